Context: an optimization exercise on an open-source flow, tuned for small area and a short achievable clock period. The choices shown serve that exercise and are no tape-out recipe.
In this exercise RTL edits were held to simulation tests only and were not proved equivalent to the original.
Order is by start time. A run may have started before the one above it ended, and the first run may already hold edits.
The series may have gaps, and a smaller design here may also do less where the tests do not look.
Power and IR drop assume default switching activity.

<file path="design/flow/config.mk">
export PLATFORM = sky130hd
export DESIGN_NAME = cam_capture_top
export DESIGN_NICKNAME = cam_capture_top
export VERILOG_FILES = /design/flow/design.v
export SDC_FILE = /design/flow/constraint.sdc
export NUM_CORES = 4
export LEC_CHECK = 0
export CAP_MARGIN = 20
export CORE_MARGIN = 2
export CORE_UTILIZATION = 40
export SLEW_MARGIN = 20
</file>
<file path="design/flow/constraint.sdc">
create_clock -name core_clock -period 5.8 [get_ports {i_mipi_pclk}]
set_input_delay 1.1600 -clock core_clock [delete_from_list [all_inputs] [get_ports {i_mipi_pclk}]]
set_output_delay 1.1600 -clock core_clock [all_outputs]
set_load 0.01 [all_outputs]
</file>
<file path="design/flow/design.v">
package cam_pixel_pkg;
   typedef struct packed {
      logic [8-1:0] b;
      logic [8-1:0] g;
      logic [8-1:0] r;
   } rgb_pixel_t;
   typedef struct packed {
      rgb_pixel_t p1;
      rgb_pixel_t p0;
   } pixel_pair_t;
   typedef struct packed {
      logic        vsync;
      logic        valid;
      pixel_pair_t pair;
   } cam_in_t;
endpackage
package cam_dma_pkg;
   localparam int unsigned BEAT_CNT_W = $clog2(16);
   localparam int unsigned DBG_CNT_W = 32;
   typedef logic [3*8-1:0] dma_pixel_t;
   typedef struct packed {
      dma_pixel_t p1;
      dma_pixel_t p0;
   } fifo_word_t;
   typedef struct packed {
      logic [7:0]                pad1;
      dma_pixel_t p1;
      logic [7:0]                pad0;
      dma_pixel_t p0;
   } dma_beat_t;
   typedef struct packed {
      logic fifo_empty;
      logic dma_write;
      logic dma_wready;
   } dma_status_t;
endpackage
`timescale 1ns/1ps
module cam_frame_packer (
   input  logic                    i_mipi_pclk,
   input  logic                    i_rst_n,
   input  cam_pixel_pkg::cam_in_t  i_cam,
   input  logic                    i_trigger_capture,
   input  logic                    i_continuous_capture,
   input  logic                    i_rgb_gray,
   output logic                    o_fifo_wr,
   output cam_dma_pkg::fifo_word_t o_fifo_wdata,
   output logic                    o_frame_start
);
   logic                      trig_r1;
   logic                      trig_r2;
   logic                      trig_r3;
   logic                      trig_rise;
   logic                      trig_hold;
   logic                      cont_r1;
   logic                      cont_r2;
   logic                      cont_hold;
   logic                      gray_r1;
   logic                      gray_sync;
   logic                      vs_q;
   logic                      vs_fall;
   logic                      capture;
   logic [2*3*8-1:0] pix_in;
   logic [2*3*8-1:0] pix_out;
   function automatic cam_pixel_pkg::rgb_pixel_t to_gray(cam_pixel_pkg::rgb_pixel_t px);
      logic [8+7:0] sum;
      logic [8-1:0] y;
      sum = px.r * 8'd77 + px.g * 8'd150 + px.b * 8'd29;
      y   = sum[8+7:8];
      to_gray = {y, y, y};
   endfunction
   always_ff @(posedge i_mipi_pclk) begin
      if (!i_rst_n) begin
         trig_r1   <= 1'b0;
         trig_r2   <= 1'b0;
         trig_r3   <= 1'b0;
         cont_r1   <= 1'b0;
         cont_r2   <= 1'b0;
         gray_r1   <= 1'b0;
         gray_sync <= 1'b0;
         vs_q      <= 1'b0;
      end else begin
         trig_r1   <= i_trigger_capture;
         trig_r2   <= trig_r1;
         trig_r3   <= trig_r2;
         cont_r1   <= i_continuous_capture;
         cont_r2   <= cont_r1;
         gray_r1   <= i_rgb_gray;
         gray_sync <= gray_r1;
         vs_q      <= i_cam.vsync;
      end
   end
   assign trig_rise = trig_r2 & ~trig_r3;
   assign vs_fall   = vs_q & ~i_cam.vsync;
   always_ff @(posedge i_mipi_pclk) begin
      if (!i_rst_n) begin
         trig_hold <= 1'b0;
         cont_hold <= 1'b0;
         capture   <= 1'b0;
      end else begin
         if (trig_rise) begin
            trig_hold <= 1'b1;
         end else if (o_fifo_wr) begin
            trig_hold <= 1'b0;
         end
         if (cont_r2) begin
            cont_hold <= 1'b1;
         end
         if (vs_fall) begin
            capture <= trig_hold | cont_hold;
         end
      end
   end
   assign pix_in = i_cam.pair;
   always_comb begin
      for (int i = 0; i < 2; i++) begin
         pix_out[i*3*8 +: 3*8] = gray_sync ? to_gray(pix_in[i*3*8 +: 3*8])
                                                                     : pix_in[i*3*8 +: 3*8];
      end
   end
   always_ff @(posedge i_mipi_pclk) begin
      if (!i_rst_n) begin
         o_fifo_wr     <= 1'b0;
         o_frame_start <= 1'b0;
      end else begin
         o_fifo_wr     <= capture & i_cam.valid;
         o_frame_start <= vs_fall;
      end
   end
   always_ff @(posedge i_mipi_pclk) begin
      o_fifo_wdata <= pix_out;
   end
endmodule
`timescale 1ns/1ps
module cam_dma_fifo (
   input  logic                    i_mipi_pclk,
   input  logic                    i_rst_n,
   input  logic                    i_wr,
   input  cam_dma_pkg::fifo_word_t i_wdata,
   input  logic                    i_rd,
   output cam_dma_pkg::fifo_word_t o_rdata,
   output logic                    o_empty,
   output logic                    o_overflow
);
   localparam int unsigned AW = $clog2(64);
   logic [6*8-1:0] mem [0:64-1];
   logic [AW-1:0] wr_ptr;
   logic [AW-1:0] rd_ptr;
   logic [AW:0]   count;
   logic          full;
   logic          wr_en;
   logic          rd_en;
   assign full    = (count == (AW+1)'(64));
   assign o_empty = (count == '0);
   assign wr_en   = i_wr & ~full;
   assign rd_en   = i_rd & ~o_empty;
   assign o_rdata = mem[rd_ptr];
   always_ff @(posedge i_mipi_pclk) begin
      if (wr_en) begin
         mem[wr_ptr] <= i_wdata;
      end
   end
   always_ff @(posedge i_mipi_pclk) begin
      if (!i_rst_n) begin
         wr_ptr     <= '0;
         rd_ptr     <= '0;
         count      <= '0;
         o_overflow <= 1'b0;
      end else begin
         if (wr_en) begin
            wr_ptr <= wr_ptr + 1'b1;
         end
         if (rd_en) begin
            rd_ptr <= rd_ptr + 1'b1;
         end
         case ({wr_en, rd_en})
            2'b10:   count <= count + 1'b1;
            2'b01:   count <= count - 1'b1;
            default: count <= count;
         endcase
         if (i_wr && full) begin
            o_overflow <= 1'b1;
         end
      end
   end
endmodule
`timescale 1ns/1ps
module cam_dma_writer (
   input  logic                              i_mipi_pclk,
   input  logic                              i_rst_n,
   input  logic                              i_dma_init_done,
   input  logic                              i_dma_wready,
   input  cam_dma_pkg::fifo_word_t           i_fifo_rdata,
   input  logic                              i_fifo_empty,
   input  logic                              i_fifo_wr,
   output logic                              o_fifo_rd,
   output logic                              o_dma_wvalid,
   output logic                              o_dma_wlast,
   output cam_dma_pkg::dma_beat_t            o_dma_wdata,
   output cam_dma_pkg::dma_status_t          o_status,
   output logic [cam_dma_pkg::DBG_CNT_W-1:0] o_wcount,
   output logic [cam_dma_pkg::DBG_CNT_W-1:0] o_rcount
);
   localparam int unsigned BEAT_CNT_W = cam_dma_pkg::BEAT_CNT_W;
   localparam logic [BEAT_CNT_W-1:0] LAST_BEAT = BEAT_CNT_W'(16 - 1);
   logic                  init_r1;
   logic                  init_r2;
   logic                  init_r3;
   logic                  init_rise;
   logic                  dma_write;
   logic [BEAT_CNT_W-1:0] beat_cnt;
   logic                  end_of_burst;
   assign init_rise = init_r2 & ~init_r3;
   assign o_fifo_rd    = dma_write & i_dma_wready & ~i_fifo_empty;
   assign o_dma_wvalid = o_fifo_rd;
   assign end_of_burst = (beat_cnt == LAST_BEAT);
   assign o_dma_wlast  = o_dma_wvalid & end_of_burst;
   assign o_dma_wdata = {8'd0, i_fifo_rdata.p1, 8'd0, i_fifo_rdata.p0};
   assign o_status = {i_fifo_empty, dma_write, i_dma_wready};
   always_ff @(posedge i_mipi_pclk) begin
      if (!i_rst_n) begin
         init_r1   <= 1'b0;
         init_r2   <= 1'b0;
         init_r3   <= 1'b0;
         dma_write <= 1'b0;
         beat_cnt  <= '0;
      end else begin
         init_r1 <= i_dma_init_done;
         init_r2 <= init_r1;
         init_r3 <= init_r2;
         if (init_rise) begin
            dma_write <= 1'b1;
         end else if (o_dma_wlast) begin
            dma_write <= 1'b0;
         end
         if (o_dma_wvalid) begin
            beat_cnt <= end_of_burst ? '0 : beat_cnt + 1'b1;
         end
      end
   end
   always_ff @(posedge i_mipi_pclk) begin
      if (!i_rst_n) begin
         o_wcount <= '0;
         o_rcount <= '0;
      end else begin
         if (i_fifo_wr) begin
            o_wcount <= o_wcount + 1'b1;
         end
         if (o_dma_wvalid) begin
            o_rcount <= o_rcount + 1'b1;
         end
      end
   end
endmodule
`timescale 1ns/1ps
module cam_capture_top (
   input  logic                              i_mipi_pclk,
   input  logic                              i_rst_n,
   input  cam_pixel_pkg::cam_in_t            i_cam,
   input  logic                              i_trigger_capture,
   input  logic                              i_continuous_capture,
   input  logic                              i_rgb_gray,
   input  logic                              i_dma_init_done,
   input  logic                              i_dma_wready,
   output logic                              o_dma_wvalid,
   output logic                              o_dma_wlast,
   output cam_dma_pkg::dma_beat_t            o_dma_wdata,
   output logic                              o_frame_start,
   output logic                              o_fifo_overflow,
   output logic [31:0]                       o_dma_status,
   output logic [cam_dma_pkg::DBG_CNT_W-1:0] o_dbg_wcount,
   output logic [cam_dma_pkg::DBG_CNT_W-1:0] o_dbg_rcount
);
   logic        fifo_wr;
   cam_dma_pkg::fifo_word_t  fifo_wdata;
   logic        fifo_rd;
   cam_dma_pkg::fifo_word_t  fifo_rdata;
   logic        fifo_empty;
   cam_dma_pkg::dma_status_t dma_status;
   assign o_dma_status = {29'd0, dma_status};
   cam_frame_packer u_packer (
      .i_mipi_pclk          (i_mipi_pclk),
      .i_rst_n              (i_rst_n),
      .i_cam                (i_cam),
      .i_trigger_capture    (i_trigger_capture),
      .i_continuous_capture (i_continuous_capture),
      .i_rgb_gray           (i_rgb_gray),
      .o_fifo_wr            (fifo_wr),
      .o_fifo_wdata         (fifo_wdata),
      .o_frame_start        (o_frame_start)
   );
   cam_dma_fifo u_fifo (
      .i_mipi_pclk (i_mipi_pclk),
      .i_rst_n     (i_rst_n),
      .i_wr        (fifo_wr),
      .i_wdata     (fifo_wdata),
      .i_rd        (fifo_rd),
      .o_rdata     (fifo_rdata),
      .o_empty     (fifo_empty),
      .o_overflow  (o_fifo_overflow)
   );
   cam_dma_writer u_writer (
      .i_mipi_pclk     (i_mipi_pclk),
      .i_rst_n         (i_rst_n),
      .i_dma_init_done (i_dma_init_done),
      .i_dma_wready    (i_dma_wready),
      .i_fifo_rdata    (fifo_rdata),
      .i_fifo_empty    (fifo_empty),
      .i_fifo_wr       (fifo_wr),
      .o_fifo_rd       (fifo_rd),
      .o_dma_wvalid    (o_dma_wvalid),
      .o_dma_wlast     (o_dma_wlast),
      .o_dma_wdata     (o_dma_wdata),
      .o_status        (dma_status),
      .o_wcount        (o_dbg_wcount),
      .o_rcount        (o_dbg_rcount)
   );
endmodule
</file>
<file path="design/flow/run.sh">
#!/bin/bash
# synth_recipe.tcl (not shown) runs the flow's synth.tcl, then flattens the netlist and writes it again
# the make line also repeats each setting of config.mk as NAME=value (left out here)
make -C /OpenROAD-flow-scripts/flow DESIGN_CONFIG=/design/flow/config.mk WORK_HOME=/design/flow/orfs CLKGATE_MAP_FILE= SYNTH_SCRIPT=/design/flow/synth_recipe.tcl finish
</file>
==> results of run 1 <==
[power breakdown]
group / switching, mW / internal [mW] / total (mW)
logic: 4.53 / 3.60 / 8.13
clock network: 8.69 / 11.7 / 20.4
registers: 1.71 / 28.6 / 30.4
total: 14.9 / 43.9 / 58.9
[repair_timing]
| item | CTS | global route |
|---|---|---|
| cloned | 0 | 0 |
| setup buffers | 5 | 1 |
| pin swaps | 0 | 23 |
| endpoints found under the setup margin | 17 | 29 |
| gates resized for setup | 0 | 59 |
[kinds of logic (layout without fill, tap and decap cells)]
kind of cell | Yosys count | after routing | share of synthesized area (%)
adders and majority gates | 314 | 314 | 3.46
buffers and inverters | 517 | 1437 | 1.75
xor gates and xnor gates | 128 | 128 | 0.862
AOI/OAI and AO/OA | 276 | 276 | 1.34
muxes | 1025 | 1025 | 17.4
other | 1 | 50 | 0.00288
DFF | 3231 | 3231 | 73.3
and+or+nand+nor | 457 | 457 | 1.79
[registers in the layout (all words and copies together) (netlist names), 4 cells and up, named ones only]
signal and flops:
u_fifo.mem 3072, u_packer.o_fifo_wdata 48, u_writer.o_rcount 32, u_writer.o_wcount 32, u_fifo.count 7, u_fifo.rd_ptr 6, u_fifo.wr_ptr 6, u_writer.beat_cnt 4
[cells in the final DEF, fill, tap and decap left out, drive strengths merged, types with 13 or more instances in the layout]
cell type / instances
edfxtp: 3072
mux4: 994
buf: 476
clkbuf: 426
ha: 237
inv: 218
clkdlybuf4s50: 161
dfxtp: 159
nor2: 113
clkinv: 110
and2: 82
nand2: 79
fa: 77
xnor2: 77
a21oi: 76
o21ai: 74
xor2: 51
conb: 45
nand3: 43
a21o: 37
nor2b: 35
mux2i: 28
bufinv: 24
nand4: 23
nor3: 20
and3: 16
a211oi: 16
or3: 14
dlymetal6s2s: 13
[metal layers]
metal | wire (µm) | up-vias
met5 | 21 | -
met4 | 9740 | 4
met3 | 25500 | 513
met2 | 180000 | 2761
met1 | 144000 | 35617
li1 | - | 26039
[final timing paths]
| kind | startpoint | end | slack, ps | depth (start not counted) |
|---|---|---|---|---|
| worst max-delay path | i_cam[27] | u_packer.o_fifo_wdata[47]$_DFF_P_ | 200 | 25 |
| worst min register to register | u_writer.init_r2$_SDFF_PN0_ | u_writer.init_r3$_SDFF_PN0_ | 420 | 1 |
| worst max register to register | u_fifo.count[0]$_SDFFE_PN0P_ | u_fifo.mem[34][44]$_DFFE_PP_ | 1640 | 8 |
| worst min-delay path | u_writer.init_r2$_SDFF_PN0_ | u_writer.init_r3$_SDFF_PN0_ | 420 | 1 |
[layout make-up]
cell class / count / share of cell area [%]
sequential: 3231 / 63.0
multi-input combinational: 2245 / 22.0
clock buffer: 426 / 5.76
timing repair buffer: 650 / 4.11
tap: 4325 / 3.57
clock inverter: 153 / 0.952
inverter: 208 / 0.515
antenna: 5 / 0.00825
==> notes.md, run 1 <==
Run status = finished clean
TritonCTS Sinks = 3,231
Initial antenna violation count = 9
Maximum fanout along the worst path = 3
List of most frequent post-synthesis cells = 3,072 x edfxtp_1, 994 x mux4_2, 237 x ha_1, 207 x inv_1, 159 x dfxtp_1
Placer congestion estimate = 0.791
Mapped Avg Cell Area = 21.9 µm²
Initial DRC count = 8,087
Vias per std cell = 5.78
Most frequent cell on the critical path = ha_1
Synthesis-stage register bit count = 3,231
# port buffers = 175
Number of nets in the layout = 7,031
CTS Buf Count = 324
Worst setup skew after layout = 64.5 ps
Top Ports = 221
Post-route standard cell area excluding fillers = 152,000 µm²
Lkg Pwr = 48.0 nW
Clock latency on the worst-skew pair = 880 ps
Asr flop ratio synth = 0%
Top cell type by total area after synthesis = edfxtp_1
Largest net degree at the start of global routing = 110
Transition time at the pin with the least slew margin = 1190 ps
Count of flip-flops with a built-in enable after synthesis = 3,072
Total length of routed wires = 360,000 µm
Placement row count = 209
Unique masters post-synth = 60
Number of global-route vias before repair = 64,906
Global-route track usage on met3 = 2.88%
Worst min-delay path class = flip-flop to flip-flop
Final Max Tran Viols = 0
Power density relative to cell area = 388 nW/µm²
Buffers & Inverters on Critical Path = 6
Highest clock rate = 178 MHz
Met1 track utilization from global routing = 29.6%
Relative slew margins = 20.8%
Ratio of final minimum period to clock period = 96.6%
CTS H-Tree Depth = 5
Initial Util = 40.2%
Post-route non-filler standard cell count = 11,243
Final-layout fill cell count = 26,529
Placed insts = 10,652
Number of standard cells after synthesis = 5,949
Critical path's top delay family = adder cells
MaxCap Viol Count = 0
Area used by multi-input combinational logic = 33,400 µm²
Endpoints failing hold = 0
Count of warnings emitted by yosys = 3
CP max stage cell = fa_1
Data arrival, critical path = 6320 ps
CTS tree = built
Layer with the highest usage = met2
Crit Path Category = input pin to flip-flop
DP Wirelength = 199,000 µm
Max incr delay on CP = 550 ps
Post-CTS Hold Buffers = 0
Average wire length per cell after detail routing = 32.0 µm
Final Worst Setup Slack = 195 ps
Final total negative setup slack = 0 ps
Flip-flop cell with the highest count after synthesis = edfxtp_1
Final Hold Slack = 422 ps
Final number of setup-violating endpoints = 0
Final standard cell utilization of the core = 46.8%
Vias after detailed routing = 64,934
Remaining antenna violation count after routing = 0
Final critical delay including setup and external delays = 5600 ps
Pre-CTS WS = -888 ps
Global routing usage summed across all routing layers = 21.6%
Cell area after synthesis = 130,000 µm²
Endpoint class of the critical path = flip-flop
M2 GR Usage = 36.4%
Leading post-synthesis cells by cell area = edfxtp_1 71%, mux4_2 17%, dfxtp_1 2.4%, ha_1 2.3%, fa_1 1.2%
Global-route wire length before repair = 503,000 µm
Core region area = 324,000 µm²
Sequential cell area = 95,600 µm²
X dimension of the die = 574 µm
First-pass detailed-route iteration total = 5
Maximum root-to-sink buffer count = 4
Placed cell area = 141,000 µm²
Proportion of layout cells with a drive suffix above 1 = 30.0%
Largest vdd supply drop = 0.000419 V
DRC = 0
Floorplan die area = 330,000 µm²
Gr ovfl total = 0
Clock Pin Slew Worst Setup and Hold Paths = 60 ps
Startpoint class of the critical path = input pin
CTS root buffer = clkbuf_16
Area share of the largest cell type after synthesis = 70.9%
Count leader, synth = edfxtp_1
Part of the Yosys area used for sequential elements = 73.3%
DIE HEIGHT = 574 µm
Overall power consumption = 58.9 mW
Area Growth Syn to Fin = 16.5%
Data required time at the worst endpoint = 6520 ps
==> inputs of run 2 (changes only) <==
--- a/design/flow/design.v
+++ b/design/flow/design.v
@@ -56,18 +56,15 @@
    logic                      cont_hold;
    logic                      gray_r1;
    logic                      gray_sync;
+   logic                      gray_q;
    logic                      vs_q;
    logic                      vs_fall;
    logic                      capture;
-   logic [2*3*8-1:0] pix_in;
+   logic [2*3*8-1:0] pix_q;
    logic [2*3*8-1:0] pix_out;
-   function automatic cam_pixel_pkg::rgb_pixel_t to_gray(cam_pixel_pkg::rgb_pixel_t px);
-      logic [8+7:0] sum;
-      logic [8-1:0] y;
-      sum = px.r * 8'd77 + px.g * 8'd150 + px.b * 8'd29;
-      y   = sum[8+7:8];
-      to_gray = {y, y, y};
-   endfunction
+   logic [2*11-1:0]               ha_q;
+   logic [2*11-1:0]               hb_q;
+   logic [2*12-1:0]               hc_q;
    always_ff @(posedge i_mipi_pclk) begin
       if (!i_rst_n) begin
          trig_r1   <= 1'b0;
@@ -110,13 +107,6 @@
          end
       end
    end
-   assign pix_in = i_cam.pair;
-   always_comb begin
-      for (int i = 0; i < 2; i++) begin
-         pix_out[i*3*8 +: 3*8] = gray_sync ? to_gray(pix_in[i*3*8 +: 3*8])
-                                                                     : pix_in[i*3*8 +: 3*8];
-      end
-   end
    always_ff @(posedge i_mipi_pclk) begin
       if (!i_rst_n) begin
          o_fifo_wr     <= 1'b0;
@@ -126,9 +116,49 @@
          o_frame_start <= vs_fall;
       end
    end
+   function automatic logic [31:0] csa(logic [15:0] a, logic [15:0] b, logic [15:0] c);
+      logic [15:0] s;
+      logic [15:0] k;
+      s   = a ^ b ^ c;
+      k   = (a & b) | (a & c) | (b & c);
+      csa = {k[14:0], 1'b0, s};
+   endfunction
+   function automatic logic [15:0] add4(logic [15:0] a, logic [15:0] b, logic [15:0] c, logic [15:0] d);
+      logic [31:0] c1;
+      logic [31:0] c2;
+      c1   = csa(a, b, c);
+      c2   = csa(c1[15:0], c1[31:16], d);
+      add4 = c2[15:0] + c2[31:16];
+   endfunction
    always_ff @(posedge i_mipi_pclk) begin
-      o_fifo_wdata <= pix_out;
+      pix_q  <= i_cam.pair;
+      gray_q <= gray_sync;
+      for (int i = 0; i < 2; i++) begin
+         logic [15:0] r;
+         logic [15:0] g;
+         logic [15:0] b;
+         logic [15:0] t;
+         r = 16'(i_cam.pair[i*24 +: 8]);
+         g = 16'(i_cam.pair[i*24+8 +: 8]);
+         b = 16'(i_cam.pair[i*24+16 +: 8]);
+         t = add4(r, r << 2, g << 1, b);
+         ha_q[i*11 +: 11] <= t[10:0];
+         t = add4(r << 1, g, b, b << 1);
+         hb_q[i*11 +: 11] <= t[10:0];
+         t = add4(r << 2, g << 3, g, b);
+         hc_q[i*12 +: 12] <= t[11:0];
+      end
    end
+   always_comb begin
+      for (int i = 0; i < 2; i++) begin
+         logic [31:0] c1;
+         logic [15:0] sum;
+         c1  = csa(16'(ha_q[i*11 +: 11]), {3'b0, hb_q[i*11 +: 11], 2'b0}, {hc_q[i*12 +: 12], 4'b0});
+         sum = c1[15:0] + c1[31:16];
+         pix_out[i*24 +: 24] = gray_q ? {sum[15:8], sum[15:8], sum[15:8]} : pix_q[i*24 +: 24];
+      end
+   end
+   assign o_fifo_wdata = pix_out;
 endmodule
 `timescale 1ns/1ps
 module cam_dma_fifo (
@@ -139,44 +169,117 @@
    input  logic                    i_rd,
    output cam_dma_pkg::fifo_word_t o_rdata,
    output logic                    o_empty,
+   output logic                    o_empty_nxt,
    output logic                    o_overflow
 );
-   localparam int unsigned AW = $clog2(64);
-   logic [6*8-1:0] mem [0:64-1];
-   logic [AW-1:0] wr_ptr;
-   logic [AW-1:0] rd_ptr;
-   logic [AW:0]   count;
-   logic          full;
-   logic          wr_en;
-   logic          rd_en;
-   assign full    = (count == (AW+1)'(64));
-   assign o_empty = (count == '0);
+   localparam int unsigned DEPTH = 64;
+   localparam int unsigned AW    = $clog2(64);
+   localparam int unsigned DW    = 6*8;
+   localparam int unsigned RA    = 7;
+   localparam int unsigned RB    = 9;
+   logic [DW-1:0]    mem [0:RA*RB-1];
+   logic [DW-1:0]    stage;
+   logic             stage_wr;
+   logic [RA-1:0]    wa;
+   logic [RB-1:0]    wb;
+   logic [RA-1:0]    wsa;
+   logic [RB-1:0]    wsb;
+   logic [RA-1:0]    ra;
+   logic [RB-1:0]    rb;
+   logic [DW-1:0]    head;
+   logic             to_head;
+   logic             to_ring;
+   logic [AW:0]      count;
+   logic             full;
+   logic             one;
+   logic             two;
+   logic             wr_en;
+   logic [AW:0]      cnt_nr;
+   logic [AW:0]      cnt_r;
+   logic [DW-1:0]    mem_word;
+   logic [DW-1:0]    nx_word;
    assign wr_en   = i_wr & ~full;
-   assign rd_en   = i_rd & ~o_empty;
-   assign o_rdata = mem[rd_ptr];
+   assign o_rdata = head;
+   assign to_head = wr_en & (o_empty | (one & i_rd));
+   assign to_ring = wr_en & ~to_head;
+   always_ff @(posedge i_mipi_pclk) begin
+      stage <= i_wdata;
+   end
    always_ff @(posedge i_mipi_pclk) begin
-      if (wr_en) begin
-         mem[wr_ptr] <= i_wdata;
+      for (int a = 0; a < RA; a++) begin
+         for (int b = 0; b < RB; b++) begin
+            if (wsa[a] && wsb[b]) begin
+               mem[a*RB+b] <= stage;
+            end
+         end
+      end
+   end
+   always_comb begin
+      mem_word = '0;
+      for (int a = 0; a < RA; a++) begin
+         logic [DW-1:0] row;
+         row = '0;
+         for (int b = 0; b < RB; b++) begin
+            row = row | ({DW{rb[b]}} & mem[a*RB+b]);
+         end
+         mem_word = mem_word | ({DW{ra[a]}} & row);
+      end
+   end
+   assign nx_word = (two && stage_wr) ? stage : mem_word;
+   always_ff @(posedge i_mipi_pclk) begin
+      if (to_head) begin
+         head <= i_wdata;
+      end else if (i_rd) begin
+         head <= nx_word;
       end
    end
+   assign cnt_nr = wr_en ? count + 1'b1 : count;
+   assign cnt_r  = wr_en ? count : count - 1'b1;
+   assign o_empty_nxt = i_rd ? (cnt_r == '0) : (cnt_nr == '0);
    always_ff @(posedge i_mipi_pclk) begin
       if (!i_rst_n) begin
-         wr_ptr     <= '0;
-         rd_ptr     <= '0;
+         stage_wr   <= 1'b0;
+         wa         <= RA'(1);
+         wb         <= RB'(1);
+         wsa        <= '0;
+         wsb        <= '0;
+         ra         <= RA'(1);
+         rb         <= RB'(1);
          count      <= '0;
+         full       <= 1'b0;
+         one        <= 1'b0;
+         two        <= 1'b0;
+         o_empty    <= 1'b1;
          o_overflow <= 1'b0;
       end else begin
-         if (wr_en) begin
-            wr_ptr <= wr_ptr + 1'b1;
+         stage_wr <= to_ring;
+         wsa      <= wa;
+         wsb      <= to_ring ? wb : '0;
+         if (to_ring) begin
+            wb <= {wb[RB-2:0], wb[RB-1]};
+            if (wb[RB-1]) begin
+               wa <= {wa[RA-2:0], wa[RA-1]};
+            end
          end
-         if (rd_en) begin
-            rd_ptr <= rd_ptr + 1'b1;
+         if (i_rd && !one) begin
+            rb <= {rb[RB-2:0], rb[RB-1]};
+            if (rb[RB-1]) begin
+               ra <= {ra[RA-2:0], ra[RA-1]};
+            end
+         end
+         if (i_rd) begin
+            count   <= cnt_r;
+            full    <= (cnt_r == (AW+1)'(DEPTH));
+            one     <= (cnt_r == (AW+1)'(1));
+            two     <= (cnt_r == (AW+1)'(2));
+            o_empty <= (cnt_r == '0);
+         end else begin
+            count   <= cnt_nr;
+            full    <= (cnt_nr == (AW+1)'(DEPTH));
+            one     <= (cnt_nr == (AW+1)'(1));
+            two     <= (cnt_nr == (AW+1)'(2));
+            o_empty <= (cnt_nr == '0);
          end
-         case ({wr_en, rd_en})
-            2'b10:   count <= count + 1'b1;
-            2'b01:   count <= count - 1'b1;
-            default: count <= count;
-         endcase
          if (i_wr && full) begin
             o_overflow <= 1'b1;
          end
@@ -191,6 +294,7 @@
    input  logic                              i_dma_wready,
    input  cam_dma_pkg::fifo_word_t           i_fifo_rdata,
    input  logic                              i_fifo_empty,
+   input  logic                              i_fifo_empty_nxt,
    input  logic                              i_fifo_wr,
    output logic                              o_fifo_rd,
    output logic                              o_dma_wvalid,
@@ -207,15 +311,31 @@
    logic                  init_r3;
    logic                  init_rise;
    logic                  dma_write;
+   logic                  dma_write_nxt;
    logic [BEAT_CNT_W-1:0] beat_cnt;
+   logic [BEAT_CNT_W-1:0] beat_cnt_nxt;
    logic                  end_of_burst;
+   logic                  arm;
+   logic                  arm_last;
+   logic                  beat;
    assign init_rise = init_r2 & ~init_r3;
-   assign o_fifo_rd    = dma_write & i_dma_wready & ~i_fifo_empty;
-   assign o_dma_wvalid = o_fifo_rd;
+   assign beat         = arm & i_dma_wready;
+   assign o_fifo_rd    = beat;
+   assign o_dma_wvalid = beat;
+   assign o_dma_wlast  = arm_last & i_dma_wready;
    assign end_of_burst = (beat_cnt == LAST_BEAT);
-   assign o_dma_wlast  = o_dma_wvalid & end_of_burst;
    assign o_dma_wdata = {8'd0, i_fifo_rdata.p1, 8'd0, i_fifo_rdata.p0};
    assign o_status = {i_fifo_empty, dma_write, i_dma_wready};
+   always_comb begin
+      if (init_rise) begin
+         dma_write_nxt = 1'b1;
+      end else if (beat && end_of_burst) begin
+         dma_write_nxt = 1'b0;
+      end else begin
+         dma_write_nxt = dma_write;
+      end
+   end
+   assign beat_cnt_nxt = beat ? beat_cnt + 1'b1 : beat_cnt;
    always_ff @(posedge i_mipi_pclk) begin
       if (!i_rst_n) begin
          init_r1   <= 1'b0;
@@ -223,18 +343,16 @@
          init_r3   <= 1'b0;
          dma_write <= 1'b0;
          beat_cnt  <= '0;
+         arm       <= 1'b0;
+         arm_last  <= 1'b0;
       end else begin
-         init_r1 <= i_dma_init_done;
-         init_r2 <= init_r1;
-         init_r3 <= init_r2;
-         if (init_rise) begin
-            dma_write <= 1'b1;
-         end else if (o_dma_wlast) begin
-            dma_write <= 1'b0;
-         end
-         if (o_dma_wvalid) begin
-            beat_cnt <= end_of_burst ? '0 : beat_cnt + 1'b1;
-         end
+         init_r1   <= i_dma_init_done;
+         init_r2   <= init_r1;
+         init_r3   <= init_r2;
+         dma_write <= dma_write_nxt;
+         beat_cnt  <= beat_cnt_nxt;
+         arm       <= dma_write_nxt & ~i_fifo_empty_nxt;
+         arm_last  <= dma_write_nxt & ~i_fifo_empty_nxt & (beat_cnt_nxt == LAST_BEAT);
       end
    end
    always_ff @(posedge i_mipi_pclk) begin
@@ -245,7 +363,7 @@
          if (i_fifo_wr) begin
             o_wcount <= o_wcount + 1'b1;
          end
-         if (o_dma_wvalid) begin
+         if (beat) begin
             o_rcount <= o_rcount + 1'b1;
          end
       end
@@ -275,6 +393,7 @@
    logic        fifo_rd;
    cam_dma_pkg::fifo_word_t  fifo_rdata;
    logic        fifo_empty;
+   logic        fifo_empty_nxt;
    cam_dma_pkg::dma_status_t dma_status;
    assign o_dma_status = {29'd0, dma_status};
    cam_frame_packer u_packer (
@@ -296,6 +415,7 @@
       .i_rd        (fifo_rd),
       .o_rdata     (fifo_rdata),
       .o_empty     (fifo_empty),
+      .o_empty_nxt (fifo_empty_nxt),
       .o_overflow  (o_fifo_overflow)
    );
    cam_dma_writer u_writer (
@@ -305,6 +425,7 @@
       .i_dma_wready    (i_dma_wready),
       .i_fifo_rdata    (fifo_rdata),
       .i_fifo_empty    (fifo_empty),
+      .i_fifo_empty_nxt(fifo_empty_nxt),
       .i_fifo_wr       (fifo_wr),
       .o_fifo_rd       (fifo_rd),
       .o_dma_wvalid    (o_dma_wvalid),
--- a/design/flow/config.mk
+++ b/design/flow/config.mk
@@ -7,5 +7,6 @@
 export LEC_CHECK = 0
 export CAP_MARGIN = 20
 export CORE_MARGIN = 2
-export CORE_UTILIZATION = 40
+export CORE_UTILIZATION = 45
+export SETUP_SLACK_MARGIN = 3.0
 export SLEW_MARGIN = 20
==> notes.md, run 2 <==
Highest-count cells in the layout ignoring fill and taps = 3,072 x edfxtp_1, 373 x a22oi_1, 351 x clkbuf_16, 339 x a222oi_1, 331 x a221oi_1
Number of cells on the worst reg-to-reg path = 9
Register with the most flip-flops = u_fifo.mem
Vias after detailed routing = 75,660
Clock Pin Slew Worst Setup and Hold Paths = 60 ps
Initial DRC count = 14,103
Largest net degree at the start of global routing = 89
Synthesized-area fraction occupied by ao, oa, aoi and oai cells = 12.6%
Number of global-route vias before repair = 72,709
Switching part of the total power = 24.3%
Relative slew margins = 20.9%
Max FFs per register = 3,024
Final total negative setup slack = 0 ps
Transition time at the pin with the least slew margin = 1190 ps
Worst setup skew after layout = 75.2 ps
Average wire length per cell after detail routing = 37.3 µm
CTS Buf Count = 337
Number of standard cells after synthesis = 6,996
DIE HEIGHT = 530 µm
Data arrival, critical path = 3690 ps
Run status = finished clean
Cell area after synthesis = 125,000 µm²
Xor/xnor cell area share of the yosys netlist = 0.758%
Asr flop ratio synth = 0%
Remaining antenna violation count after routing = 0
List of most frequent post-synthesis cells = 3,072 x edfxtp_1, 373 x a22oi_1, 342 x clkbuf_1, 339 x a221oi_1, 339 x a222oi_1
Endpoint class of the critical path = flip-flop
Ratio of final minimum period to clock period = 53.5%
Area Growth Syn to Fin = 15.9%
Lkg Pwr = 46.1 nW
Highest clock rate = 322 MHz
Sw power = 13.9 mW
Share of total power in the clock network = 37.2%
Final number of setup-violating endpoints = 0
MaxCap Viol Count = 0
Hold Path Depth = 0
Most common library cell in the layout ignoring fill and taps = edfxtp_1
Mux contribution to synthesized area = 0.150%
Floorplan die area = 281,000 µm²
Power density relative to cell area = 397 nW/µm²
Top Ports = 221
Leading post-synthesis cells by cell area = edfxtp_1 74%, dfxtp_1 4.9%, a222oi_1 2.7%, a221oi_1 2.4%, a22oi_1 2.2%
Placed insts = 10,624
Count of flip-flops with a built-in enable after synthesis = 3,072
Largest vdd supply drop = 0.000344 V
Vias per std cell = 6.68
Synthesis-stage register bit count = 3,379
Post-route standard cell area excluding fillers = 145,000 µm²
Area share of the largest cell type after synthesis = 74.0%
CTS H-Tree Depth = 5
Worst hold path startpoint = u_packer.gray_sync$_SDFF_PN0_
DRC = 0
Top cell type by total area after synthesis = edfxtp_1
Count leader, synth = edfxtp_1
Final Max Tran Viols = 0
Simple-gate portion of the synthesized area = 3.16%
Unrepaired setup endpoints after global routing = yes
Overall power consumption = 57.4 mW
Count of warnings emitted by yosys = 4
Terminating pin of the worst hold path = u_packer.gray_q$_DFF_P_
Startpoint of the most critical register-to-register path = u_fifo.rb[2]$_SDFFE_PN0P_
Number of nets in the layout = 7,616
Post-CTS Hold Buffers = 0
Logic gate share of total power = 10.5%
Combinational family with the most area after synthesis = compound AO/OA/AOI/OAI gates
Global routing usage summed across all routing layers = 29.3%
Placer congestion estimate = 0.825
Gr ovfl total = 0
Placed cell area = 132,000 µm²
Global-route wire length before repair = 575,000 µm
X dimension of the die = 530 µm
Core region area = 276,000 µm²
Part of the power in registers = 52.3%
Worst min-delay path class = flip-flop to flip-flop
Unique masters post-synth = 69
Proportion of layout cells with a drive suffix above 1 = 15.9%
Int Pwr = 43.4 mW
Mapped Avg Cell Area = 17.8 µm²
Slack of the worst reg-to-reg path = 2700 ps
CTS tree = built
Total length of routed wires = 422,000 µm
Final-layout fill cell count = 21,813
Initial antenna violation count = 14
Adder and majority cell fraction of the synthesized area = 2.59%
Flip-flop cell with the highest count after synthesis = edfxtp_1
Maximum root-to-sink buffer count = 4
Placement row count = 193
Endpoint of the worst-slack reg-to-reg timing path = u_fifo.head[6]$_DFFE_PP_
Maximum fanout along the worst path = 36
Post-route non-filler standard cell count = 11,324
Crit Path Category = flip-flop to flip-flop
TritonCTS Sinks = 3,379
Startpoint class of the critical path = flip-flop
Data required time at the worst endpoint = 6380 ps
Clock latency on the worst-skew pair = 910 ps
CTS root buffer = clkbuf_16
Endpoints failing hold = 0
# port buffers = 175
Part of the Yosys area used for sequential elements = 78.9%
Initial Util = 45.2%
Final critical delay including setup and external delays = 3100 ps
First-pass detailed-route iteration total = 10
DP Wirelength = 216,000 µm
==> run 2: power groups by stage <==
stage	Combinational (mW)	Sequential, mW	Clock [mW]
2_1_floorplan	2.25	30.5	0
3_3_place_gp	4.03	30.4	0
3_5_place_dp	4.15	30.5	0
4_1_cts	5.29	30.0	21.4
5_1_grt	6.42	30.1	22.4
6_report	6.01	30.0	21.3
==> run 2: per-stage QoR <==
step | setup WS, ps | hold slack (ps) | utilization, %
after floorplan | 2160 | 310 | -
after global placement | 1280 | 317 | 47.6
after detailed placement | 1300 | 321 | 47.7
after CTS | 2710 | 332 | 52.1
after global routing | 2640 | 335 | 52.4
final | 2700 | 329 | 52.4
==> run 2: repair_timing <==
action | 4_1_cts | 5_1_grt
pin swaps | 102 | 98
setup buffers | 62 | 30
gates resized for setup | 665 | 144
cloned | 3 | 1
endpoints found under the setup margin | 300 | 95
==> run 2: cell type report <==
type / count / area (µm²) / share of cell area (%)
inverters: 90 / 364 / 0.252
repair buffers: 461 / 4570 / 3.16
clock inverters: 159 / 1330 / 0.920
clock buffers: 442 / 9290 / 6.43
repair inverters: 1 / 5.00 / 0.00346
diodes: 1 / 2.50 / 0.00173
multi-input cells: 3086 / 25800 / 17.8
well taps: 3705 / 4640 / 3.21
flip-flops and latches: 3379 / 98500 / 68.2
==> run 2: metal layers <==
layer / part of all wire, % / global-route usage, %
met2: 46 / 45.8
met4: 4.8 / 12.5
met1: 37 / 39.4
met5: 0.011 / 0
met3: 13 / 6.57
==> run 2: worst max-delay path by stage <==
stage,startpoint,endpoint,slack [ps],cells after the start
after global routing,u_packer.hc_q[3]$_DFF_P_,u_fifo.head[6]$_DFFE_PP_,2640,9
after floorplan,i_cam[1],u_packer.hc_q[11]$_DFF_P_,2160,11
final,u_fifo.rb[2]$_SDFFE_PN0P_,u_fifo.head[6]$_DFFE_PP_,2700,9
after detailed placement,i_cam[11],u_packer.hc_q[11]$_DFF_P_,1300,12
after global placement,i_cam[25],u_packer.hc_q[23]$_DFF_P_,1280,12
after CTS,i_cam[8],u_packer.hc_q[11]$_DFF_P_,2710,12
==> run 2: logic make-up (layout without fill, tap and decap cells) <==
family | Yosys count | count (layout)
compound gates | 1962 | 1962
xor+xnor | 108 | 108
fa+ha+maj | 203 | 203
buf+inv | 575 | 1153
flops | 3379 | 3379
mux | 18 | 18
other cells | 1 | 46
simple gates | 750 | 750
==> run 2: critical path, stage by stage, from the launching register on <==
cell      delay [ps]
dfxtp_4          400
buf_16           210
buf_12           260
buf_6            210
a22oi_1          220
nand3_1          110
a221oi_1         420
o22ai_1          230
nor4b_2          530
a311oi_2          80
==> inputs of run 3 (changes only) <==
--- a/design/flow/design.v
+++ b/design/flow/design.v
@@ -44,6 +44,8 @@
    input  logic                    i_rgb_gray,
    output logic                    o_fifo_wr,
    output cam_dma_pkg::fifo_word_t o_fifo_wdata,
+   output cam_dma_pkg::fifo_word_t o_fifo_ldata,
+   output logic                    o_fifo_gray,
    output logic                    o_frame_start
 );
    logic                      trig_r1;
@@ -61,10 +63,8 @@
    logic                      vs_fall;
    logic                      capture;
    logic [2*3*8-1:0] pix_q;
-   logic [2*3*8-1:0] pix_out;
-   logic [2*11-1:0]               ha_q;
-   logic [2*11-1:0]               hb_q;
-   logic [2*12-1:0]               hc_q;
+   logic [2*3*8-1:0] pix_gray;
+   logic [2*48-1:0]               luma_q;
    always_ff @(posedge i_mipi_pclk) begin
       if (!i_rst_n) begin
          trig_r1   <= 1'b0;
@@ -123,42 +123,47 @@
       k   = (a & b) | (a & c) | (b & c);
       csa = {k[14:0], 1'b0, s};
    endfunction
-   function automatic logic [15:0] add4(logic [15:0] a, logic [15:0] b, logic [15:0] c, logic [15:0] d);
-      logic [31:0] c1;
-      logic [31:0] c2;
-      c1   = csa(a, b, c);
-      c2   = csa(c1[15:0], c1[31:16], d);
-      add4 = c2[15:0] + c2[31:16];
+   function automatic logic [47:0] luma_rows(logic [7:0] r8, logic [7:0] g8, logic [7:0] b8);
+      logic [15:0] r;
+      logic [15:0] g;
+      logic [15:0] b;
+      logic [31:0] l1a, l1b, l1c, l1d;
+      logic [31:0] l2a, l2b;
+      logic [31:0] l3a, l3b;
+      logic [31:0] l4;
+      r = 16'(r8);
+      g = 16'(g8);
+      b = 16'(b8);
+      l1a = csa(r, b, g << 1);
+      l1b = csa(r << 2, g << 2, b << 2);
+      l1c = csa(r << 3, b << 3, g << 4);
+      l1d = csa(b << 4, r << 6, g << 7);
+      l2a = csa(l1a[15:0], l1a[31:16], l1b[15:0]);
+      l2b = csa(l1b[31:16], l1c[15:0], l1c[31:16]);
+      l3a = csa(l2a[15:0], l2a[31:16], l2b[15:0]);
+      l3b = csa(l2b[31:16], l1d[15:0], l1d[31:16]);
+      l4  = csa(l3a[15:0], l3a[31:16], l3b[15:0]);
+      luma_rows = {l3b[31:16], l4};
    endfunction
    always_ff @(posedge i_mipi_pclk) begin
       pix_q  <= i_cam.pair;
       gray_q <= gray_sync;
       for (int i = 0; i < 2; i++) begin
-         logic [15:0] r;
-         logic [15:0] g;
-         logic [15:0] b;
-         logic [15:0] t;
-         r = 16'(i_cam.pair[i*24 +: 8]);
-         g = 16'(i_cam.pair[i*24+8 +: 8]);
-         b = 16'(i_cam.pair[i*24+16 +: 8]);
-         t = add4(r, r << 2, g << 1, b);
-         ha_q[i*11 +: 11] <= t[10:0];
-         t = add4(r << 1, g, b, b << 1);
-         hb_q[i*11 +: 11] <= t[10:0];
-         t = add4(r << 2, g << 3, g, b);
-         hc_q[i*12 +: 12] <= t[11:0];
+         luma_q[i*48 +: 48] <= luma_rows(i_cam.pair[i*24 +: 8], i_cam.pair[i*24+8 +: 8], i_cam.pair[i*24+16 +: 8]);
       end
    end
    always_comb begin
       for (int i = 0; i < 2; i++) begin
-         logic [31:0] c1;
+         logic [31:0] c;
          logic [15:0] sum;
-         c1  = csa(16'(ha_q[i*11 +: 11]), {3'b0, hb_q[i*11 +: 11], 2'b0}, {hc_q[i*12 +: 12], 4'b0});
-         sum = c1[15:0] + c1[31:16];
-         pix_out[i*24 +: 24] = gray_q ? {sum[15:8], sum[15:8], sum[15:8]} : pix_q[i*24 +: 24];
+         c   = csa(luma_q[i*48 +: 16], luma_q[i*48+16 +: 16], luma_q[i*48+32 +: 16]);
+         sum = c[15:0] + c[31:16];
+         pix_gray[i*24 +: 24] = {sum[15:8], sum[15:8], sum[15:8]};
       end
    end
-   assign o_fifo_wdata = pix_out;
+   assign o_fifo_wdata = pix_q;
+   assign o_fifo_ldata = pix_gray;
+   assign o_fifo_gray  = gray_q;
 endmodule
 `timescale 1ns/1ps
 module cam_dma_fifo (
@@ -166,6 +171,8 @@
    input  logic                    i_rst_n,
    input  logic                    i_wr,
    input  cam_dma_pkg::fifo_word_t i_wdata,
+   input  cam_dma_pkg::fifo_word_t i_ldata,
+   input  logic                    i_gray,
    input  logic                    i_rd,
    output cam_dma_pkg::fifo_word_t o_rdata,
    output logic                    o_empty,
@@ -203,7 +210,7 @@
    assign to_head = wr_en & (o_empty | (one & i_rd));
    assign to_ring = wr_en & ~to_head;
    always_ff @(posedge i_mipi_pclk) begin
-      stage <= i_wdata;
+      stage <= i_gray ? i_ldata : i_wdata;
    end
    always_ff @(posedge i_mipi_pclk) begin
       for (int a = 0; a < RA; a++) begin
@@ -227,10 +234,8 @@
    end
    assign nx_word = (two && stage_wr) ? stage : mem_word;
    always_ff @(posedge i_mipi_pclk) begin
-      if (to_head) begin
-         head <= i_wdata;
-      end else if (i_rd) begin
-         head <= nx_word;
+      if (to_head || i_rd) begin
+         head <= (to_head && i_gray) ? i_ldata : (to_head ? i_wdata : nx_word);
       end
    end
    assign cnt_nr = wr_en ? count + 1'b1 : count;
@@ -390,6 +395,8 @@
 );
    logic        fifo_wr;
    cam_dma_pkg::fifo_word_t  fifo_wdata;
+   cam_dma_pkg::fifo_word_t  fifo_ldata;
+   logic        fifo_gray;
    logic        fifo_rd;
    cam_dma_pkg::fifo_word_t  fifo_rdata;
    logic        fifo_empty;
@@ -405,6 +412,8 @@
       .i_rgb_gray           (i_rgb_gray),
       .o_fifo_wr            (fifo_wr),
       .o_fifo_wdata         (fifo_wdata),
+      .o_fifo_ldata         (fifo_ldata),
+      .o_fifo_gray          (fifo_gray),
       .o_frame_start        (o_frame_start)
    );
    cam_dma_fifo u_fifo (
@@ -412,6 +421,8 @@
       .i_rst_n     (i_rst_n),
       .i_wr        (fifo_wr),
       .i_wdata     (fifo_wdata),
+      .i_ldata     (fifo_ldata),
+      .i_gray      (fifo_gray),
       .i_rd        (fifo_rd),
       .o_rdata     (fifo_rdata),
       .o_empty     (fifo_empty),
--- a/design/flow/config.mk
+++ b/design/flow/config.mk
@@ -8,5 +8,7 @@
 export CAP_MARGIN = 20
 export CORE_MARGIN = 2
 export CORE_UTILIZATION = 45
-export SETUP_SLACK_MARGIN = 3.0
+export CTS_CLUSTER_DIAMETER = 100
+export CTS_CLUSTER_SIZE = 30
+export SETUP_SLACK_MARGIN = 3.2
 export SLEW_MARGIN = 20
==> notes.md, run 3 <==
Area share of the largest cell type after synthesis = 74.5%
DIE HEIGHT = 528 µm
Maximum root-to-sink buffer count = 4
Data arrival, critical path = 3690 ps
Transition time at the pin with the least slew margin = 1220 ps
Final-layout fill cell count = 21,811
Number of standard cells after synthesis = 6,832
Final total negative setup slack = 0 ps
Met1 track utilization from global routing = 41.0%
CTS Buf Count = 141
MaxCap Viol Count = 0
Mux contribution to synthesized area = 0.101%
Core region area = 274,000 µm²
TritonCTS Sinks = 3,379
Post-route non-filler standard cell count = 10,823
Initial Util = 45.2%
Final critical delay including setup and external delays = 3050 ps
Number of global-route vias before repair = 70,113
Post-CTS Hold Buffers = 0
Ratio of final minimum period to clock period = 52.7%
Global-route wire length before repair = 586,000 µm
Mapped Avg Cell Area = 18.1 µm²
First-pass detailed-route iteration total = 8
Highest clock rate = 327 MHz
Global routing usage summed across all routing layers = 30.4%
Endpoint class of the critical path = flip-flop
Area used by multi-input combinational logic = 24,800 µm²
Maximum fanout along the worst path = 33
Data required time at the worst endpoint = 6440 ps
Flip-flop cell with the highest count after synthesis = edfxtp_1
Endpoints failing hold = 0
Worst setup skew after layout = 71.0 ps
Largest net degree at the start of global routing = 83
Clock latency on the worst-skew pair = 880 ps
Unrepaired setup endpoints after global routing = yes
Final Max Tran Viols = 0
Largest vdd supply drop = 0.000275 V
Post-route standard cell area excluding fillers = 140,000 µm²
Floorplan die area = 279,000 µm²
Combinational family with the most area after synthesis = compound AO/OA/AOI/OAI gates
CTS root buffer = clkbuf_16
Number of nets in the layout = 7,408
Register with the most flip-flops = u_fifo.mem
Adder and majority cell fraction of the synthesized area = 2.55%
Placer congestion estimate = 0.846
Lkg Pwr = 43.8 nW
Int Pwr = 34.3 mW
List of most frequent post-synthesis cells = 3,072 x edfxtp_1, 350 x a222oi_1, 346 x a22oi_1, 335 x a22o_1, 332 x a221oi_1
Relative slew margins = 18.6%
Sequential cell area = 98,700 µm²
Vias per std cell = 6.96
Initial DRC count = 15,790
Switching part of the total power = 23.8%
Count of flip-flops with a built-in enable after synthesis = 3,072
Logic gate share of total power = 8.6%
Clock Pin Slew Worst Setup and Hold Paths = 120 ps
Placed insts = 10,363
Cell area after synthesis = 124,000 µm²
Proportion of layout cells with a drive suffix above 1 = 17.5%
Crit Path Category = flip-flop to flip-flop
Max FFs per register = 3,024
Count of warnings emitted by yosys = 4
M2 GR Usage = 46.7%
CTS H-Tree Depth = 4
X dimension of the die = 528 µm
Remaining antenna violation count after routing = 0
DRC = 0
Layer with the highest usage = met2
# port buffers = 175
Unique masters post-synth = 73
Most common library cell in the layout ignoring fill and taps = edfxtp_1
Gr ovfl total = 0
Run status = finished clean
Asr flop ratio synth = 0%
Part of the power in registers = 64.6%
Total length of routed wires = 440,000 µm
Highest-count cells in the layout ignoring fill and taps = 3,072 x edfxtp_1, 350 x a222oi_1, 342 x a22oi_1, 335 x a22o_1, 305 x buf_4
Startpoint class of the critical path = flip-flop
Initial antenna violation count = 25
DP Wirelength = 216,000 µm
Top Ports = 221
Top cell type by total area after synthesis = edfxtp_1
CTS tree = built
Area Growth Syn to Fin = 12.7%
Synthesized-area fraction occupied by ao, oa, aoi and oai cells = 12.4%
Sw power = 10.7 mW
Vias after detailed routing = 75,340
Xor/xnor cell area share of the yosys netlist = 0.531%
Overall power consumption = 45.1 mW
Power density relative to cell area = 323 nW/µm²
Final number of setup-violating endpoints = 0
Worst min-delay path class = flip-flop to flip-flop
Share of total power in the clock network = 26.8%
Placement row count = 192
Average wire length per cell after detail routing = 40.7 µm
Count leader, synth = edfxtp_1
Leading post-synthesis cells by cell area = edfxtp_1 75%, dfxtp_1 5.0%, a222oi_1 2.8%, a22o_1 2.4%, a221oi_1 2.3%
Part of the Yosys area used for sequential elements = 79.5%
Synthesis-stage register bit count = 3,379
Simple-gate portion of the synthesized area = 2.71%
Global-route track usage on met3 = 6.76%
Placed cell area = 130,000 µm²
Regs by FF count = u_fifo.mem: 3024 flops, u_packer.luma_q: 62 flops
-- run 3: changes by cell type in the layout (fill, tap and decap cells not counted), sizes merged, moves of 27 or more --
cell         before  now
a22oi           373  346
clkbuf          459  178
ha              111   51
buf             353  602
o21ai            67   99
dlygate4sd2      61    4
a22o            303  335
inv              91  152
fa               92  126
a31oi           295  249
nand3            88  123
clkinv          129   14
nand2           154  109
-- run 3: logic make-up after synthesis --
logic type,after synthesis
other cells,1
compound gates,1907
simple gates,643
mux,12
fa+ha+maj,177
buf+inv,638
xor+xnor,75
flops,3379
-- run 3: timing repair --
item | CTS | global route
gates cloned | 34 | 11
pin swaps | 157 | 146
resized for setup | 1177 | 171
setup buffers | 162 | 50
setup endpoints to repair | 281 | 153
-- run 3: final cells by class --
class,instances,area share [%]
antenna,19,0.0341
clock buffer,171,2.65
clock inverter,13,0.140
inverter,156,0.474
multi-input combinational,2863,17.7
sequential,3379,70.7
tap,3589,3.22
timing repair buffer,633,5.03
-- run 3: worst max-delay path, cell delays in order, from the launching register on --
cell      delay (ps)
dfxtp_4          430
buf_4            160
buf_12           170
a22o_1           240
a221oi_1         260
a31oi_2          240
nor4_4           640
a21oi_1          270
a221o_1          310
-- run 3: power groups by stage --
stage | clock network (mW) | registers, mW | logic [mW]
4_1_cts | 12.0 | 29.1 | 3.53
3_5_place_dp | 0 | 29.7 | 3.11
6_report | 12.1 | 29.1 | 3.90
5_1_grt | 12.8 | 29.2 | 4.23
2_1_floorplan | 0 | 29.7 | 1.60
3_3_place_gp | 0 | 29.6 | 3.04
-- run 3: routing by layer --
layer  share of wire (%)  routed length [µm]
met5               0.030                 132
met4                 5.7               25200
met3                  13               59100
met2                  45              200000
met1                  35              156000
-- run 3: metrics by stage --
step / util [%] / worst slack (ps) / hold WS [ps]
after floorplan: - / 2460 / 310
after global placement: 47.7 / 1630 / 313
after detailed placement: 47.7 / 1660 / 323
after CTS: 50.5 / 2750 / 341
after global routing: 51.0 / 2660 / 348
final: 51.0 / 2750 / 332
-- run 3: final timing paths --
kind                                 start                         to  depth (start not counted)  slack [ps]
max              u_fifo.rb[0]$_SDFFE_PN1P_  u_fifo.head[38]$_DFFE_PP_                          8        2750
max reg2reg      u_fifo.rb[0]$_SDFFE_PN1P_  u_fifo.head[38]$_DFFE_PP_                          8        2750
min reg2reg  u_packer.gray_sync$_SDFF_PN0_    u_packer.gray_q$_DFF_P_                          0         330
min          u_packer.gray_sync$_SDFF_PN0_    u_packer.gray_q$_DFF_P_                          0         330
==> inputs of run 4 (changes only) <==
--- a/design/flow/design.v
+++ b/design/flow/design.v
@@ -145,6 +145,23 @@
       l4  = csa(l3a[15:0], l3a[31:16], l3b[15:0]);
       luma_rows = {l3b[31:16], l4};
    endfunction
+   function automatic logic [15:0] add16(logic [15:0] x, logic [15:0] y);
+      logic [15:0] p;
+      logic [15:0] g;
+      logic [15:0] pp;
+      logic [15:0] gg;
+      p = x ^ y;
+      g = x & y;
+      for (int d = 1; d < 16; d = d * 2) begin
+         pp = p;
+         gg = g;
+         for (int k = d; k < 16; k++) begin
+            g[k] = gg[k] | (pp[k] & gg[k-d]);
+            p[k] = pp[k] & pp[k-d];
+         end
+      end
+      add16 = (x ^ y) ^ {g[14:0], 1'b0};
+   endfunction
    always_ff @(posedge i_mipi_pclk) begin
       pix_q  <= i_cam.pair;
       gray_q <= gray_sync;
@@ -157,7 +174,7 @@
          logic [31:0] c;
          logic [15:0] sum;
          c   = csa(luma_q[i*48 +: 16], luma_q[i*48+16 +: 16], luma_q[i*48+32 +: 16]);
-         sum = c[15:0] + c[31:16];
+         sum = add16(c[15:0], c[31:16]);
          pix_gray[i*24 +: 24] = {sum[15:8], sum[15:8], sum[15:8]};
       end
    end
==> notes.md, run 4 <==
Final critical delay including setup and external delays = 2970 ps
Final standard cell utilization of the core = 51.4%
Area Growth Syn to Fin = 14.0%
MaxCap Viol Count = 0
Total length of routed wires = 449,000 µm
Highest-count cells in the layout ignoring fill and taps = 3,072 x edfxtp_1, 433 x a22oi_1, 372 x a222oi_1, 363 x nand3_1, 351 x a22o_1
Number of nets in the layout = 7,523
Global-route wire length before repair = 593,000 µm
Endpoints failing hold = 0
Ratio of final minimum period to clock period = 51.2%
Register with the most flip-flops = u_fifo.mem
Clock Pin Slew Worst Setup and Hold Paths = 110 ps
Max FFs per register = 3,024
Worst setup skew after layout = 67.3 ps
Floorplan die area = 281,000 µm²
Final number of setup-violating endpoints = 0
Placer congestion estimate = 0.844
Count leader, synth = edfxtp_1
Synthesis-stage register bit count = 3,379
CTS root buffer = clkbuf_16
Final-layout fill cell count = 22,036
Regs by FF count = u_fifo.mem: 3024 flops, u_packer.luma_q: 62 flops
First-pass detailed-route iteration total = 10
Asr flop ratio synth = 0%
Initial antenna violation count = 15
Highest clock rate = 337 MHz
Maximum fanout along the worst path = 1
Vias after detailed routing = 75,614
Worst min-delay path class = flip-flop to flip-flop
Endpoint class of the critical path = output pin
Max incr delay on CP = 700 ps
Power density relative to cell area = 327 nW/µm²
Data required time at the worst endpoint = 4640 ps
Gr ovfl total = 0
Core region area = 276,000 µm²
Crit Path Category = flip-flop to output pin
CTS Buf Count = 145
Top cell type by total area after synthesis = edfxtp_1
Proportion of layout cells with a drive suffix above 1 = 18.3%
DIE HEIGHT = 530 µm
Post-CTS Hold Buffers = 0
List of most frequent post-synthesis cells = 3,072 x edfxtp_1, 451 x a22oi_1, 375 x nand3_1, 372 x a222oi_1, 352 x a22o_1
Unique masters post-synth = 70
CTS H-Tree Depth = 4
Cell area after synthesis = 124,000 µm²
Count of flip-flops with a built-in enable after synthesis = 3,072
Initial DRC count = 16,442
Count of warnings emitted by yosys = 4
Final total negative setup slack = 0 ps
Remaining antenna violation count after routing = 0
Startpoint class of the critical path = flip-flop
Global routing usage summed across all routing layers = 30.6%
Number of global-route vias before repair = 70,246
Relative slew margins = 18.1%
Data arrival, critical path = 1810 ps
Mapped Avg Cell Area = 18.0 µm²
Run status = finished clean
Number of standard cells after synthesis = 6,897
Vias per std cell = 6.83
CP max stage cell = edfxtp_1
Clock latency on the worst-skew pair = 920 ps
DRC = 0
Part of the Yosys area used for sequential elements = 79.1%
Most common library cell in the layout ignoring fill and taps = edfxtp_1
Transition time at the pin with the least slew margin = 1230 ps
Unrepaired setup endpoints after global routing = yes
CTS tree = built
Average wire length per cell after detail routing = 40.6 µm
Final Max Tran Viols = 0
Top Ports = 221
Flip-flop cell with the highest count after synthesis = edfxtp_1
# port buffers = 175
DP Wirelength = 203,000 µm
Buffers & Inverters on Critical Path = 1
Largest vdd supply drop = 0.000269 V
Area share of the largest cell type after synthesis = 74.1%
Initial Util = 45.1%
Lkg Pwr = 45.4 nW
Leading post-synthesis cells by cell area = edfxtp_1 74%, dfxtp_1 4.9%, a222oi_1 3.0%, a22oi_1 2.7%, a22o_1 2.5%
Critical path's top delay family = flip-flops
X dimension of the die = 530 µm
Largest net degree at the start of global routing = 81
TritonCTS Sinks = 3,379
Placement row count = 193
Maximum root-to-sink buffer count = 4
Cells traversed along the worst timing path = buf_2
-- run 4: cell types whose count changed after synthesis, moves of 29 or more --
cell      change
a21boi_0     +36
a21oi_1      -70
a22oi_1     +105
a31oi_1     -242
and2_1       +69
and3_1       -29
and4_1       +39
nand3_1     +252
nor2_1       -60
nor4_1       -31
-- run 4: path summary, 6_finish.rpt --
check | startpoint | end | slack, ps | depth (start not counted)
worst max register to register | u_fifo.rb[0]$_SDFFE_PN1P_ | u_fifo.head[32]$_DFFE_PP_ | 2920 | 9
worst max-delay path | u_fifo.head[25]$_DFFE_PP_ | o_dma_wdata[33] | 2830 | 1
worst min-delay path | u_packer.gray_sync$_SDFF_PN0_ | u_packer.gray_q$_DFF_P_ | 330 | 0
worst min register to register | u_packer.gray_sync$_SDFF_PN0_ | u_packer.gray_q$_DFF_P_ | 330 | 0
-- run 4: metrics by stage --
stage / setup WS, ps / hold WS, ps / area, µm² / cells / power (mW)
6_report: 2830 / 333 / 142000 / 11069 / 46.4
5_1_grt: 2790 / 350 / 142000 / 11064 / 47.5
4_1_cts: 2860 / 337 / 139000 / 10941 / 45.7
3_5_place_dp: 1560 / 320 / 131000 / 10495 / 32.9
3_3_place_gp: 1590 / 316 / 131000 / 10495 / 32.8
2_1_floorplan: 2460 / 310 / 125000 / 6941 / 31.4
-- run 4: routing by layer --
metal  up-vias  routed length (µm)  track usage (%)
met2      6239              200000             47.0
met1     39167              159000             41.7
li1      29182                   -                -
met4         2               24200             13.2
met3      1024               65400             7.48
met5         -                 186                0
-- run 4: area by class of cell --
cell class | count | area [µm²] | share of cell area [%]
inverters | 144 | 586 | 0.413
clock buffers | 191 | 3910 | 2.76
multi-input cells | 2933 | 25400 | 17.9
well taps | 3705 | 4640 | 3.27
repair buffers | 685 | 8300 | 5.85
flip-flops and latches | 3379 | 98700 | 69.6
clock inverters | 21 | 294 | 0.207
diodes | 10 | 25.0 | 0.0176
repair inverters | 1 | 8.76 | 0.00618
-- run 4: report_power, final --
| part | internal, mW | total [mW] | switching (mW) |
|---|---|---|---|
| registers | 28.2 | 29.0 | 0.793 |
| clock network | 4.92 | 12.5 | 7.58 |
| logic | 1.86 | 4.86 | 3.00 |
-- run 4: kinds of logic after synthesis --
logic type	count (synthesis)	synth area share [%]
flip-flops	3379	79.1
AO/OA/AOI/OAI	1730	11.7
AND/OR/NAND/NOR	893	3.90
buffers and inverters	632	2.22
adder cells (fa/ha/maj)	177	2.54
XOR/XNOR	74	0.521
multiplexers	11	0.0915
other	1	0.00301
-- run 4: what timing repair did --
action / in CTS / in global routing
endpoints found under the setup margin: 307 / 138
pin swaps: 145 / 219
gates resized for setup: 1134 / 305
setup buffers: 183 / 96
gates cloned: 51 / 21
hold endpoints to repair: 0 / 0
==> inputs of run 5 (changes only) <==
--- a/design/flow/design.v
+++ b/design/flow/design.v
@@ -250,10 +250,17 @@
       end
    end
    assign nx_word = (two && stage_wr) ? stage : mem_word;
+   logic sel_l;
+   logic sel_w;
+   logic sel_n;
+   logic sel_h;
+   assign sel_l = to_head & i_gray;
+   assign sel_w = to_head & ~i_gray;
+   assign sel_n = ~to_head & i_rd;
+   assign sel_h = ~to_head & ~i_rd;
    always_ff @(posedge i_mipi_pclk) begin
-      if (to_head || i_rd) begin
-         head <= (to_head && i_gray) ? i_ldata : (to_head ? i_wdata : nx_word);
-      end
+      head <= ({DW{sel_l}} & i_ldata) | ({DW{sel_w}} & i_wdata)
+            | ({DW{sel_n}} & nx_word) | ({DW{sel_h}} & head);
    end
    assign cnt_nr = wr_en ? count + 1'b1 : count;
    assign cnt_r  = wr_en ? count : count - 1'b1;
--- a/design/flow/config.mk
+++ b/design/flow/config.mk
@@ -8,7 +8,8 @@
 export CAP_MARGIN = 20
 export CORE_MARGIN = 2
 export CORE_UTILIZATION = 45
-export CTS_CLUSTER_DIAMETER = 100
+export CTS_CLUSTER_DIAMETER = 70
 export CTS_CLUSTER_SIZE = 30
 export SETUP_SLACK_MARGIN = 3.2
 export SLEW_MARGIN = 20
+export TNS_END_PERCENT = 5
==> notes.md, run 5 <==
Post-CTS Hold Buffers = 0
Logic gate share of total power = 9.8%
Area share of the largest cell type after synthesis = 73.5%
Mux contribution to synthesized area = 0.0567%
Total length of routed wires = 436,000 µm
CTS Buf Count = 150
Most common library cell in the layout ignoring fill and taps = edfxtp_1
Count of flip-flops with a built-in enable after synthesis = 3,024
Core region area = 273,000 µm²
Worst min-delay path class = flip-flop to flip-flop
Max FFs per register = 3,024
Placement row count = 192
Relative slew margins = 19.3%
Part of the Yosys area used for sequential elements = 79.3%
Worst setup skew after layout = 62.1 ps
Ratio of final minimum period to clock period = 48.6%
First-pass detailed-route iteration total = 10
Final critical delay including setup and external delays = 2820 ps
X dimension of the die = 528 µm
Largest net degree at the start of global routing = 88
Maximum root-to-sink buffer count = 3
Data arrival, critical path = 3590 ps
MaxCap Viol Count = 0
Endpoint class of the critical path = flip-flop
CTS H-Tree Depth = 4
Final total negative setup slack = 0 ps
Vias after detailed routing = 74,868
Endpoints failing hold = 0
DRC = 0
Highest-count cells in the layout ignoring fill and taps = 3,024 x edfxtp_1, 345 x a22oi_1, 342 x a22o_1, 336 x a222oi_1, 324 x a31oi_1
Synthesized-area fraction occupied by ao, oa, aoi and oai cells = 12.9%
Average wire length per cell after detail routing = 40.3 µm
Leading post-synthesis cells by cell area = edfxtp_1 74%, dfxtp_1 5.8%, a222oi_1 2.7%, a22o_1 2.4%, a221oi_1 2.4%
Global routing usage summed across all routing layers = 29.9%
# port buffers = 175
Highest clock rate = 355 MHz
Top Ports = 221
Met1 track utilization from global routing = 41.1%
Sw power = 12.0 mW
Unrepaired setup endpoints after global routing = yes
Initial antenna violation count = 28
Part of the power in registers = 61.9%
CTS tree = built
Flip-flop cell with the highest count after synthesis = edfxtp_1
Proportion of layout cells with a drive suffix above 1 = 14.8%
Asr flop ratio synth = 0%
TritonCTS Sinks = 3,379
Simple-gate portion of the synthesized area = 2.44%
Startpoint class of the critical path = flip-flop
Area Growth Syn to Fin = 12.5%
DIE HEIGHT = 528 µm
CTS root buffer = clkbuf_16
Initial DRC count = 16,470
Number of nets in the layout = 7,329
Lkg Pwr = 43.3 nW
Adder and majority cell fraction of the synthesized area = 2.56%
Switching part of the total power = 25.1%
Placer congestion estimate = 0.837
Transition time at the pin with the least slew margin = 1210 ps
Share of total power in the clock network = 28.3%
Xor/xnor cell area share of the yosys netlist = 0.546%
List of most frequent post-synthesis cells = 3,024 x edfxtp_1, 355 x dfxtp_1, 349 x a31oi_1, 345 x a22oi_1, 342 x a22o_1
DP Wirelength = 222,000 µm
Register with the most flip-flops = u_fifo.mem
Largest vdd supply drop = 0.000369 V
Power density relative to cell area = 343 nW/µm²
Remaining antenna violation count after routing = 0
Int Pwr = 35.7 mW
Maximum fanout along the worst path = 9
Number of standard cells after synthesis = 6,867
Data required time at the worst endpoint = 6570 ps
Vias per std cell = 6.93
Global-route wire length before repair = 580,000 µm
Clock Pin Slew Worst Setup and Hold Paths = 110 ps
Final number of setup-violating endpoints = 0
Count leader, synth = edfxtp_1
Global-route track usage on met3 = 7.90%
Crit Path Category = flip-flop to flip-flop
Cell area after synthesis = 124,000 µm²
Final-layout fill cell count = 21,789
Mapped Avg Cell Area = 18.0 µm²
Run status = finished clean
Clock latency on the worst-skew pair = 900 ps
Final standard cell utilization of the core = 50.8%
Final Max Tran Viols = 0
Layer with the highest usage = met2
Number of global-route vias before repair = 69,880
Synthesis-stage register bit count = 3,379
Count of warnings emitted by yosys = 4
M2 GR Usage = 45.6%
Top cell type by total area after synthesis = edfxtp_1
Regs by FF count = u_fifo.mem: 3024 flops, u_packer.luma_q: 62 flops
Initial Util = 45.2%
Gr ovfl total = 0
Unique masters post-synth = 70
Combinational family with the most area after synthesis = compound AO/OA/AOI/OAI gates
Floorplan die area = 279,000 µm²
## run 5: changes by cell type after synthesis, sizes merged, moves of 39 or more
cell,before,now
nand3,375,36
dfxtp,307,355
a21oi,17,76
edfxtp,3072,3024
and2,166,101
a31oi,6,349
clkbuf,239,300
nor4,9,103
nor2,53,105
a22oi,451,345
buf,249,191
and4,46,7
## run 5: worst max-delay path: stages, from the launching register on
cell and delay (ps):
dfxtp_4 450, buf_6 160, buf_12 160, clkbuf_16 210, a22o_1 210, a221oi_1 280
a31oi_1 150, nor4_2 580, a21oi_2 130, a311o_1 340
## run 5: path summary, 6_finish.rpt
path                                 start                 endpoint  slack (ps)  depth (start not counted)
min          u_packer.gray_sync$_SDFF_PN0_  u_packer.gray_q$_DFF_P_         340                          0
max              u_fifo.rb[5]$_SDFFE_PN0P_  u_fifo.head[16]$_DFF_P_        2980                          9
min reg2reg  u_packer.gray_sync$_SDFF_PN0_  u_packer.gray_q$_DFF_P_         340                          0
max reg2reg      u_fifo.rb[5]$_SDFFE_PN0P_  u_fifo.head[16]$_DFF_P_        2980                          9
## run 5: what timing repair did
action                                  in CTS  in global routing
pin swaps                                   59                 96
gates resized for setup                    665                184
cloned                                      17                 19
setup buffers                               66                 25
endpoints found under the setup margin     248                226
## run 5: metrics by stage
step | instance area, µm² | instances | power [mW] | setup WS (ps) | hold WS [ps]
finish | 139000 | 10803 | 47.6 | 2980 | 335
detailed placement | 130000 | 10404 | 33.9 | 1400 | 316
global placement | 130000 | 10401 | 33.7 | 1380 | 316
CTS | 138000 | 10748 | 47.3 | 3050 | 336
global route | 139000 | 10795 | 48.8 | 2960 | 348
floorplan | 124000 | 6911 | 31.9 | 2460 | 310
## run 5: cell families after synthesis
logic type,Yosys count
flops,3379
compound gates,2007
buf+inv,654
simple gates,565
fa+ha+maj,177
xor+xnor,77
mux,7
other cells,1
## run 5: power groups by stage
stage               sequential, mW  combinational [mW]  clock [mW]
detailed placement            30.0                3.97           0
floorplan                     30.1                1.77           0
global route                  29.5                5.06        14.3
CTS                           29.4                4.34        13.5
finish                        29.5                4.68        13.5
global placement              29.9                3.83           0
## run 5: routing by layer
metal	routed length, µm	vias to the layer above
met4	20200	17
met2	194000	6237
met1	158000	38738
met5	149	-
met3	63600	956
li1	-	28920
## run 5: cell type report
cell class / count / area [µm²] / share of cell area [%]
sequential: 3379 / 98200 / 70.7
multi-input combinational: 2879 / 24600 / 17.7
antenna: 10 / 25.0 / 0.0180
clock inverter: 81 / 871 / 0.627
inverter: 163 / 628 / 0.452
clock buffer: 180 / 4140 / 2.98
timing repair buffer: 522 / 5980 / 4.31
tap: 3589 / 4490 / 3.23
==> inputs of run 6 (changes only) <==
--- a/design/flow/config.mk
+++ b/design/flow/config.mk
@@ -12,4 +12,4 @@
 export CTS_CLUSTER_SIZE = 30
 export SETUP_SLACK_MARGIN = 3.2
 export SLEW_MARGIN = 20
-export TNS_END_PERCENT = 5
+export TNS_END_PERCENT = 0
==> notes.md, run 6 <==
Run status = finished clean
Unrepaired setup endpoints after global routing = yes
Maximum fanout along the worst path = 10
Initial Util = 45.2%
Clock Pin Slew Worst Setup and Hold Paths = 110 ps
Remaining antenna violation count after routing = 0
Data required time at the worst endpoint = 6590 ps
MaxCap Viol Count = 0
Final Hold Slack = 335 ps
Ratio of final minimum period to clock period = 48.8%
Final standard cell utilization of the core = 50.5%
Initial antenna violation count = 21
CTS H-Tree Depth = 4
Max incr delay on CP = 460 ps
Switching part of the total power = 25.0%
Data arrival, critical path = 3620 ps
Crit Path Category = flip-flop to flip-flop
Global-route wire length before repair = 576,000 µm
CP max stage cell = nor4_2
Count leader, synth = edfxtp_1
Maximum root-to-sink buffer count = 3
Placer congestion estimate = 0.837
Final critical delay including setup and external delays = 2830 ps
Asr flop ratio synth = 0%
Share of total power in the clock network = 28.4%
Part of the power in registers = 62.2%
Part of the Yosys area used for sequential elements = 79.3%
Post-route standard cell area excluding fillers = 138,000 µm²
Final total negative setup slack = 0 ps
Lkg Pwr = 43.0 nW
Gr ovfl total = 0
Power density relative to cell area = 343 nW/µm²
Initial DRC count = 15,715
TritonCTS Sinks = 3,379
Core region area = 273,000 µm²
Cells traversed along the worst timing path = buf_12 > buf_12 > buf_4 > clkbuf_16 > a22o_1 > a221oi_1 > a31oi_1 > nor4_2 > nand2_1 > a221o_1
Routed wl met3 = 61,300 µm
Most common library cell in the layout ignoring fill and taps = edfxtp_1
Synthesis-stage register bit count = 3,379
List of most frequent post-synthesis cells = 3,024 x edfxtp_1, 355 x dfxtp_1, 349 x a31oi_1, 345 x a22oi_1, 342 x a22o_1
Sequential cell area = 98,200 µm²
Final number of setup-violating endpoints = 0
X dimension of the die = 528 µm
Leading post-synthesis cells by cell area = edfxtp_1 74%, dfxtp_1 5.8%, a222oi_1 2.7%, a22o_1 2.4%, a221oi_1 2.4%
Count of warnings emitted by yosys = 4
Global routing usage summed across all routing layers = 29.6%
Endpoint class of the critical path = flip-flop
Number of global-route vias before repair = 70,003
DIE HEIGHT = 528 µm
DP Wirelength = 222,000 µm
Number of standard cells after synthesis = 6,867
Worst setup skew after layout = 68.6 ps
Highest metal layer used by the detailed router = met5
Mapped Avg Cell Area = 18.0 µm²
Transition time at the pin with the least slew margin = 1240 ps
Area share of the largest cell type after synthesis = 73.5%
Total length of routed wires = 429,000 µm
Clock latency on the worst-skew pair = 910 ps
Max FFs per register = 3,024
Flip-flop cell with the highest count after synthesis = edfxtp_1
Placement row count = 192
Startpoint class of the critical path = flip-flop
Regs by FF count = u_fifo.mem: 3024 flops, u_packer.luma_q: 62 flops
Area Growth Syn to Fin = 11.8%
Wire length on met2 = 192,000 µm
Vias after detailed routing = 74,433
Count of flip-flops with a built-in enable after synthesis = 3,024
Floorplan die area = 279,000 µm²
Unique masters post-synth = 70
Relative slew margins = 17.6%
Logic gate share of total power = 9.4%
Number of nets in the layout = 7,306
Most frequent cell on the critical path = buf_12
CTS Buf Count = 150
Highest-count cells in the layout ignoring fill and taps = 3,024 x edfxtp_1, 345 x a22oi_1, 342 x a22o_1, 336 x a222oi_1, 332 x a31oi_1
First-pass detailed-route iteration total = 10
Top Ports = 221
Top cell type by total area after synthesis = edfxtp_1
CTS root buffer = clkbuf_16
Endpoints failing hold = 0
Largest vdd supply drop = 0.000374 V
Largest net degree at the start of global routing = 88
Average wire length per cell after detail routing = 39.8 µm
CTS tree = built
Post-CTS Hold Buffers = 0
Highest clock rate = 353 MHz
Placed cell area = 130,000 µm²
Pre-CTS WS = 1400 ps
Final Max Tran Viols = 0
Worst min-delay path class = flip-flop to flip-flop
# port buffers = 175
Proportion of layout cells with a drive suffix above 1 = 14.1%
Final Worst Setup Slack = 2970 ps
Area used by multi-input combinational logic = 24,400 µm²
Final-layout fill cell count = 21,868
Post-Route M1 WL = 157,000 µm
Sw power = 11.9 mW
Vias per std cell = 6.90
Int Pwr = 35.5 mW
Cell area after synthesis = 124,000 µm²
DRC = 0
Register with the most flip-flops = u_fifo.mem
==> run 6: layout make-up <==
type / instances / share of cell area [%]
clock buffer: 180 / 3.00
clock inverter: 81 / 0.631
sequential: 3379 / 71.1
inverter: 163 / 0.452
timing repair buffer: 499 / 3.84
antenna: 11 / 0.0199
tap: 3589 / 3.25
multi-input combinational: 2879 / 17.7
==> run 6: critical path, delay by kind of cell, from the launching register on <==
kind / cells / cell delay [ps]
buf+inv: 4 / 710
flops: 1 / 400
compound gates: 4 / 990
simple gates: 2 / 640
==> run 6: per-layer routing <==
layer  vias to the layer above  global-route usage [%]
li1                      28881                       -
met1                     38548                    40.7
met2                      6123                    45.4
met3                       871                    7.88
met4                        10                    10.8
met5                         -                  0.0866
==> run 6: kinds of logic (layout without fill, tap and decap cells) <==
logic type	count (synthesis)	count (layout)	share of synthesized area [%]
XOR/XNOR	77	77	0.546
AND/OR/NAND/NOR	565	566	2.44
adder cells (fa/ha/maj)	177	177	2.56
AO/OA/AOI/OAI	2007	2007	12.9
other	1	56	0.00304
flip-flops	3379	3379	79.3
buffers and inverters	654	923	2.19
multiplexers	7	7	0.0567
==> run 6: final timing paths <==
path              slack [ps]                 endpoint  cells after the start                          start
setup reg to reg        2970  u_fifo.head[17]$_DFF_P_                     10      u_fifo.rb[2]$_SDFFE_PN0P_
hold reg to reg          330  u_packer.gray_q$_DFF_P_                      0  u_packer.gray_sync$_SDFF_PN0_
hold / removal           330  u_packer.gray_q$_DFF_P_                      0  u_packer.gray_sync$_SDFF_PN0_
setup / recovery        2970  u_fifo.head[17]$_DFF_P_                     10      u_fifo.rb[2]$_SDFFE_PN0P_
==> run 6: power by group through the flow <==
stage / clock (mW) / sequential (mW) / combinational [mW]
after global routing: 14.3 / 29.6 / 4.83
after global placement: 0 / 29.9 / 3.83
final: 13.5 / 29.5 / 4.44
after detailed placement: 0 / 30.0 / 3.97
after CTS: 13.5 / 29.4 / 4.20
after floorplan: 0 / 30.1 / 1.77
==> run 6: per-stage QoR <==
stage | total power [mW] | std cells
after floorplan | 31.9 | 6911
after global placement | 33.7 | 10401
after detailed placement | 33.9 | 10404
after CTS | 47.1 | 10727
after global routing | 48.6 | 10771
final | 47.4 | 10781
==> run 6: repair_timing <==
action	in CTS	in global routing
resized for setup	626	176
cloned	9	12
setup endpoints to repair	248	226
pin swaps	44	72
setup buffers	53	31
==> inputs of run 7 (changes only) <==
--- a/design/flow/config.mk
+++ b/design/flow/config.mk
@@ -5,11 +5,11 @@
 export SDC_FILE = /design/flow/constraint.sdc
 export NUM_CORES = 4
 export LEC_CHECK = 0
-export CAP_MARGIN = 20
+export CAP_MARGIN = 10
 export CORE_MARGIN = 2
 export CORE_UTILIZATION = 45
 export CTS_CLUSTER_DIAMETER = 70
 export CTS_CLUSTER_SIZE = 30
 export SETUP_SLACK_MARGIN = 3.2
-export SLEW_MARGIN = 20
+export SLEW_MARGIN = 10
 export TNS_END_PERCENT = 0
==> notes.md, run 7 <==
Run status = finished clean
Top Ports = 221
Remaining antenna violation count after routing = 0
Number of standard cells after synthesis = 6,867
Area Growth Syn to Fin = 11.4%
Number of nets in the layout = 7,284
Largest net degree at the start of global routing = 88
Wire length on met2 = 191,000 µm
Initial Util = 45.2%
DRC = 0
Adder and majority cell fraction of the synthesized area = 2.56%
Synthesized-area fraction occupied by ao, oa, aoi and oai cells = 12.9%
Synthesis-stage register bit count = 3,379
Largest vdd supply drop = 0.000363 V
Routed wl met3 = 59,000 µm
DIE HEIGHT = 528 µm
List of most frequent post-synthesis cells = 3,024 x edfxtp_1, 355 x dfxtp_1, 349 x a31oi_1, 345 x a22oi_1, 342 x a22o_1
Worst setup skew after layout = 56.8 ps
Transition time at the pin with the least slew margin = 1350 ps
CTS tree = built
First-pass detailed-route iteration total = 8
Area used by multi-input combinational logic = 24,200 µm²
CTS Buf Count = 155
CTS H-Tree Depth = 4
Average wire length per cell after detail routing = 39.6 µm
# port buffers = 175
Total length of routed wires = 426,000 µm
Clock latency on the worst-skew pair = 910 ps
Combinational family with the most area after synthesis = compound AO/OA/AOI/OAI gates
CTS root buffer = clkbuf_16
Endpoints failing hold = 0
Maximum root-to-sink buffer count = 3
Vias per std cell = 6.90
Maximum fanout along the worst path = 85
Post-CTS Hold Buffers = 0
Most common library cell in the layout ignoring fill and taps = edfxtp_1
Final Hold Slack = 335 ps
Final-layout fill cell count = 21,982
Highest clock rate = 342 MHz
Mapped Avg Cell Area = 18.0 µm²
Simple-gate portion of the synthesized area = 2.44%
MaxCap Viol Count = 0
Asr flop ratio synth = 0%
Data required time at the worst endpoint = 6600 ps
Worst min-delay path class = flip-flop to flip-flop
Final critical delay including setup and external delays = 2920 ps
Endpoint class of the critical path = flip-flop
Count leader, synth = edfxtp_1
Highest-count cells in the layout ignoring fill and taps = 3,024 x edfxtp_1, 345 x a22oi_1, 342 x a22o_1, 336 x a31oi_1, 336 x a222oi_1
Part of the Yosys area used for sequential elements = 79.3%
Core region area = 273,000 µm²
Count of warnings emitted by yosys = 4
Initial antenna violation count = 22
Global routing usage summed across all routing layers = 29.6%
Clock Pin Slew Worst Setup and Hold Paths = 110 ps
Proportion of layout cells with a drive suffix above 1 = 13.8%
Final number of setup-violating endpoints = 0
Count of flip-flops with a built-in enable after synthesis = 3,024
Max FFs per register = 3,024
Startpoint class of the critical path = flip-flop
Gr ovfl total = 0
Regs by FF count = u_fifo.mem: 3024 flops, u_packer.luma_q: 62 flops
Slack of the worst reg-to-reg path = 2880 ps
Number of global-route vias before repair = 70,082
Cell area after synthesis = 124,000 µm²
Top cell type by total area after synthesis = edfxtp_1
Unrepaired setup endpoints after global routing = yes
Power density relative to cell area = 348 nW/µm²
Placer congestion estimate = 0.837
Leading post-synthesis cells by cell area = edfxtp_1 74%, dfxtp_1 5.8%, a222oi_1 2.7%, a22o_1 2.4%, a221oi_1 2.4%
Xor/xnor cell area share of the yosys netlist = 0.546%
Crit Path Category = flip-flop to flip-flop
Vias after detailed routing = 74,313
Register with the most flip-flops = u_fifo.mem
TritonCTS Sinks = 3,379
Floorplan die area = 279,000 µm²
Placement row count = 192
Sequential cell area = 98,100 µm²
Final Max Tran Viols = 0
X dimension of the die = 528 µm
Area share of the largest cell type after synthesis = 73.5%
Initial DRC count = 15,409
Mux contribution to synthesized area = 0.0567%
Global-route wire length before repair = 576,000 µm
DP Wirelength = 221,000 µm
Highest metal layer used by the detailed router = met5
Data arrival, critical path = 3720 ps
Relative slew margins = 10.3%
Final total negative setup slack = 0 ps
Ratio of final minimum period to clock period = 50.4%
Unique masters post-synth = 70
Lkg Pwr = 42.9 nW
Post-Route M1 WL = 157,000 µm
Final standard cell utilization of the core = 50.4%
Flip-flop cell with the highest count after synthesis = edfxtp_1
run 7: cell counts after synthesis:
No cell type changed its count.
run 7: logic make-up after synthesis:
logic type,count (synthesis)
AO/OA/AOI/OAI,2007
AND/OR/NAND/NOR,565
adder cells (fa/ha/maj),177
other,1
buffers and inverters,654
multiplexers,7
XOR/XNOR,77
flip-flops,3379
run 7: cell type report:
cell class | count | share of cell area [%]
diodes | 6 | 0.0109
clock buffers | 177 | 2.98
clock inverters | 98 | 0.909
inverters | 163 | 0.454
multi-input cells | 2879 | 17.6
flip-flops and latches | 3379 | 71.3
well taps | 3589 | 3.26
repair buffers | 472 | 3.51
run 7: power breakdown:
part	internal [mW]	switching, mW
registers	28.5	1.01
logic	1.45	2.94
clock network	5.79	8.17
total	35.7	12.1
run 7: through the flow:
| stage | power (mW) | area, µm² | std cells | worst slack [ps] |
|---|---|---|---|---|
| 6_report | 47.8 | 138000 | 10763 | 2880 |
| 5_1_grt | 49.1 | 138000 | 10758 | 3000 |
| 4_1_cts | 47.5 | 137000 | 10729 | 3020 |
| 3_5_place_dp | 33.9 | 130000 | 10401 | 1390 |
| 3_3_place_gp | 33.7 | 130000 | 10401 | 1380 |
| 2_1_floorplan | 31.9 | 124000 | 6911 | 2460 |
run 7: worst max-delay path, cell delays in order, from the launching register on:
cell      delay (ps)
dfxtp_4          470
buf_12           230
a222oi_1         520
a31oi_1          340
nor4_2           580
a21oi_1          130
a311o_1          330
run 7: path summary, 6_finish.rpt:
kind                            startpoint                       to  depth (start not counted)
max              u_fifo.rb[5]$_SDFFE_PN0P_   u_fifo.head[8]$_DFF_P_                          6
max reg2reg      u_fifo.rb[5]$_SDFFE_PN0P_   u_fifo.head[8]$_DFF_P_                          6
min          u_packer.gray_sync$_SDFF_PN0_  u_packer.gray_q$_DFF_P_                          0
min reg2reg  u_packer.gray_sync$_SDFF_PN0_  u_packer.gray_q$_DFF_P_                          0
run 7: what timing repair did:
| action | CTS | global route |
|---|---|---|
| endpoints found under the setup margin | 249 | 229 |
| resized for setup | 522 | 187 |
| cloned | 7 | 7 |
| pin swaps | 23 | 52 |
| setup buffers | 46 | 21 |
run 7: routing by layer:
| layer | vias up | GRT usage (%) |
|---|---|---|
| li1 | 28818 | - |
| met1 | 38540 | 40.5 |
| met2 | 6020 | 45.3 |
| met3 | 913 | 7.79 |
| met4 | 22 | 11.3 |
| met5 | - | 0.0866 |
==> inputs of run 8 (changes only) <==
==> design/flow/config.mk (replaced) <==
export PLATFORM = sky130hd
export DESIGN_NAME = cam_capture_top
export DESIGN_NICKNAME = cam_capture_top
export VERILOG_FILES = /design/flow/design.v
export SDC_FILE = /design/flow/constraint.sdc
export NUM_CORES = 4
export LEC_CHECK = 0
export CAP_MARGIN = 20
export CORE_MARGIN = 2
export CORE_UTILIZATION = 50
export CTS_CLUSTER_DIAMETER = 70
export CTS_CLUSTER_SIZE = 30
export SETUP_SLACK_MARGIN = 3.2
export SLEW_MARGIN = 20
export TNS_END_PERCENT = 0
==> notes.md, run 8 <==
Met1 track utilization from global routing = 47.6%
Max incr delay on CP = 700 ps
CTS root buffer = clkbuf_16
Gr ovfl total = 0
Synthesis-stage register bit count = 3,379
Global-route wire length before repair = 579,000 µm
Core region area = 246,000 µm²
Post-CTS Hold Buffers = 0
Unrepaired setup endpoints after global routing = yes
M2 GR Usage = 50.1%
Startpoint class of the critical path = flip-flop
Endpoint class of the critical path = flip-flop
Run status = finished clean
Area Growth Syn to Fin = 11.7%
Sw power = 12.2 mW
Remaining antenna violation count after routing = 0
Final critical delay including setup and external delays = 2860 ps
Number of nets in the layout = 7,292
Data arrival, critical path = 3620 ps
Lkg Pwr = 43.2 nW
Worst hold path startpoint = u_packer.gray_sync$_SDFF_PN0_
Part of the power in registers = 61.7%
Mux contribution to synthesized area = 0.0567%
Most common library cell in the layout ignoring fill and taps = edfxtp_1
Clock latency on the worst-skew pair = 890 ps
Total length of routed wires = 430,000 µm
Worst setup skew after layout = 72.9 ps
Leading post-synthesis cells by cell area = edfxtp_1 74%, dfxtp_1 5.8%, a222oi_1 2.7%, a22o_1 2.4%, a221oi_1 2.4%
DRC = 0
Logic gate share of total power = 8.9%
Combinational family with the most area after synthesis = compound AO/OA/AOI/OAI gates
Initial Util = 50.3%
DIE HEIGHT = 501 µm
Asr flop ratio synth = 0%
CTS Buf Count = 159
Buffers & Inverters on Critical Path = 2
Unique masters post-synth = 70
CTS H-Tree Depth = 4
Synthesized-area fraction occupied by ao, oa, aoi and oai cells = 12.9%
Adder and majority cell fraction of the synthesized area = 2.56%
Clock Pin Slew Worst Setup and Hold Paths = 100 ps
Switching part of the total power = 25.4%
Number of standard cells after synthesis = 6,867
Maximum root-to-sink buffer count = 3
Crit Path Category = flip-flop to flip-flop
Startpoint of the most critical register-to-register path = u_fifo.rb[3]$_SDFFE_PN0P_
Mapped Avg Cell Area = 18.0 µm²
Regs by FF count = u_fifo.mem: 3024 flops, u_packer.luma_q: 62 flops
CP max stage cell = nor4_4
Count of flip-flops with a built-in enable after synthesis = 3,024
Count of warnings emitted by yosys = 4
Final total negative setup slack = 0 ps
Average wire length per cell after detail routing = 41.3 µm
Final number of setup-violating endpoints = 0
Critical path's top delay family = compound AO/OA/AOI/OAI gates
Global routing usage summed across all routing layers = 33.4%
Final Max Tran Viols = 0
Count leader, synth = edfxtp_1
Simple-gate portion of the synthesized area = 2.44%
Max FFs per register = 3,024
Initial DRC count = 16,253
Vias per std cell = 7.18
# port buffers = 175
Share of total power in the clock network = 29.4%
Placer congestion estimate = 0.845
Proportion of layout cells with a drive suffix above 1 = 13.9%
Relative slew margins = 19.8%
Top cell type by total area after synthesis = edfxtp_1
Xor/xnor cell area share of the yosys netlist = 0.546%
Placed cell area = 130,000 µm²
Register with the most flip-flops = u_fifo.mem
Number of global-route vias before repair = 69,957
Data required time at the worst endpoint = 6560 ps
Largest net degree at the start of global routing = 95
Part of the Yosys area used for sequential elements = 79.3%
Post-route standard cell area excluding fillers = 138,000 µm²
CTS tree = built
Cell area after synthesis = 124,000 µm²
Initial antenna violation count = 19
Highest clock rate = 350 MHz
Cells traversed along the worst timing path = buf_8 > buf_12 > a22o_1 > a221oi_1 > a31oi_1 > nor4_4 > a21o_1 > o211ai_1
Vias after detailed routing = 74,742
Placement row count = 182
DP Wirelength = 221,000 µm
Int Pwr = 35.8 mW
Top Ports = 221
Highest-count cells in the layout ignoring fill and taps = 3,024 x edfxtp_1, 343 x a22oi_1, 341 x a22o_1, 336 x a222oi_1, 335 x a31oi_1
Floorplan die area = 251,000 µm²
Global-route track usage on met3 = 8.50%
List of most frequent post-synthesis cells = 3,024 x edfxtp_1, 355 x dfxtp_1, 349 x a31oi_1, 345 x a22oi_1, 342 x a22o_1
Area share of the largest cell type after synthesis = 73.5%
Maximum fanout along the worst path = 74
TritonCTS Sinks = 3,379
Endpoints failing hold = 0
Power density relative to cell area = 348 nW/µm²
Worst min-delay path class = flip-flop to flip-flop
Transition time at the pin with the least slew margin = 1200 ps
First-pass detailed-route iteration total = 9
Ratio of final minimum period to clock period = 49.2%
MaxCap Viol Count = 0
Flip-flop cell with the highest count after synthesis = edfxtp_1
X dimension of the die = 501 µm
Layer with the highest usage = met2
Critical Path Source = u_fifo.rb[3]$_SDFFE_PN0P_
Largest vdd supply drop = 0.000291 V
-- run 8: cell counts after synthesis --
Identical to the previous run, type by type.
-- run 8: timing repair --
| action | 4_1_cts | 5_1_grt |
|---|---|---|
| gates resized for setup | 584 | 105 |
| endpoints found under the setup margin | 236 | 279 |
| gates cloned | 12 | 6 |
| pin swaps | 47 | 42 |
| setup buffers | 56 | 17 |
| hold endpoints to repair | 0 | 0 |
-- run 8: kinds of logic after synthesis --
logic type,Yosys count
XOR/XNOR,77
AO/OA/AOI/OAI,2007
flip-flops,3379
multiplexers,7
AND/OR/NAND/NOR,565
buffers and inverters,654
other,1
adder cells (fa/ha/maj),177
-- run 8: final timing paths --
check	end	cells after the start	slack, ps
setup / recovery	u_fifo.head[23]$_DFF_P_	8	2940
hold / removal	u_packer.gray_q$_DFF_P_	0	340
setup reg to reg	u_fifo.head[23]$_DFF_P_	8	2940
hold reg to reg	u_packer.gray_q$_DFF_P_	0	340
-- run 8: worst register-to-register path, cell delays in order (launching register included) --
cell and delay [ps]:
dfxtp_4 400, buf_8 170, buf_12 190, a22o_1 510
a221oi_1 220, a31oi_1 190, nor4_4 700, a21o_1 250
o211ai_1 90
-- run 8: through the flow --
step	hold WS [ps]	power [mW]	instances	utilization, %	setup WS (ps)
2_1_floorplan	310	31.9	6911	-	2460
3_3_place_gp	323	33.7	10026	52.8	1650
3_5_place_dp	327	33.9	10026	52.9	1710
4_1_cts	344	47.7	10379	55.9	3040
5_1_grt	345	49.2	10403	56.1	2980
6_report	342	48.0	10412	56.1	2940
-- run 8: area by class of cell --
type	instances	area (µm²)
Sequential cell	3379	98200
Tap cell	3220	4030
Timing Repair Buffer	476	5170
Multi-Input combinational cell	2879	24400
Clock inverter	107	1310
Clock buffer	178	4170
Antenna cell	10	25.0
Fill cell	18649	108000
Inverter	163	638
-- run 8: layer usage --
layer | wire length, µm | part of all wire, %
met1 | 160000 | 37
met2 | 191000 | 45
met3 | 60800 | 14
met4 | 17600 | 4.1
met5 | 13 | 0.0030
-- run 8: power by group through the flow --
stage          clock network (mW)  logic, mW  registers, mW
5_1_grt                      14.9       4.67           29.6
6_report                     14.1       4.27           29.6
2_1_floorplan                   0       1.77           30.1
3_5_place_dp                    0       3.85           30.0
3_3_place_gp                    0       3.72           30.0
4_1_cts                      14.1       4.07           29.5
==> inputs of run 9 (changes only) <==
--- a/design/flow/design.v
+++ b/design/flow/design.v
@@ -201,7 +201,8 @@
    localparam int unsigned DW    = 6*8;
    localparam int unsigned RA    = 7;
    localparam int unsigned RB    = 9;
-   logic [DW-1:0]    mem [0:RA*RB-1];
+   localparam int unsigned RING  = RA*RB-1;
+   logic [DW-1:0]    mem [0:RING-1];
    logic [DW-1:0]    stage;
    logic             stage_wr;
    logic [RA-1:0]    wa;
@@ -213,6 +214,8 @@
    logic [DW-1:0]    head;
    logic             to_head;
    logic             to_ring;
+   logic             hold;
+   logic             pull;
    logic [AW:0]      count;
    logic             full;
    logic             one;
@@ -226,14 +229,18 @@
    assign o_rdata = head;
    assign to_head = wr_en & (o_empty | (one & i_rd));
    assign to_ring = wr_en & ~to_head;
+   assign pull    = i_rd & ~one;
+   assign hold    = full & ~pull;
    always_ff @(posedge i_mipi_pclk) begin
-      stage <= i_gray ? i_ldata : i_wdata;
+      if (!full) begin
+         stage <= i_gray ? i_ldata : i_wdata;
+      end
    end
    always_ff @(posedge i_mipi_pclk) begin
       for (int a = 0; a < RA; a++) begin
          for (int b = 0; b < RB; b++) begin
-            if (wsa[a] && wsb[b]) begin
-               mem[a*RB+b] <= stage;
+            if (a*RB+b < RING && wsa[a] && wsb[b] && !hold) begin
+               mem[(a*RB+b) % RING] <= stage;
             end
          end
       end
@@ -244,7 +251,9 @@
          logic [DW-1:0] row;
          row = '0;
          for (int b = 0; b < RB; b++) begin
-            row = row | ({DW{rb[b]}} & mem[a*RB+b]);
+            if (a*RB+b < RING) begin
+               row = row | ({DW{rb[b]}} & mem[(a*RB+b) % RING]);
+            end
          end
          mem_word = mem_word | ({DW{ra[a]}} & row);
       end
@@ -281,19 +290,31 @@
          o_empty    <= 1'b1;
          o_overflow <= 1'b0;
       end else begin
-         stage_wr <= to_ring;
-         wsa      <= wa;
-         wsb      <= to_ring ? wb : '0;
+         if (!hold) begin
+            stage_wr <= to_ring;
+            wsa      <= wa;
+            wsb      <= to_ring ? wb : '0;
+         end
          if (to_ring) begin
-            wb <= {wb[RB-2:0], wb[RB-1]};
-            if (wb[RB-1]) begin
-               wa <= {wa[RA-2:0], wa[RA-1]};
+            if (wa[RA-1] && wb[RB-2]) begin
+               wa <= RA'(1);
+               wb <= RB'(1);
+            end else begin
+               wb <= {wb[RB-2:0], wb[RB-1]};
+               if (wb[RB-1]) begin
+                  wa <= {wa[RA-2:0], wa[RA-1]};
+               end
             end
          end
-         if (i_rd && !one) begin
-            rb <= {rb[RB-2:0], rb[RB-1]};
-            if (rb[RB-1]) begin
-               ra <= {ra[RA-2:0], ra[RA-1]};
+         if (pull) begin
+            if (ra[RA-1] && rb[RB-2]) begin
+               ra <= RA'(1);
+               rb <= RB'(1);
+            end else begin
+               rb <= {rb[RB-2:0], rb[RB-1]};
+               if (rb[RB-1]) begin
+                  ra <= {ra[RA-2:0], ra[RA-1]};
+               end
             end
          end
          if (i_rd) begin
==> design/flow/config.mk (replaced) <==
export PLATFORM = sky130hd
export DESIGN_NAME = cam_capture_top
export DESIGN_NICKNAME = cam_capture_top
export VERILOG_FILES = /design/flow/design.v
export SDC_FILE = /design/flow/constraint.sdc
export NUM_CORES = 4
export LEC_CHECK = 0
export CAP_MARGIN = 10
export CORE_MARGIN = 2
export CORE_UTILIZATION = 45
export CTS_CLUSTER_DIAMETER = 70
export CTS_CLUSTER_SIZE = 30
export SETUP_SLACK_MARGIN = 3.2
export SLEW_MARGIN = 10
export TNS_END_PERCENT = 0
==> notes.md, run 9 <==
DRC = 0
CTS tree = built
Number of global-route vias before repair = 70,422
Data required time at the worst endpoint = 6550 ps
Part of the Yosys area used for sequential elements = 79.0%
Endpoint of the worst-slack reg-to-reg timing path = u_fifo.head[47]$_DFF_P_
Terminating pin of the worst hold path = u_packer.gray_q$_DFF_P_
Mapped Avg Cell Area = 17.7 µm²
Sequential cell area = 97,100 µm²
Max incr delay on CP = 890 ps
Vias after detailed routing = 74,294
Gr ovfl total = 0
Slack of the worst reg-to-reg path = 2650 ps
Final number of setup-violating endpoints = 0
Number of cells on the worst reg-to-reg path = 6
Top Ports = 221
Area Growth Syn to Fin = 11.8%
Global-route wire length before repair = 583,000 µm
Placement row count = 191
Int Pwr = 35.2 mW
Initial DRC count = 15,367
First-pass detailed-route iteration total = 8
DIE HEIGHT = 526 µm
Top cell type by total area after synthesis = edfxtp_1
Area share of the largest cell type after synthesis = 74.0%
Count leader, synth = edfxtp_1
Transition time at the pin with the least slew margin = 1250 ps
Floorplan die area = 277,000 µm²
Ratio of final minimum period to clock period = 54.4%
Total length of routed wires = 426,000 µm
Initial Util = 45.3%
Run status = finished clean
Regs by FF count = u_fifo.mem: 2976 flops, u_packer.luma_q: 62 flops
Crit Path Category = flip-flop to flip-flop
Relative slew margins = 16.8%
Average wire length per cell after detail routing = 39.4 µm
Synthesis-stage register bit count = 3,331
Unique masters post-synth = 73
Final total negative setup slack = 0 ps
Initial antenna violation count = 22
Logic gate share of total power = 10.1%
Final-layout fill cell count = 21,891
Clock latency on the worst-skew pair = 900 ps
Worst min-delay path class = flip-flop to flip-flop
Asr flop ratio synth = 0%
CTS Buf Count = 163
Maximum root-to-sink buffer count = 3
Largest vdd supply drop = 0.000300 V
Sw power = 12.2 mW
TritonCTS Sinks = 3,331
Data arrival, critical path = 3900 ps
CTS root buffer = clkbuf_16
Unrepaired setup endpoints after global routing = yes
Critical Path Source = u_fifo.rb[3]$_SDFFE_PN0P_
Maximum fanout along the worst path = 33
Count of warnings emitted by yosys = 4
Register with the most flip-flops = u_fifo.mem
Lkg Pwr = 43.1 nW
Most common library cell in the layout ignoring fill and taps = edfxtp_1
X dimension of the die = 526 µm
Count of flip-flops with a built-in enable after synthesis = 3,024
Global routing usage summed across all routing layers = 30.1%
Startpoint class of the critical path = flip-flop
Leading post-synthesis cells by cell area = edfxtp_1 74%, dfxtp_1 5.0%, a22oi_1 4.0%, a222oi_1 2.3%, fa_1 2.1%
CTS H-Tree Depth = 4
Number of nets in the layout = 7,343
List of most frequent post-synthesis cells = 3,024 x edfxtp_1, 648 x a22oi_1, 307 x dfxtp_1, 288 x a222oi_1, 246 x clkbuf_1
Endpoint class of the critical path = flip-flop
Share of total power in the clock network = 30.0%
Area used by multi-input combinational logic = 24,000 µm²
Worst setup skew after layout = 59.1 ps
Part of the power in registers = 59.9%
Placed insts = 10,474
Cells traversed along the worst timing path = buf_6 > a222oi_1 > a31oi_1 > or4b_1 > o221ai_1 > o2111ai_1
Post-route non-filler standard cell count = 10,822
# port buffers = 175
DP Wirelength = 236,000 µm
Number of standard cells after synthesis = 6,920
Cell area after synthesis = 123,000 µm²
Remaining antenna violation count after routing = 0
Final critical delay including setup and external delays = 3150 ps
Largest net degree at the start of global routing = 91
Final Max Tran Viols = 0
Highest clock rate = 317 MHz
Max FFs per register = 2,976
Flip-flop cell with the highest count after synthesis = edfxtp_1
Highest-count cells in the layout ignoring fill and taps = 3,024 x edfxtp_1, 647 x a22oi_1, 288 x a222oi_1, 234 x dfxtp_1, 227 x nand3_1
Worst hold path startpoint = u_packer.gray_sync$_SDFF_PN0_
Placer congestion estimate = 0.866
Power density relative to cell area = 345 nW/µm²
Core region area = 271,000 µm²
Clock Pin Slew Worst Setup and Hold Paths = 110 ps
Proportion of layout cells with a drive suffix above 1 = 11.4%
Endpoints failing hold = 0
Hold Path Depth = 0
MaxCap Viol Count = 0
CP max stage cell = a222oi_1
Startpoint of the most critical register-to-register path = u_fifo.rb[3]$_SDFFE_PN0P_
Vias per std cell = 6.87
Switching part of the total power = 25.8%
==> run 9: repair_timing <==
item	4_1_cts	5_1_grt
gates resized for setup	348	4
endpoints found under the hold margin	0	0
pin swaps	20	4
gates cloned	6	0
hold buffers	0	0
setup buffers	32	2
setup endpoints to repair	3248	2835
==> run 9: cell families (layout without fill, tap and decap cells) <==
kind of cell / Yosys count / after routing / share of synthesized area (%)
xor gates and xnor gates: 67 / 67 / 0.478
AOI/OAI and AO/OA: 1917 / 1917 / 12.3
DFF: 3331 / 3331 / 79.0
muxes: 3 / 3 / 0.0245
and+or+nand+nor: 774 / 774 / 3.39
other: 1 / 62 / 0.00306
buffers and inverters: 650 / 921 / 2.24
adders and majority gates: 177 / 177 / 2.58
==> run 9: per-layer routing <==
layer  GRT usage (%)  vias up  wire length, µm
li1                -    29039                -
met5               0        -               67
met3            7.58      876            57200
met2            45.5     6021           191000
met4            13.5       12            21800
met1            41.3    38346           156000
==> run 9: final cells by class <==
type,count,share of cell area [%]
Antenna cell,17,0.0310
Multi-Input combinational cell,2983,17.5
Sequential cell,3331,70.8
Clock buffer,183,3.10
Timing Repair Buffer,469,3.88
Inverter,161,0.451
Tap cell,3570,3.25
Clock inverter,108,1.05
==> run 9: per-stage QoR <==
stage | instance area [µm²] | hold WS, ps | worst slack, ps | total power, mW | util (%)
2_1_floorplan | 123000 | 310 | 2460 | 31.1 | -
3_3_place_gp | 130000 | 317 | 1350 | 33.5 | 48.1
3_5_place_dp | 130000 | 328 | 1330 | 33.5 | 48.1
4_1_cts | 137000 | 372 | 2810 | 47.4 | 50.6
5_1_grt | 137000 | 379 | 2680 | 48.7 | 50.6
6_report | 137000 | 370 | 2650 | 47.4 | 50.6
==> run 9: worst max-delay path: cells and delay by family, from the launching register on <==
kind | cells | cell delay [ps]
simple gates | 1 | 680
flops | 1 | 540
buf+inv | 1 | 320
compound gates | 4 | 1430
==> run 9: worst max path at each step <==
stage | endpoint | slack [ps] | cells past startpoint
floorplan | u_packer.luma_q[4]$_DFF_P_ | 2460 | 8
global placement | u_fifo.mem[6][47]$_DFFE_PP_ | 1350 | 8
detailed placement | u_fifo.mem[6][29]$_DFFE_PP_ | 1330 | 8
CTS | u_fifo.head[15]$_DFF_P_ | 2810 | 10
global route | u_fifo.mem[20][25]$_DFFE_PP_ | 2680 | 8
finish | u_fifo.head[47]$_DFF_P_ | 2650 | 6
==> run 9: power by group through the flow <==
stage,combinational (mW),clock [mW],sequential [mW]
2_1_floorplan,1.60,0,29.5
3_3_place_gp,4.60,0,28.9
3_5_place_dp,4.63,0,28.9
4_1_cts,4.77,14.3,28.4
5_1_grt,5.18,15.1,28.4
6_report,4.79,14.2,28.4
==> inputs of run 10 (changes only) <==
==> design/flow/design.v: back to that of run 5 <==
--- a/design/flow/config.mk
+++ b/design/flow/config.mk
@@ -5,11 +5,12 @@
 export SDC_FILE = /design/flow/constraint.sdc
 export NUM_CORES = 4
 export LEC_CHECK = 0
-export CAP_MARGIN = 10
+export CAP_MARGIN = 20
 export CORE_MARGIN = 2
 export CORE_UTILIZATION = 45
 export CTS_CLUSTER_DIAMETER = 70
 export CTS_CLUSTER_SIZE = 30
+export PLACE_DENSITY = 0.72
 export SETUP_SLACK_MARGIN = 3.2
-export SLEW_MARGIN = 10
+export SLEW_MARGIN = 20
 export TNS_END_PERCENT = 0
==> notes.md, run 10 <==
Initial Util = 45.2%
Unrepaired setup endpoints after global routing = yes
Clock Pin Slew Worst Setup and Hold Paths = 120 ps
Remaining antenna violation count after routing = 0
Asr flop ratio synth = 0%
Number of standard cells after synthesis = 6,867
Total length of routed wires = 405,000 µm
CTS tree = built
Placed insts = 10,421
Clock latency on the worst-skew pair = 890 ps
Data required time at the worst endpoint = 6590 ps
Max incr delay on CP = 530 ps
Count of flip-flops with a built-in enable after synthesis = 3,024
Worst setup skew after layout = 42.1 ps
Highest clock rate = 348 MHz
Final-layout fill cell count = 21,424
Worst min-delay path class = flip-flop to flip-flop
Initial DRC count = 17,360
Part of the Yosys area used for sequential elements = 79.3%
Global-route wire length before repair = 547,000 µm
Leading post-synthesis cells by cell area = edfxtp_1 74%, dfxtp_1 5.8%, a222oi_1 2.7%, a22o_1 2.4%, a221oi_1 2.4%
Count leader, synth = edfxtp_1
CP max stage cell = nor4_2
Proportion of layout cells with a drive suffix above 1 = 13.3%
Endpoint of the worst-slack reg-to-reg timing path = u_fifo.head[37]$_DFF_P_
Regs by FF count = u_fifo.mem: 3024 flops, u_packer.luma_q: 62 flops
Number of nets in the layout = 7,296
Transition time at the pin with the least slew margin = 1280 ps
X dimension of the die = 528 µm
CTS H-Tree Depth = 4
Part of the power in registers = 63.3%
Startpoint class of the critical path = flip-flop
Count of warnings emitted by yosys = 4
Area share of the largest cell type after synthesis = 73.5%
Global routing usage summed across all routing layers = 27.8%
Floorplan die area = 279,000 µm²
Ratio of final minimum period to clock period = 49.5%
Largest vdd supply drop = 0.000301 V
Run status = finished clean
Cell area after synthesis = 124,000 µm²
Power density relative to cell area = 335 nW/µm²
Sw power = 11.2 mW
TritonCTS Sinks = 3,379
First-pass detailed-route iteration total = 12
Flip-flop cell with the highest count after synthesis = edfxtp_1
DIE HEIGHT = 528 µm
Int Pwr = 34.8 mW
Cells traversed along the worst timing path = buf_12 > buf_12 > buf_6 > a22o_1 > a221oi_1 > a31oi_1 > nor4_2 > a21oi_1 > a221o_1
List of most frequent post-synthesis cells = 3,024 x edfxtp_1, 355 x dfxtp_1, 349 x a31oi_1, 345 x a22oi_1, 342 x a22o_1
Critical Path Source = u_fifo.rb[4]$_SDFFE_PN0P_
Number of logic stages on the critical path including buffering = 9
Gr ovfl total = 0
Crit Path Category = flip-flop to flip-flop
Initial antenna violation count = 21
Number of cells on the worst reg-to-reg path = 9
Placer congestion estimate = 0.890
Share of total power in the clock network = 27.0%
Startpoint of the most critical register-to-register path = u_fifo.rb[4]$_SDFFE_PN0P_
Slack of the worst reg-to-reg path = 2930 ps
Buffers & Inverters on Critical Path = 3
Max FFs per register = 3,024
DRC = 0
Largest net degree at the start of global routing = 90
Endpoint class of the critical path = flip-flop
DP Wirelength = 211,000 µm
Number of global-route vias before repair = 70,023
Maximum root-to-sink buffer count = 3
Final total negative setup slack = 0 ps
Maximum fanout along the worst path = 52
Average wire length per cell after detail routing = 37.7 µm
Placement row count = 192
Final number of setup-violating endpoints = 0
Relative slew margins = 14.5%
Post-CTS Hold Buffers = 0
Lkg Pwr = 42.7 nW
Top Ports = 221
Mapped Avg Cell Area = 18.0 µm²
Top cell type by total area after synthesis = edfxtp_1
Final critical delay including setup and external delays = 2870 ps
Unique masters post-synth = 70
Area Growth Syn to Fin = 11.0%
Switching part of the total power = 24.3%
Vias per std cell = 6.99
Endpoints failing hold = 0
Synthesis-stage register bit count = 3,379
Final Max Tran Viols = 0
Most common library cell in the layout ignoring fill and taps = edfxtp_1
Post-route non-filler standard cell count = 10,743
# port buffers = 175
Critical path's top delay family = compound AO/OA/AOI/OAI gates
Data arrival, critical path = 3660 ps
Most frequent cell on the critical path = buf_12
Highest-count cells in the layout ignoring fill and taps = 3,024 x edfxtp_1, 345 x a22oi_1, 342 x a22o_1, 337 x a31oi_1, 336 x a222oi_1
Core region area = 273,000 µm²
MaxCap Viol Count = 0
CP endpoint = u_fifo.head[37]$_DFF_P_
CTS Buf Count = 140
Logic gate share of total power = 9.8%
Vias after detailed routing = 75,115
Register with the most flip-flops = u_fifo.mem
Hold Path Depth = 0
CTS root buffer = clkbuf_16
==> run 10: layout make-up <==
type	count	area (µm²)	area share (%)
inverters	163	641	0.467
diodes	8	20.0	0.0146
well taps	3589	4490	3.27
clock inverters	50	571	0.416
repair buffers	500	5220	3.80
clock buffers	176	3780	2.75
flip-flops and latches	3379	98100	71.5
multi-input cells	2878	24300	17.7
==> run 10: stage by stage <==
stage | utilization (%) | hold WS (ps) | power (mW) | instance area, µm² | setup slack (ps)
after floorplan | - | 310 | 31.9 | 124000 | 2460
after global placement | 47.6 | 317 | 33.6 | 130000 | 1660
after detailed placement | 47.8 | 326 | 33.8 | 131000 | 1670
after CTS | 49.9 | 343 | 45.6 | 136000 | 3070
after global routing | 50.2 | 347 | 47.1 | 137000 | 3000
final | 50.2 | 341 | 46.0 | 137000 | 2930
==> run 10: power groups by stage <==
stage                     clock network (mW)  logic (mW)  registers, mW
after detailed placement                   0        4.18           29.6
after CTS                               12.3        4.27           29.0
final                                   12.4        4.50           29.1
after global placement                     0        4.01           29.6
after floorplan                            0        1.77           30.1
after global routing                    13.1        4.87           29.1
==> run 10: worst min path at each step <==
stage / startpoint / endpoint / slack [ps]
floorplan: u_packer.gray_sync$_SDFF_PN0_ / u_packer.gray_q$_DFF_P_ / 310
global placement: u_packer.gray_sync$_SDFF_PN0_ / u_packer.gray_q$_DFF_P_ / 320
detailed placement: u_packer.gray_sync$_SDFF_PN0_ / u_packer.gray_q$_DFF_P_ / 330
CTS: u_packer.gray_sync$_SDFF_PN0_ / u_packer.gray_q$_DFF_P_ / 340
global route: u_packer.gray_sync$_SDFF_PN0_ / u_packer.gray_q$_DFF_P_ / 350
finish: u_packer.gray_sync$_SDFF_PN0_ / u_packer.gray_q$_DFF_P_ / 340
==> run 10: what timing repair did <==
action / in CTS / in global routing
pin swaps: 35 / 41
setup buffers: 48 / 28
cloned: 5 / 7
setup endpoints to repair: 237 / 224
resized for setup: 634 / 75
==> run 10: layer usage <==
| metal | wire length, µm | global-route usage, % | part of all wire (%) | vias to the layer above |
|---|---|---|---|---|
| met5 | 186 | 0 | 0.046 | - |
| met4 | 23400 | 13.1 | 5.8 | 20 |
| met3 | 71000 | 10.7 | 18 | 1269 |
| met2 | 177000 | 41.4 | 44 | 7508 |
| met1 | 134000 | 35.8 | 33 | 37513 |
| li1 | - | - | - | 28805 |
==> run 10: cell families after synthesis <==
| family | Yosys count | synth area share [%] |
|---|---|---|
| compound gates | 2007 | 12.9 |
| xor+xnor | 77 | 0.546 |
| mux | 7 | 0.0567 |
| other cells | 1 | 0.00304 |
| flops | 3379 | 79.3 |
| simple gates | 565 | 2.44 |
| buf+inv | 654 | 2.19 |
| fa+ha+maj | 177 | 2.56 |
==> run 10: worst register-to-register path: cells and delay by family (launching register included) <==
kind | cells | cell delay [ps]
buffers and inverters | 3 | 640
AOI/OAI and AO/OA | 5 | 1180
DFF | 1 | 450
and+or+nand+nor | 1 | 530
==> inputs of run 11 (changes only) <==
--- a/design/flow/config.mk
+++ b/design/flow/config.mk
@@ -10,7 +10,7 @@
 export CORE_UTILIZATION = 45
 export CTS_CLUSTER_DIAMETER = 70
 export CTS_CLUSTER_SIZE = 30
-export PLACE_DENSITY = 0.72
+export PLACE_DENSITY = 0.8
 export SETUP_SLACK_MARGIN = 3.2
 export SLEW_MARGIN = 20
 export TNS_END_PERCENT = 0
==> notes.md, run 11 <==
Worst min-delay path class = flip-flop to flip-flop
First-pass detailed-route iteration total = 13
Initial DRC count = 17,634
Endpoint class of the critical path = flip-flop
Placed cell area = 130,000 µm²
Part of the power in registers = 63.2%
Final-layout fill cell count = 20,983
Met1 track utilization from global routing = 33.0%
Core region area = 273,000 µm²
Cells traversed along the worst timing path = clkinv_2 > buf_12 > a31oi_1 > nor4_2 > a21o_1 > nand3_1
Post-route standard cell area excluding fillers = 136,000 µm²
CTS root buffer = clkbuf_16
Vias per std cell = 7.16
Crit Path Category = flip-flop to flip-flop
Run status = finished clean
Final number of setup-violating endpoints = 0
# port buffers = 175
Flip-flop cell with the highest count after synthesis = edfxtp_1
Unrepaired setup endpoints after global routing = yes
Number of global-route vias before repair = 72,538
Maximum root-to-sink buffer count = 3
Synthesis-stage register bit count = 3,379
Top Ports = 221
Max incr delay on CP = 900 ps
Relative slew margins = 17.0%
Clock Pin Slew Worst Setup and Hold Paths = 110 ps
List of most frequent post-synthesis cells = 3,024 x edfxtp_1, 355 x dfxtp_1, 349 x a31oi_1, 345 x a22oi_1, 342 x a22o_1
Top cell type by total area after synthesis = edfxtp_1
MaxCap Viol Count = 0
Remaining antenna violation count after routing = 0
Area Growth Syn to Fin = 9.82%
Data required time at the worst endpoint = 6570 ps
Count leader, synth = edfxtp_1
Average wire length per cell after detail routing = 37.2 µm
Proportion of layout cells with a drive suffix above 1 = 11.8%
Max FFs per register = 3,024
Int Pwr = 34.6 mW
Buffers & Inverters on Critical Path = 2
Floorplan die area = 279,000 µm²
Sw power = 11.1 mW
DIE HEIGHT = 528 µm
Cell area after synthesis = 124,000 µm²
Hold Path Depth = 0
Global-route wire length before repair = 542,000 µm
Endpoints failing hold = 0
Part of the Yosys area used for sequential elements = 79.3%
Count of flip-flops with a built-in enable after synthesis = 3,024
Placement row count = 192
Number of nets in the layout = 7,234
Placer congestion estimate = 0.892
Worst setup skew after layout = 49.8 ps
Global routing usage summed across all routing layers = 27.4%
Data arrival, critical path = 3650 ps
Number of logic stages on the critical path including buffering = 6
Startpoint class of the critical path = flip-flop
CTS H-Tree Depth = 4
Share of total power in the clock network = 26.0%
Area share of the largest cell type after synthesis = 73.5%
Largest vdd supply drop = 0.000285 V
Initial antenna violation count = 30
Switching part of the total power = 24.3%
Number of standard cells after synthesis = 6,867
Final total negative setup slack = 0 ps
Unique masters post-synth = 70
CTS Buf Count = 135
Clock latency on the worst-skew pair = 880 ps
M2 GR Usage = 40.8%
X dimension of the die = 528 µm
Gr ovfl total = 0
Final Max Tran Viols = 0
Total length of routed wires = 397,000 µm
CTS tree = built
Count of warnings emitted by yosys = 4
Vias after detailed routing = 76,466
Transition time at the pin with the least slew margin = 1250 ps
Largest net degree at the start of global routing = 96
Initial Util = 45.2%
Ratio of final minimum period to clock period = 49.6%
Logic gate share of total power = 10.8%
Global-route track usage on met3 = 11.6%
Final critical delay including setup and external delays = 2870 ps
Leading post-synthesis cells by cell area = edfxtp_1 74%, dfxtp_1 5.8%, a222oi_1 2.7%, a22o_1 2.4%, a221oi_1 2.4%
Mapped Avg Cell Area = 18.0 µm²
Critical path's top delay family = buffers and inverters
Asr flop ratio synth = 0%
Power density relative to cell area = 337 nW/µm²
Register with the most flip-flops = u_fifo.mem
CP max stage cell = nor4_2
Post-CTS Hold Buffers = 0
DP Wirelength = 204,000 µm
Most common library cell in the layout ignoring fill and taps = edfxtp_1
DRC = 0
Layer with the highest usage = met2
Lkg Pwr = 42.0 nW
Maximum fanout along the worst path = 27
Number of cells on the worst reg-to-reg path = 6
TritonCTS Sinks = 3,379
Regs by FF count = u_fifo.mem: 3024 flops, u_packer.luma_q: 62 flops
Highest clock rate = 348 MHz
Highest-count cells in the layout ignoring fill and taps = 3,024 x edfxtp_1, 345 x a31oi_1, 345 x a22oi_1, 342 x a22o_1, 336 x a222oi_1
run 11: worst paths after layout:
check / endpoint / start / slack, ps
setup / recovery: u_fifo.head[2]$_DFF_P_ / u_fifo.ra[1]$_SDFFE_PN0P_ / 2930
hold / removal: u_packer.gray_q$_DFF_P_ / u_packer.gray_sync$_SDFF_PN0_ / 340
setup reg to reg: u_fifo.head[2]$_DFF_P_ / u_fifo.ra[1]$_SDFFE_PN0P_ / 2930
hold reg to reg: u_packer.gray_q$_DFF_P_ / u_packer.gray_sync$_SDFF_PN0_ / 340
run 11: worst reg2reg max path, delay by kind of cell (launching register included):
family / cells / cell delay (ps)
compound gates: 2 / 430
simple gates: 2 / 960
flops: 1 / 350
buf+inv: 2 / 1040
run 11: routing by layer:
layer  vias up  wire length [µm]
li1      28652                 -
met1     36995            121000
met2      8845            171000
met3      1936             74700
met4        38             30400
met5         -               367
run 11: stage by stage:
step,setup slack [ps],util [%],total power [mW],hold WS [ps],cells
detailed placement,1670,47.6,33.9,319,10396
global route,3020,49.6,46.7,348,10662
global placement,1670,47.5,33.6,315,10390
CTS,3070,49.4,45.2,338,10635
finish,2930,49.6,45.8,337,10675
floorplan,2460,-,31.9,310,6911
run 11: power by group through the flow:
stage / clock network, mW / logic (mW) / registers, mW
after floorplan: 0 / 1.77 / 30.1
after global routing: 12.5 / 5.30 / 28.9
after global placement: 0 / 4.21 / 29.4
after detailed placement: 0 / 4.47 / 29.4
after CTS: 11.8 / 4.62 / 28.9
final: 11.9 / 4.96 / 28.9
run 11: repair_timing:
action / CTS / global route
cloned: 3 / 0
resized for setup: 660 / 79
pin swaps: 34 / 34
setup endpoints to repair: 247 / 230
setup buffers: 28 / 25
run 11: logic make-up (layout without fill, tap and decap cells):
group | count (synthesis) | in the layout | synth area share, %
AOI/OAI and AO/OA | 2007 | 2007 | 12.9
xor gates and xnor gates | 77 | 77 | 0.546
adders and majority gates | 177 | 177 | 2.56
buffers and inverters | 654 | 813 | 2.19
DFF | 3379 | 3379 | 79.3
muxes | 7 | 7 | 0.0567
other | 1 | 60 | 0.00304
and+or+nand+nor | 565 | 566 | 2.44
run 11: final cells by class:
cell class / count / area [µm²] / share of cell area (%)
Inverter: 163 / 627 / 0.462
Antenna cell: 15 / 37.5 / 0.0277
Multi-Input combinational cell: 2879 / 24200 / 17.8
Tap cell: 3589 / 4490 / 3.31
Timing Repair Buffer: 442 / 4170 / 3.08
Clock buffer: 179 / 3700 / 2.73
Clock inverter: 29 / 340 / 0.251
Sequential cell: 3379 / 98100 / 72.3

## what the ideal ports hide
In the flow no input, the clock included, has a driving cell. The finished layouts below were timed again as built, in two steps.
Step 1 (the two cells are an assumption about what drives the block):
set clk [get_ports {i_mipi_pclk}]
set_driving_cell -lib_cell sky130_fd_sc_hd__clkbuf_16 $clk
set_driving_cell -lib_cell sky130_fd_sc_hd__buf_2 [delete_from_list [all_inputs] $clk]
Step 2 adds t to the input delays and takes it off the output delays; t is the mean of the earliest and latest rising clock arrival at the registers after step 1. Input paths then give back, and output paths get back, about the clock's delay inside the block.
Three values: ideal, step 1, step 2; two values: the first two.
run | t (ns) | setup slack, ns | worst setup path after step 2 | clock arrival spread, ns | worst data-port slew with drivers (ns)
run 1 | 0.943 | 0.195 / 0.171 / -0.673 | input to register | 0.070 / 0.070 | 0.06
run 2 | 0.979 | 2.696 / 2.696 / 1.824 | input to register | 0.076 / 0.076 | 0.07
run 3 | 0.957 | 2.746 / 2.746 / 2.168 | input to register | 0.103 / 0.103 | 0.07
run 4 | 0.976 | 2.833 / 2.737 / 2.223 | input to register | 0.085 / 0.085 | 0.06
run 5 | 0.968 | 2.983 / 2.978 / 2.140 | input to register | 0.069 / 0.069 | 0.07
run 6 | 0.971 | 2.970 / 2.956 / 2.129 | input to register | 0.070 / 0.070 | 0.07
run 7 | 0.985 | 2.876 / 2.876 / 2.152 | input to register | 0.067 / 0.067 | 0.06
run 8 | 0.966 | 2.945 / 2.935 / 2.153 | input to register | 0.085 / 0.085 | 0.04
run 9 | 0.958 | 2.646 / 2.646 / 1.760 | input to register | 0.072 / 0.072 | 0.05
run 10 | 0.973 | 2.927 / 2.927 / 2.155 | input to register | 0.055 / 0.055 | 0.08
run 11 | 0.949 | 2.926 / 2.926 / 2.170 | input to register | 0.075 / 0.075 | 0.06
Met with ideal ports but missed after step 2: setup timing in run 1. The setup slack of run 9, which loses most, moves by 0.000 ns with the drivers and by -0.886 ns with both steps.
